From an optimization exercise on the open Yosys and OpenROAD flow, aimed at a short achievable clock period and few clock cycles per item; shortcuts taken in it are not production practice.
Function was checked by simulation only, so behaviour that the tests miss may differ from the original.
The runs stand in the order in which they began. Some may have run side by side, so a run need not build on the results above it, and the first need not be the original design.
The series may have gaps, and a smaller design here may also do less where the tests do not look.
Power is estimated from default activity; no workload was simulated.

==> design.v <==
package map_pkg;
  localparam logic [31:0] ram_base    = 32'h3000_0000;   
  localparam logic [31:0] sys_base    = 32'h3000_1000;   
  localparam int unsigned window_bits = 12;              
  typedef enum logic [1:0] {
    tgt_ram  = 2'd0,
    tgt_sys  = 2'd1,
    tgt_none = 2'd2    
  } target_e;
  localparam logic [window_bits-1:0] sys_ctrl_off    = 12'h000;   
  localparam logic [window_bits-1:0] sys_scratch_off = 12'h004;   
  localparam logic [window_bits-1:0] sys_id_off      = 12'h008;   
  localparam logic [31:0] sys_id_value = 32'h4d50_0001;
endpackage
package bus_pkg;
  localparam int unsigned data_width = 32;                
  localparam int unsigned addr_width = 32;                
  localparam int unsigned sel_width  = data_width / 8;    
  typedef struct packed {
    logic                               we;       
    logic [sel_width-1:0]               sel;      
    logic [11:0]                        offset;   
    logic [data_width-1:0]              wdata;    
  } tgt_req_t;
  typedef struct packed {
    logic                  valid;    
    logic [data_width-1:0] rdata;    
  } tgt_rsp_t;
endpackage
`timescale 1ns/1ps
module main_partition #(
  parameter int unsigned ram_words = 256           
) (
  input  logic                           wb_clk_i,
  input  logic                           rst_n_i,
  input  logic                           wbs_cyc_i,
  input  logic                           wbs_stb_i,
  input  logic                           wbs_we_i,
  input  logic [bus_pkg::sel_width-1:0]  wbs_sel_i,
  input  logic [bus_pkg::addr_width-1:0] wbs_adr_i,
  input  logic [bus_pkg::data_width-1:0] wbs_dat_i,
  output logic                           wbs_ack_o,
  output logic                           wbs_err_o,    
  output logic [bus_pkg::data_width-1:0] wbs_dat_o,
  output logic                           proc_rst_n_o  
);
  localparam int unsigned idx_width = $clog2(ram_words);
  localparam int unsigned hi_width  = bus_pkg::addr_width - map_pkg::window_bits;
  localparam logic [hi_width-1:0] ram_hi = hi_width'(map_pkg::ram_base >> map_pkg::window_bits);
  localparam logic [hi_width-1:0] sys_hi = hi_width'(map_pkg::sys_base >> map_pkg::window_bits);
  logic                            req;        
  logic                            ram_sel;    
  logic                            sys_sel;    
  logic [map_pkg::window_bits-1:0] offset;
  logic [idx_width-1:0]            idx;        
  assign req     = wbs_cyc_i && wbs_stb_i && rst_n_i;
  assign ram_sel = wbs_adr_i[bus_pkg::addr_width-1:map_pkg::window_bits] == ram_hi;
  assign sys_sel = wbs_adr_i[bus_pkg::addr_width-1:map_pkg::window_bits] == sys_hi;
  assign offset  = wbs_adr_i[map_pkg::window_bits-1:0];
  assign idx     = wbs_adr_i[idx_width+1:2];
  assign wbs_ack_o = req && (ram_sel || sys_sel);
  assign wbs_err_o = req && !(ram_sel || sys_sel);
  logic [bus_pkg::data_width-1:0] mem [ram_words];
  always_ff @(posedge wb_clk_i) begin
    if (req && ram_sel && wbs_we_i) begin
      for (int b = 0; b < bus_pkg::sel_width; b++) begin
        if (wbs_sel_i[b]) begin
          mem[idx][8*b +: 8] <= wbs_dat_i[8*b +: 8];
        end
      end
    end
  end
  logic                           proc_run;    
  logic [bus_pkg::data_width-1:0] scratch;
  logic [bus_pkg::data_width-1:0] sys_rdata;
  always_ff @(posedge wb_clk_i or negedge rst_n_i) begin
    if (!rst_n_i) begin
      proc_run <= 1'b0;
      scratch  <= '0;
    end else if (req && sys_sel && wbs_we_i) begin
      if (offset == map_pkg::sys_ctrl_off && wbs_sel_i[0]) begin
        proc_run <= wbs_dat_i[0];
      end
      if (offset == map_pkg::sys_scratch_off) begin
        for (int b = 0; b < bus_pkg::sel_width; b++) begin
          if (wbs_sel_i[b]) begin
            scratch[8*b +: 8] <= wbs_dat_i[8*b +: 8];
          end
        end
      end
    end
  end
  always_comb begin
    case (offset)
      map_pkg::sys_ctrl_off:    sys_rdata = {{(bus_pkg::data_width-1){1'b0}}, proc_run};
      map_pkg::sys_scratch_off: sys_rdata = scratch;
      map_pkg::sys_id_off:      sys_rdata = map_pkg::sys_id_value;
      default:                  sys_rdata = '0;
    endcase
  end
  assign proc_rst_n_o = proc_run;
  assign wbs_dat_o = wbs_adr_i[map_pkg::window_bits] ? sys_rdata : mem[idx];
endmodule
==> run.sh <==
#!/bin/bash
# synth_recipe.tcl (not shown) runs the flow's synth.tcl, then flattens the netlist and writes it again
# the make line also repeats each setting of config.mk as NAME=value (left out here)
make -C /OpenROAD-flow-scripts/flow DESIGN_CONFIG=/design/flow/config.mk WORK_HOME=/design/flow/orfs CLKGATE_MAP_FILE= SYNTH_SCRIPT=/design/flow/synth_recipe.tcl finish
==> config.mk <==
export PLATFORM = sky130hd
export DESIGN_NAME = main_partition
export DESIGN_NICKNAME = main_partition
export VERILOG_FILES = /design/flow/design.v
export SDC_FILE = /design/flow/constraint.sdc
export NUM_CORES = 4
export LEC_CHECK = 0
export ABC_CLOCK_PERIOD_IN_PS = 1500
export CAP_MARGIN = 20
export CORE_MARGIN = 2
export CORE_UTILIZATION = 40
export SETUP_SLACK_MARGIN = 3.5
export SLEW_MARGIN = 20
export SYNTH_MEMORY_MAX_BITS = 16384
==> constraint.sdc <==
create_clock -name core_clock -period 8.0 [get_ports {wb_clk_i}]
set_input_delay 1.6000 -clock core_clock [delete_from_list [all_inputs] [get_ports {wb_clk_i}]]
set_output_delay 1.6000 -clock core_clock [all_outputs]
set_load 0.01 [all_outputs]
==> summary.md, run 1 <==
| Metric | Value |
|---|---|
| Status | timing/DRC/antenna clean |
| Combinational power share | 6.1% |
| #FFs+latches synth | ~8k |
| Top FF cell, synth | edfxtp_1 |
| Clock transition at path regs | 0.06 ns |
| Clock root cell | clkbuf_16 |
| Initial antenna violation count | slightly below 100 |
| I/O pin cnt | about 110 |
| Clk Latency, worst-skew pair | around 1.2 ns |
| Yosys cell types | 70 |
| IO buf count | 107 |
| Clock Sink Count | about 8k |
| NumNets Final | around 16k |
| Fin Clk Skew | 0 ns |
| Area of the multi-input gates | between 70000 and 80000 um^2 |
| Register area | 247000 um^2 |
| Gr ovfl total | 0 |
| Crit path max fanout | 17 |
| Per-cell routed wire length | ~36 um |
| Hold_buf cts | 0 |
| Slew @ Worst Pin | ~1.3 ns |
| Number of placement rows | 328 |
| CP arrival | about 5.5 ns |
| CTS buffer count | ~810 |
| Net Sw Frac | between 20% and 30% |
| Mapped Area | 320000 um^2 |
| Syn. warnings | 1 |
| Slew headroom | between 10% and 20% |
| RSZ-0062 raised after global routing | yes |
| GP Congestion | about 0.9 |
| Via Count | about 170k |
| DRC | 0 |
| Final ANT Viol Nets | 0 |
| Max Cap Viol | 0 |
| Starting density of the core | between 40% and 50% |
| Post-synthesis sequential area ratio | roughly 77% |
| Share of flip-flops with an asynchronous set or reset | less than 1% |
| Synth Area per Inst | 20.8 um^2 |
| Share of cells above drive strength 1 | around 28% |
| Area growth from synthesis to layout | 16.4% |
| Power Internal | around 70 mW |
| Gate Count Post-Synth | around 15k |
| Critical path type | input port to output port |
| Tmin final | a little over 7 ns |
| Final Util | a little under half |
| Max Slew Vio Count | 0 |
| Die area | just over 800000 um^2 |
| P_sw | approximately 20 mW |
| Final hold violations | 0 |
| EDFF count, synth | between 8k and 9k |
| Pleak | 116 nW |
| Tot GR Track Use | a little under a quarter |
| Power Density | around 240 nW/um^2 |
| Maximum VDD drop | about 240 uV |
| Largest net degree at the start of global routing | about 190 |
| Endpoints failing setup | 0 |
| Core area | between 700000 and 800000 um^2 |
| WL final | around 1000000 um |
| Die X | 898 um |
| Crit end category | output port |
| Initial drt markers | approximately 27k |
| Vias in the first global route | 161k |
| Worst hold-check path type | flip-flop to flip-flop |
| CP Launch Type | input port |
| Hpwl dp | between 600000 and 700000 um |
| First drt pass iteration count | 9 |
| Power share of the clock group | just over 40% |
| Flop pwr share | between 50% and 60% |
| Fillers | around 66k |
| Total power | between 80 and 90 mW |
| Vias/cell | approximately 6.1 |
| CTS tree | built |
| Global-route wire length before repair | 1350000 um |
| F_max | between 100 and 150 MHz |
| Htree depth | 6 |
| Final period util | about nine tenths |
| CP required | ~6.4 ns |
| Die height | roughly 900 um |
| Max Root-Sink Buffers | 4 |
[path summary, 6_finish.rpt]
path | from | end | slack, ns | depth (start not counted)
worst max-delay path | wbs_adr_i[3] | wbs_dat_o[12] | 0.89 | 16
worst min-delay path | scratch[0]$_DFFE_PN0P_ | scratch[0]$_DFFE_PN0P_ | 0.50 | 1
worst max register to register | proc_run$_DFFE_PN0P_ | proc_run$_DFFE_PN0P_ | 6.93 | 1
worst min register to register | scratch[0]$_DFFE_PN0P_ | scratch[0]$_DFFE_PN0P_ | 0.50 | 1
max in group asynchronous | rst_n_i | scratch[20]$_DFFE_PN0P_ | 6.77 | 2
min in group asynchronous | rst_n_i | scratch[28]$_DFFE_PN0P_ | 0.74 | 2
[stage by stage]
stage / TNS [ns] / hold slack (ns) / worst slack (ns) / instances / cell area, um^2
finish: 0 / 0.497 / 0.893 / 27600 / 372000
global route: 0 / 0.516 / 1.04 / 27600 / 372000
CTS: 0 / 0.495 / 1.05 / 27500 / 368000
detailed placement: -1.48 / 0.481 / -0.292 / 25800 / 336000
global placement: -2.67 / 0.475 / -0.622 / 25800 / 336000
floorplan: 0 / 0.464 / 2.82 / 15400 / 320000
[state kept, by name (all words and copies together), names as in the netlist]
| signal | count |
|---|---|
| mem | 8192 |
| scratch | 32 |
| proc_run | 1 |
[power groups by stage]
stage | Sequential, mW | Clock, mW | Combinational (mW)
after floorplan | 48.3 | 0 | 2.17
after global placement | 48.3 | 0 | 4.68
after detailed placement | 48.3 | 0 | 4.73
after CTS | 47.4 | 37.4 | 5.20
after global routing | 47.4 | 39.0 | 5.56
final | 47.4 | 37.2 | 5.45
[layout by cell type (no fill, tap or decap), types with 34 or more instances in the layout]
cell type and count:
nor4_1 49, buf_4 580, nor2_2 215, buf_6 97
buf_16 83, bufbuf_16 37, nor2_1 864, o21ai_0 58
mux2i_1 867, clkinv_1 228, mux4_2 1721, clkbuf_16 832
nor2_4 40, a31oi_1 112, a22oi_2 166, edfxtp_1 8192
a21o_1 49, buf_8 56, bufinv_16 54, mux2_2 102
and2_1 48, nand3_1 115, o22ai_1 141, nand2_1 520
o2111ai_1 35, buf_12 185, diode_2 66, clkinv_2 140
a21oi_1 103, clkbuf_1 168, a22oi_1 359, a221oi_1 34
[worst max-delay path, stage by stage]
cell and delay, ns:
buf_16 0.14, buf_12 0.17, buf_16 0.15, nor2b_4 0.16, buf_6 0.15, buf_12 0.14, buf_12 0.17, a22oi_2 0.23
a31oi_2 0.15, o221ai_4 0.32, buf_6 0.19, nand3_2 0.10, buf_12 0.20, a222oi_1 1.07, buf_4 0.30, buf_6 0.12
[area by class of cell]
type,instances,share of cell area (%)
Antenna cell,66,0.0444
Clock buffer,992,5.70
Clock inverter,486,1.14
Inverter,9,0.0195
Multi-Input combinational cell,6186,19.3
Sequential cell,8225,66.4
Tap cell,10600,3.55
Timing Repair Buffer,1104,3.85
Timing Repair inverter,1,0.00236
[per-layer routing]
| metal | vias to the layer above | global-route usage [%] | part of all wire (%) |
|---|---|---|---|
| li1 | 66100 | - | - |
| met2 | 9916 | 36.2 | 45 |
| met3 | 1747 | 6.75 | 12 |
| met4 | 34 | 9.92 | 4.8 |
| met5 | - | 0 | 0.042 |
| met1 | 90000 | 32.8 | 38 |
[cells in the mapped netlist, drive strengths merged, types with 75 or more instances]
cell type     n  area [um^2]
nand2       559         2110
mux2        137         1540
edfxtp     8192       246000
buf         495         3400
nor2       1119         4200
o2111ai      75          657
a31oi       124          776
mux2i       882         8830
a21oi       131          656
mux4       1721        38800
a22oi       525         3940
o22ai       151          945
clkbuf      457         1720
nand3       157          786
nor4         95          624
[logic make-up after synthesis]
kind of cell / share of synthesized area, %
AND/OR/NAND/NOR: 2.76
flip-flops: 77.2
buffers and inverters: 1.61
multiplexers: 15.4
AO/OA/AOI/OAI: 3.04
[repair_timing]
| item | 4_1_cts | 5_1_grt |
|---|---|---|
| gates resized for setup | 627 | 711 |
| setup endpoints to repair | 7896 | 7567 |
| setup buffers | 158 | 87 |
| pin swaps | 112 | 140 |
| gates cloned | 61 | 10 |
Testbench counts, summed over its fixed seeds: cycles 8,000, items 8,000.
==> run 2, diff against run 1 <==
--- a/design.v
+++ b/design.v
@@ -28,6 +28,57 @@
   } tgt_rsp_t;
 endpackage
 `timescale 1ns/1ps
+module wb_decoder (
+  input  logic                           rst_n_i,     
+  input  logic                           wbs_cyc_i,
+  input  logic                           wbs_stb_i,
+  input  logic                           wbs_we_i,
+  input  logic [bus_pkg::addr_width-1:0] wbs_adr_i,
+  input  logic                           rd_wait_i,   
+  output logic                           ack_o,
+  output logic                           err_o
+);
+  localparam int unsigned hi_width = bus_pkg::addr_width - map_pkg::window_bits;
+  localparam logic [hi_width-1:0] ram_hi = hi_width'(map_pkg::ram_base >> map_pkg::window_bits);
+  logic req;
+  logic mapped;    
+  assign req    = wbs_cyc_i && wbs_stb_i && rst_n_i;
+  assign mapped = wbs_adr_i[bus_pkg::addr_width-1:map_pkg::window_bits+1] == ram_hi[hi_width-1:1];
+  assign ack_o = req && (rd_wait_i || (mapped && wbs_we_i));
+  assign err_o = req && !mapped;
+endmodule
+`timescale 1ns/1ps
+module sys_manager (
+  input  logic [map_pkg::window_bits-1:0] offset_i,
+  input  logic                            proc_run_i,
+  input  logic [bus_pkg::data_width-1:0]  scratch_i,
+  output logic [bus_pkg::data_width-1:0]  rdata_o
+);
+  always_comb begin
+    case (offset_i)
+      map_pkg::sys_ctrl_off:    rdata_o = {{(bus_pkg::data_width-1){1'b0}}, proc_run_i};
+      map_pkg::sys_scratch_off: rdata_o = scratch_i;
+      map_pkg::sys_id_off:      rdata_o = map_pkg::sys_id_value;
+      default:                  rdata_o = '0;
+    endcase
+  end
+endmodule
+`timescale 1ns/1ps
+module wb_responder #(
+  parameter int unsigned n_grp = 4
+) (
+  input  logic [n_grp-1:0][bus_pkg::data_width-1:0] pick_i,
+  input  logic [bus_pkg::data_width-1:0]            sys_rdata_i,
+  output logic [bus_pkg::data_width-1:0]            dat_o
+);
+  always_comb begin
+    dat_o = sys_rdata_i;
+    for (int g = 0; g < n_grp; g++) begin
+      dat_o = dat_o | pick_i[g];
+    end
+  end
+endmodule
+`timescale 1ns/1ps
 module main_partition #(
   parameter int unsigned ram_words = 256           
 ) (
@@ -46,11 +97,15 @@
 );
   localparam int unsigned idx_width = $clog2(ram_words);
   localparam int unsigned hi_width  = bus_pkg::addr_width - map_pkg::window_bits;
+  localparam int unsigned grp_bits  = 2;                         
+  localparam int unsigned n_grp     = 1 << grp_bits;             
+  localparam int unsigned grp_words = ram_words / n_grp;         
   localparam logic [hi_width-1:0] ram_hi = hi_width'(map_pkg::ram_base >> map_pkg::window_bits);
   localparam logic [hi_width-1:0] sys_hi = hi_width'(map_pkg::sys_base >> map_pkg::window_bits);
   logic                            req;        
   logic                            ram_sel;    
   logic                            sys_sel;    
+  logic                            rd_wait;    
   logic [map_pkg::window_bits-1:0] offset;
   logic [idx_width-1:0]            idx;        
   assign req     = wbs_cyc_i && wbs_stb_i && rst_n_i;
@@ -58,8 +113,19 @@
   assign sys_sel = wbs_adr_i[bus_pkg::addr_width-1:map_pkg::window_bits] == sys_hi;
   assign offset  = wbs_adr_i[map_pkg::window_bits-1:0];
   assign idx     = wbs_adr_i[idx_width+1:2];
-  assign wbs_ack_o = req && (ram_sel || sys_sel);
-  assign wbs_err_o = req && !(ram_sel || sys_sel);
+  wb_decoder inst_wb_decoder (
+    .rst_n_i   (rst_n_i  ),
+    .wbs_cyc_i (wbs_cyc_i), .wbs_stb_i (wbs_stb_i), .wbs_we_i (wbs_we_i),
+    .wbs_adr_i (wbs_adr_i), .rd_wait_i (rd_wait  ),
+    .ack_o     (wbs_ack_o), .err_o     (wbs_err_o)
+  );
+  always_ff @(posedge wb_clk_i or negedge rst_n_i) begin
+    if (!rst_n_i) begin
+      rd_wait <= 1'b0;
+    end else begin
+      rd_wait <= req && (ram_sel || sys_sel) && !wbs_we_i && !rd_wait;
+    end
+  end
   logic [bus_pkg::data_width-1:0] mem [ram_words];
   always_ff @(posedge wb_clk_i) begin
     if (req && ram_sel && wbs_we_i) begin
@@ -67,6 +133,16 @@
         if (wbs_sel_i[b]) begin
           mem[idx][8*b +: 8] <= wbs_dat_i[8*b +: 8];
         end
+      end
+    end
+  end
+  logic [n_grp-1:0][bus_pkg::data_width-1:0] pick;
+  always_ff @(posedge wb_clk_i) begin
+    for (int g = 0; g < n_grp; g++) begin
+      if (!wbs_adr_i[map_pkg::window_bits] && idx[idx_width-1 -: grp_bits] == grp_bits'(g)) begin
+        pick[g] <= mem[g * grp_words + int'(idx[idx_width-grp_bits-1:0])];
+      end else begin
+        pick[g] <= '0;
       end
     end
   end
@@ -90,14 +166,19 @@
       end
     end
   end
-  always_comb begin
-    case (offset)
-      map_pkg::sys_ctrl_off:    sys_rdata = {{(bus_pkg::data_width-1){1'b0}}, proc_run};
-      map_pkg::sys_scratch_off: sys_rdata = scratch;
-      map_pkg::sys_id_off:      sys_rdata = map_pkg::sys_id_value;
-      default:                  sys_rdata = '0;
-    endcase
+  sys_manager inst_sys_manager (
+    .offset_i   (offset   ), .proc_run_i (proc_run),
+    .scratch_i  (scratch  ), .rdata_o    (sys_rdata)
+  );
+  logic [bus_pkg::data_width-1:0] sys_pick;
+  always_ff @(posedge wb_clk_i) begin
+    sys_pick <= wbs_adr_i[map_pkg::window_bits] ? sys_rdata : '0;
   end
   assign proc_rst_n_o = proc_run;
-  assign wbs_dat_o = wbs_adr_i[map_pkg::window_bits] ? sys_rdata : mem[idx];
+  wb_responder #(
+    .n_grp (n_grp)
+  ) inst_wb_responder (
+    .pick_i      (pick     ),
+    .sys_rdata_i (sys_pick ), .dat_o  (wbs_dat_o)
+  );
 endmodule
==> config.mk (replaced) <==
export PLATFORM = sky130hd
export DESIGN_NAME = main_partition
export DESIGN_NICKNAME = main_partition
export VERILOG_FILES = /design/flow/design.v
export SDC_FILE = /design/flow/constraint.sdc
export NUM_CORES = 4
export LEC_CHECK = 0
export ABC_CLOCK_PERIOD_IN_PS = 1000
export CAP_MARGIN = 40
export CORE_MARGIN = 2
export CORE_UTILIZATION = 50
export SETUP_SLACK_MARGIN = 4.2
export SLEW_MARGIN = 60
export SYNTH_HIERARCHICAL = 1
export SYNTH_MEMORY_MAX_BITS = 16384
export TNS_END_PERCENT = 20
==> run 2 against run 1 <==
Net effect:
- register-to-register slack lost 1.2 ns
- worst setup slack gained 3.0 ns
- largest cell class unchanged
- synthesized cell count shrank 5.0%
- power grew 1.6%
- critical endpoint is now mem[251][24]$_DFFE_PP_
- sequential share of layout area grew 1.5 points
- design area shrank 0.84%
- largest power group unchanged
- critical path depth shrank 8
- global-route usage grew 1.9 points
- still clean on timing, DRC and antenna
==> summary.md, run 2 <==
| Metric | Value |
|---|---|
| IO buf count | 107 (unchanged) |
| EDFF count, synth | 8192 (unchanged) |
| Gate Count Post-Synth | 14.6k (-5.0%) |
| Status | timing/DRC/antenna clean |
| Synth Area per Inst | 21.9 um^2 (+5.2%) |
| Die height | 804 um (-11%) |
| Global-route wire length before repair | 1180000 um (-12%) |
| Worst hold-check path type | flip-flop to flip-flop |
| Clock Sink Count | 8386 (+2.0%) |
| Most frequent cells in the layout | edfxtp_1 (8192), mux4_2 (2048), nor2_2 (856), clkbuf_16 (845), a22oi_1 (766) |
| Biggest regs | mem (8192), pick (128) |
| Synth top area cells | edfxtp_1 (77%), mux4_2 (14%), a22oi_1 (1.8%) |
| GP Congestion | 0.860 (-4.9%) |
| F_max | 243 MHz (+73%) |
| Max reg flops | 8192 (unchanged) |
| Final hold violations | 0 (unchanged) |
| Share of cells above drive strength 1 | 33.9% (+5.9 points) |
| Share of flip-flops with an asynchronous set or reset | 0.405% (+0.0042 points) |
| Tmin final | 4.12 ns (-2.99 ns) |
| Top FF cell, synth | edfxtp_1 |
| Hpwl dp | 543000 um (-13%) |
| Yosys cell types | 43 (-39%) |
| Vias in the first global route | 153k (-5.0%) |
| Power Density | 248 nW/um^2 (+2.4%) |
| Maximum VDD drop | 259 uV (+5.9%) |
| DRC | 0 (unchanged) |
| Final period util | 51.4% (-37 points) |
| Clock transition at path regs | 0.06 ns (about the same) |
| Starting density of the core | 50.2% (+10 points) |
| Initial antenna violation count | 25 (-75%) |
| Core area | 637000 um^2 (-20%) |
| Syn. warnings | 9 (+8) |
| NumNets Final | 15.2k (-7.2%) |
| Slew headroom | 56.5% (+45 points) |
| Die X | 804 um (-11%) |
| Synth top cells by count | edfxtp_1 (8192), mux4_2 (2048), nor2_1 (1091), a22oi_1 (768), nand2_1 (554) |
| Slew @ Worst Pin | 0.651 ns (-0.679 ns) |
| Crit path max fanout | 8 (-9) |
| RSZ-0062 raised after global routing | yes |
| Endpoints failing setup | 0 (unchanged) |
| First drt pass iteration count | 8 (-1) |
| Mapped Area | 320000 um^2 (about the same) |
| Htree depth | 6 (unchanged) |
| Clock root cell | clkbuf_16 |
| Die area | 646000 um^2 (-20%) |
| Synth top area share | 77.0% (about the same) |
| Max Root-Sink Buffers | 4 (unchanged) |
| Largest net degree at the start of global routing | 91 (-53%) |
| Commonest non-fill, non-tap cell in the layout | edfxtp_1 |
| CTS tree | built |
| Pre-CTS setup slack | 2.25 ns (+2.54 ns) |
| Fin Clk Skew | 0.0482 ns (+0.0482 ns) |
| Initial drt markers | 20.0k (-26%) |
| Max Cap Viol | 0 (unchanged) |
| I/O pin cnt | 108 (unchanged) |
| Final hold slack | 0.468 ns (-0.0287 ns) |
| Largest area contributor in the netlist | edfxtp_1 |
| CP Launch Type | input port |
| Gr ovfl total | 0 (unchanged) |
| Setup TNS | 0 ns (unchanged) |
| Hold_buf cts | 0 (unchanged) |
| Post-synthesis sequential area ratio | 78.2% (+1.0 points) |
| Tot GR Track Use | 25.8% (+1.9 points) |
| CP arrival | 4.88 ns (-0.63 ns) |
| Final ANT Viol Nets | 0 (unchanged) |
| Critical path type | input port to flip-flop |
| Area growth from synthesis to layout | 15.4% |
| Placed cell count | 22.7k (-12%) |
| Per-cell routed wire length | 34.8 um (-3.8%) |
| Most frequent cell after synthesis | edfxtp_1 |
| Crit end category | flip-flop |
| #FFs+latches synth | 8386 (+2.0%) |
| Max Slew Vio Count | 0 (unchanged) |
| Number of placement rows | 293 (-11%) |
| Vias/cell | 6.31 (+3.9%) |
| Layout Cells excl Fill | 24.3k (-12%) |
| CP required | 8.77 ns (+2.37 ns) |
| Pleak | 113 nW (-2.7%) |
| CTS buffer count | 824 (+1.5%) |
| Top reg by flops | mem |
| WL final | 845000 um (-15%) |
| Via Count | 153k (-8.7%) |
| Total power | 91.4 mW (+1.6%) |
| Clk Latency, worst-skew pair | 1.16 ns (about the same) |
| Final setup margin | 3.88 ns (+2.99 ns) |
==> run 2: layer usage <==
metal | share of wire, % | vias up | global-route usage [%]
met5 | 0.010 | - | 0
met4 | 4.0 | 12 | 9.00
met3 | 9.3 | 1143 | 5.40
met2 | 46 | 7298 | 38.7
met1 | 41 | 82000 | 38.2
li1 | - | 62700 | -
==> run 2: cell families (layout without fill, tap and decap cells) <==
logic type             count (synthesis)  after routing  share of synthesized area (%)
other                                  0              2                              0
muxes                               2337           2337                           15.3
AOI/OAI and AO/OA                   1162           1162                           2.85
and+or+nand+nor                     1826           1827                           2.35
DFF                                 8386           8386                           78.2
buffers and inverters                899           2143                           1.23
==> run 2: timing repair <==
| item | in CTS | in global routing |
|---|---|---|
| gates resized for setup | 601 | 114 |
| pin swaps | 46 | 8 |
| setup buffers | 14 | 3 |
| gates cloned | 13 | 2 |
| endpoints found under the hold margin | 0 | 0 |
| endpoints found under the setup margin | 5380 | 2906 |
==> run 2: path summary, 6_finish.rpt <==
| check | cells after the start | end | startpoint | slack, ns |
|---|---|---|---|---|
| worst max-delay path | 8 | mem[251][24]$_DFFE_PP_ | wbs_adr_i[4] | 3.88 |
| min in group asynchronous | 3 | scratch[20]$_DFFE_PN0P_ | rst_n_i | 0.61 |
| worst max register to register | 5 | pick[94]$_SDFF_PN0_ | mem[162][30]$_DFFE_PP_ | 5.76 |
| worst min-delay path | 1 | rd_wait$_DFF_PN0_ | rd_wait$_DFF_PN0_ | 0.47 |
| max in group asynchronous | 3 | scratch[4]$_DFFE_PN0P_ | rst_n_i | 7.21 |
| worst min register to register | 1 | rd_wait$_DFF_PN0_ | rd_wait$_DFF_PN0_ | 0.47 |
==> run 2: final cells by class <==
type / count / area (um^2)
fill: 45100 / 268000
clock buffer: 1007 / 21900
multi-input combinational: 5326 / 70700
clock inverter: 511 / 5070
antenna: 2 / 5.00
inverter: 2 / 7.51
sequential: 8386 / 250000
tap: 8407 / 10500
timing repair buffer: 623 / 10300
==> run 2: stage by stage <==
| stage | utilization (%) | instance area (um^2) |
|---|---|---|
| 2_1_floorplan | - | 320000 |
| 3_3_place_gp | 52.0 | 331000 |
| 3_5_place_dp | 53.1 | 338000 |
| 4_1_cts | 57.6 | 367000 |
| 5_1_grt | 57.9 | 369000 |
| 6_report | 57.9 | 369000 |
==> run 2: Yosys stat by module, one instance, submodules excluded, excerpt <==
module / copies in the design / cells / area (um^2)
sys_manager: 1 / 87 / 820
wb_decoder: 1 / 11 / 95.1
main_partition: 1 / 14400 / 318000
==> run 2: worst max-delay path, cell delays in order <==
cell and delay [ns]:
clkdlybuf4s50_1 0.68, buf_4 0.33, nand2b_1 0.30, nor2_4 0.36, buf_6 0.21, buf_4 0.42, nand2_1 0.41, nor2_2 0.52
==> run 2: power by group <==
part           switching [mW]  leakage, nW  internal [mW]
sequential             0.0709         75.4           48.2
clock                    16.6         13.1           22.2
combinational            2.70         24.4           1.62
Testbench counts for the RTL of run 2, summed over its fixed seeds: cycles 11,838, items 8,000.
==> run 3, diff against run 2 <==
--- a/design.v
+++ b/design.v
@@ -48,6 +48,29 @@
   assign err_o = req && !mapped;
 endmodule
 `timescale 1ns/1ps
+module sram_decoder #(
+  parameter int unsigned idx_width = 8
+) (
+  input  logic [idx_width-1:0]      idx_i,
+  input  logic                      en_i,
+  output logic [(1<<idx_width)-1:0] wl_o
+);
+  always_comb begin
+    for (int w = 0; w < (1 << idx_width); w++) begin
+      wl_o[w] = en_i && (idx_i == idx_width'(w));
+    end
+  end
+endmodule
+module sram_column #(
+  parameter int unsigned words = 256
+) (
+  input  logic [words-1:0] wl_i,
+  input  logic [words-1:0] bit_i,
+  output logic             bit_o
+);
+  assign bit_o = |(wl_i & bit_i);
+endmodule
+`timescale 1ns/1ps
 module sys_manager (
   input  logic [map_pkg::window_bits-1:0] offset_i,
   input  logic                            proc_run_i,
@@ -61,21 +84,6 @@
       map_pkg::sys_id_off:      rdata_o = map_pkg::sys_id_value;
       default:                  rdata_o = '0;
     endcase
-  end
-endmodule
-`timescale 1ns/1ps
-module wb_responder #(
-  parameter int unsigned n_grp = 4
-) (
-  input  logic [n_grp-1:0][bus_pkg::data_width-1:0] pick_i,
-  input  logic [bus_pkg::data_width-1:0]            sys_rdata_i,
-  output logic [bus_pkg::data_width-1:0]            dat_o
-);
-  always_comb begin
-    dat_o = sys_rdata_i;
-    for (int g = 0; g < n_grp; g++) begin
-      dat_o = dat_o | pick_i[g];
-    end
   end
 endmodule
 `timescale 1ns/1ps
@@ -97,9 +105,6 @@
 );
   localparam int unsigned idx_width = $clog2(ram_words);
   localparam int unsigned hi_width  = bus_pkg::addr_width - map_pkg::window_bits;
-  localparam int unsigned grp_bits  = 2;                         
-  localparam int unsigned n_grp     = 1 << grp_bits;             
-  localparam int unsigned grp_words = ram_words / n_grp;         
   localparam logic [hi_width-1:0] ram_hi = hi_width'(map_pkg::ram_base >> map_pkg::window_bits);
   localparam logic [hi_width-1:0] sys_hi = hi_width'(map_pkg::sys_base >> map_pkg::window_bits);
   logic                            req;        
@@ -126,25 +131,35 @@
       rd_wait <= req && (ram_sel || sys_sel) && !wbs_we_i && !rd_wait;
     end
   end
-  logic [bus_pkg::data_width-1:0] mem [ram_words];
+  logic [ram_words-1:0][bus_pkg::data_width-1:0] mem;
   always_ff @(posedge wb_clk_i) begin
-    if (req && ram_sel && wbs_we_i) begin
-      for (int b = 0; b < bus_pkg::sel_width; b++) begin
-        if (wbs_sel_i[b]) begin
-          mem[idx][8*b +: 8] <= wbs_dat_i[8*b +: 8];
+    for (int w = 0; w < ram_words; w++) begin
+      if (req && ram_sel && wbs_we_i && idx == idx_width'(w)) begin
+        for (int b = 0; b < bus_pkg::sel_width; b++) begin
+          if (wbs_sel_i[b]) begin
+            mem[w][8*b +: 8] <= wbs_dat_i[8*b +: 8];    
+          end
         end
       end
     end
   end
-  logic [n_grp-1:0][bus_pkg::data_width-1:0] pick;
-  always_ff @(posedge wb_clk_i) begin
-    for (int g = 0; g < n_grp; g++) begin
-      if (!wbs_adr_i[map_pkg::window_bits] && idx[idx_width-1 -: grp_bits] == grp_bits'(g)) begin
-        pick[g] <= mem[g * grp_words + int'(idx[idx_width-grp_bits-1:0])];
-      end else begin
-        pick[g] <= '0;
-      end
+  logic [ram_words-1:0]           wl;
+  logic [bus_pkg::data_width-1:0] ram_rdata;
+  sram_decoder #(
+    .idx_width (idx_width)
+  ) inst_sram_decoder (
+    .idx_i (idx), .en_i (1'b1), .wl_o (wl)
+  );
+  for (genvar b = 0; b < bus_pkg::data_width; b++) begin : g_col
+    logic [ram_words-1:0] col;
+    for (genvar w = 0; w < ram_words; w++) begin : g_word
+      assign col[w] = mem[w][b];
     end
+    sram_column #(
+      .words (ram_words)
+    ) inst_sram_column (
+      .wl_i (wl), .bit_i (col), .bit_o (ram_rdata[b])
+    );
   end
   logic                           proc_run;    
   logic [bus_pkg::data_width-1:0] scratch;
@@ -170,15 +185,10 @@
     .offset_i   (offset   ), .proc_run_i (proc_run),
     .scratch_i  (scratch  ), .rdata_o    (sys_rdata)
   );
-  logic [bus_pkg::data_width-1:0] sys_pick;
+  assign proc_rst_n_o = proc_run;
+  logic [bus_pkg::data_width-1:0] rdata;
   always_ff @(posedge wb_clk_i) begin
-    sys_pick <= wbs_adr_i[map_pkg::window_bits] ? sys_rdata : '0;
+    rdata <= wbs_adr_i[map_pkg::window_bits] ? sys_rdata : ram_rdata;
   end
-  assign proc_rst_n_o = proc_run;
-  wb_responder #(
-    .n_grp (n_grp)
-  ) inst_wb_responder (
-    .pick_i      (pick     ),
-    .sys_rdata_i (sys_pick ), .dat_o  (wbs_dat_o)
-  );
+  assign wbs_dat_o = rdata;
 endmodule
==> run 3 against run 2 <==
Net effect:
- area after synthesis down 4.8%
- first-iteration DRC count grew 36%
- largest cell class unchanged
- still clean on timing, DRC and antenna
- highest routed layer unchanged
- flip-flop and latch count decreased by 128
- cell count grew 8.1%
- sequential power decreased by 1%
==> summary.md, run 3 <==
| Metric | Value |
|---|---|
| Biggest regs | mem (8192), rdata (32), scratch (32) |
| Power share of the clock group | 42.6% (about the same) |
| XOR/XNOR Fraction of Synth Area | 0% (unchanged) |
| GRT busiest layer | met2 |
| Max reg flops | 8192 (unchanged) |
| Simple-gate area share of the yosys netlist | 3.97% (+1.6 points) |
| Endpoints failing setup | 0 (unchanged) |
| Die area | 615000 um^2 (-4.8%) |
| Final period util | 54.0% (+2.6 points) |
| Setup TNS | 0 ns (unchanged) |
| Largest area contributor in the netlist | edfxtp_1 |
| Share of flip-flops with an asynchronous set or reset | 0.412% (+0.0063 points) |
| Area growth from synthesis to layout | 22.2% |
| Hpwl dp | 666000 um (+23%) |
| Synth top cells by count | edfxtp_1 (8192), a22o_1 (2048), a221oi_1 (1024), a221oi_2 (1024), nor3_1 (760) |
| Initial drt markers | 27.2k (+36%) |
| Via Count | 180k (+18%) |
| Syn. warnings | 9 (unchanged) |
| Mapped Area | 304000 um^2 (-4.8%) |
| Die X | 784 um (-2.4%) |
| Clock Sink Count | 8258 (-1.5%) |
| Crit path max-delay cell type | nand4_1 |
| Crit path max fanout | 32 (+24) |
| Worst hold-check path type | flip-flop to flip-flop |
| Tmin final | 4.32 ns (+0.206 ns) |
| Synth top area share | 80.8% (+3.9 points) |
| Final hold violations | 0 (unchanged) |
| Crit path cell chain | buf_16 > nand2b_4 > buf_12 > buf_16 > buf_16 > buf_12 > buf_4 > nor3_4 > buf_6 > a221oi_4 > nand4_1 > nor4_4 > buf_6 > buf_6 > nand4_1 > mux2_4 |
| DRC | 0 (unchanged) |
| Clk Latency, worst-skew pair | 1.18 ns (+0.02 ns) |
| Slew @ Worst Pin | 0.678 ns (+0.0269 ns) |
| Net Sw Frac | 21.0% (-0.15 points) |
| Top delay family on crit path | simple AND/OR/NAND/NOR gates |
| Clock root cell | clkbuf_16 |
| IO buf count | 107 (unchanged) |
| Max Root-Sink Buffers | 4 (unchanged) |
| Synth top area cells | edfxtp_1 (81%), a22o_1 (5.9%), a221oi_2 (5.1%) |
| Power Density | 235 nW/um^2 (-5.3%) |
| Fin Clk Skew | 0.0660 ns (+0.0177 ns) |
| I/O pin cnt | 108 (unchanged) |
| CP required | 9.06 ns (+0.29 ns) |
| Slew headroom | 54.8% (-1.7 points) |
| Gr ovfl total | 0 (unchanged) |
| Final hold slack | 0.491 ns (+0.0226 ns) |
| Critical path type | input port to flip-flop |
| Max Slew Vio Count | 0 (unchanged) |
| Final ANT Viol Nets | 0 (unchanged) |
| RSZ-0062 raised after global routing | yes |
| Top FF cell, synth | edfxtp_1 |
| Starting density of the core | 50.2% (about the same) |
| Met3 GRT Util | 8.14% (+2.7 points) |
| Per-cell routed wire length | 39.0 um (+12%) |
| Crit end category | flip-flop |
| CTS buffer count | 807 (-2.1%) |
| CP Launch Type | input port |
| Hold_buf cts | 0 (unchanged) |
| Core area | 607000 um^2 (-4.7%) |
| F_max | 231 MHz (-4.8%) |
| Vias/cell | 6.86 (+8.7%) |
| Post-synthesis mux area share | 0.241% (-15 points) |
| Global-route wire length before repair | 1390000 um (+18%) |
| EDFF count, synth | 8192 (unchanged) |
| GP Congestion | 0.897 (+4.4%) |
| Most frequent cell after synthesis | edfxtp_1 |
| Yosys cell types | 50 (+16%) |
| Synth Area per Inst | 20.3 um^2 (-7.0%) |
| Htree depth | 6 (unchanged) |
| Maximum VDD drop | 265 uV (+2.6%) |
| Share of cells above drive strength 1 | 31.7% (-2.1 points) |
| Met2 Use GR | 48.9% (+10 points) |
| M1 GR Usage | 45.9% (+7.7 points) |
| Top reg by flops | mem |
| NumNets Final | 17.5k (+15%) |
| Pleak | 122 nW (+7.7%) |
| CP bufs+invs | 9 (+5) |
| Commonest non-fill, non-tap cell in the layout | edfxtp_1 |
| Largest family of logic cells by synthesized area | compound AO/OA/AOI/OAI gates |
| Initial antenna violation count | 68 (+170%) |
| CTS tree | built |
| Number of placement rows | 286 (-2.4%) |
| Tot GR Track Use | 32.6% (+6.7 points) |
| Die height | 784 um (-2.4%) |
| Post-synthesis sequential area ratio | 81.3% (+3.1 points) |
| #FFs+latches synth | 8258 (-1.5%) |
| P_sw | 18.3 mW (-5.2%) |
| CP arrival | 5.38 ns (+0.50 ns) |
| Clock transition at path regs | 0.06 ns (about the same) |
| CP max stage delay | 0.47 ns (-0.21 ns) |
| Fillers | 42.4k (-6.1%) |
| Power Internal | 68.9 mW (-4.3%) |
| WL final | 1020000 um (+21%) |
| Vias in the first global route | 171k (+11%) |
| Most frequent cells in the layout | edfxtp_1 (8192), a22o_1 (2039), a221oi_2 (1113), buf_4 (906), a221oi_1 (876) |
| Gate Count Post-Synth | 15.0k (+2.4%) |
| Status | timing/DRC/antenna clean |
| First drt pass iteration count | 6 (-2) |
| Flop pwr share | 54.6% (+1.8 points) |
| Compound-Gate Fraction of Synth Area | 13.9% (+11 points) |
| Combinational power share | 2.9% (-1.8 points) |
| Post-synthesis adder-cell area fraction | 0% (unchanged) |
| Largest net degree at the start of global routing | 94 (+3.3%) |
| Max Cap Viol | 0 (unchanged) |
==> run 3: through the flow <==
| step | power [mW] | setup WS (ns) | util [%] | area, um^2 | instances |
|---|---|---|---|---|---|
| after floorplan | 48.8 | 3.71 | - | 307000 | 15000 |
| after global placement | 50.5 | 0.0421 | 53.7 | 326000 | 23600 |
| after detailed placement | 50.7 | 1.68 | 55.6 | 337000 | 24300 |
| after CTS | 87.3 | 3.93 | 60.9 | 369000 | 26000 |
| after global routing | 89.0 | 3.79 | 61.3 | 372000 | 26200 |
| final | 87.3 | 3.68 | 61.3 | 372000 | 26200 |
==> run 3: power by group through the flow <==
stage	Clock [mW]	Sequential, mW	Combinational [mW]
global route	38.9	47.6	2.53
global placement	0	48.5	1.93
finish	37.1	47.6	2.52
floorplan	0	48.5	0.333
CTS	37.3	47.6	2.38
detailed placement	0	48.5	2.20
==> run 3: Yosys stat by module (local to each module, per instance), a selection <==
module          cells  times used  cell area, um^2
main_partition   9726           1           255000
wb_decoder         11           1             95.1
sys_manager        87           1              820
==> run 3: cell type report <==
cell class	instances	area (um^2)	share of cell area (%)
timing repair buffer	2049	22600	6.09
clock buffer	1018	21300	5.74
clock inverter	461	4170	1.12
antenna	36	90.1	0.0242
sequential	8258	248000	66.6
tap	8064	10100	2.71
multi-input combinational	6341	65900	17.7
==> run 3: per-layer routing <==
layer	vias to the layer above	part of all wire (%)
met5	-	0.047
met4	30	4.8
met3	1796	12
met2	11100	45
met1	94700	38
li1	72300	-
==> run 3: path summary, 6_finish.rpt <==
path / from / end / slack [ns] / cells past startpoint
hold reg to reg: rd_wait$_DFF_PN0_ / rd_wait$_DFF_PN0_ / 0.49 / 1
min in group asynchronous: rst_n_i / scratch[31]$_DFFE_PN0P_ / 0.57 / 2
max in group asynchronous: rst_n_i / scratch[18]$_DFFE_PN0P_ / 6.98 / 3
setup reg to reg: mem[714]$_DFFE_PP_ / rdata[10]$_DFF_P_ / 4.82 / 8
hold / removal: rd_wait$_DFF_PN0_ / rd_wait$_DFF_PN0_ / 0.49 / 1
setup / recovery: wbs_adr_i[2] / rdata[10]$_DFF_P_ / 3.68 / 16
==> run 3: what timing repair did <==
action                                  CTS  global route
gates cloned                             31             9
endpoints found under the setup margin  820            75
setup buffers                           224            83
pin swaps                               268            73
resized for setup                       737           108
==> run 3: worst reg2reg max path, cell delays in order (launching register included) <==
cell	delay [ns]
edfxtp_1	0.39
a22o_4	0.27
a221oi_4	0.29
nand4_1	0.50
nor4_4	0.44
buf_6	0.18
buf_6	0.15
nand4_1	0.42
mux2_4	0.44
==> run 3: kinds of logic after synthesis <==
kind of cell,after synthesis
other,1
AOI/OAI and AO/OA,4106
and+or+nand+nor,2165
buffers and inverters,362
muxes,65
DFF,8258
Testbench counts for the RTL of run 3, summed over its fixed seeds: cycles 11,838, items 8,000.
==> run 4, diff against run 3 <==
==> flow/run.sh (new file) <==
#!/bin/bash
# Own layout flow: the standard layout (standard.sh) in two calls. The
# synthesis is the standard one, unchanged. The layout after it places port
# buffers of one fixed strength and keeps delay cells out of placement,
# resizing, clock tree and routing repairs. Each call's full output goes to
# a log file of its own in this folder; ORFS keeps its per-step logs under
# orfs/logs.
set -euo pipefail

bash standard.sh synth > standard_synth.log 2>&1

export BUFFER_PORTS_ARGS="-buffer_cell sky130_fd_sc_hd__buf_4"
export DONT_USE_CELLS="sky130_fd_sc_hd__clkdlybuf4s15_1 sky130_fd_sc_hd__clkdlybuf4s15_2 \
sky130_fd_sc_hd__clkdlybuf4s18_1 sky130_fd_sc_hd__clkdlybuf4s18_2 \
sky130_fd_sc_hd__clkdlybuf4s25_1 sky130_fd_sc_hd__clkdlybuf4s25_2 \
sky130_fd_sc_hd__clkdlybuf4s50_1 sky130_fd_sc_hd__clkdlybuf4s50_2 \
sky130_fd_sc_hd__dlygate4sd1_1 sky130_fd_sc_hd__dlygate4sd2_1 sky130_fd_sc_hd__dlygate4sd3_1 \
sky130_fd_sc_hd__dlymetal6s2s_1 sky130_fd_sc_hd__dlymetal6s4s_1 sky130_fd_sc_hd__dlymetal6s6s_1"

bash standard.sh > standard_layout.log 2>&1
==> standard.sh (new file) <==
#!/bin/bash
# synth_recipe.tcl (not shown) runs the flow's synth.tcl, then flattens the netlist and writes it again
# the make line also repeats each setting of config.mk as NAME=value (left out here)
make -C /OpenROAD-flow-scripts/flow DESIGN_CONFIG=/design/flow/config.mk WORK_HOME=/design/flow/orfs CLKGATE_MAP_FILE= SYNTH_SCRIPT=/design/flow/synth_recipe.tcl "${@:-finish}"
removed: run.sh
==> run 4 against run 3 <==
Net effect:
- still clean on timing, DRC and antenna
- sequential share of layout area up 0.80 points
- global-route usage down 0.84 points
- combinational power down 6%
- flip-flop and latch count unchanged
- power down 0.12%
- clock power about the same
- utilization down 0.73 points
- design area down 1.2%
- area after synthesis unchanged
- clock-buffer cell count down 10
- die area unchanged
- largest cell class unchanged
- synthesized cell count unchanged
- critical path type unchanged
==> summary.md, run 4 <==
| Metric | Value |
|---|---|
| Register area | 248000 um^2 (about the same) |
| Net Sw Frac | 20.9% (-0.12 points) |
| WL final | 996000 um (-2.7%) |
| Tmin final | 4.15 ns (-0.173 ns) |
| NumNets Final | 17.2k (-2.2%) |
| Crit path cell chain | buf_16 > nand3b_1 > buf_6 > buf_12 > buf_16 > buf_4 > nor3_4 > buf_8 > a22o_1 > a221oi_4 > nand4_1 > nor4_2 > buf_6 > nand4_1 > mux2_2 |
| Final hold violations | 0 (unchanged) |
| Largest area contributor in the netlist | edfxtp_1 |
| Htree depth | 6 (unchanged) |
| Power Internal | 69.0 mW (about the same) |
| Final Util | 60.6% (-0.73 points) |
| Synth top area share | 80.8% (unchanged) |
| CP arrival | 5.17 ns (-0.21 ns) |
| Core area | 607000 um^2 (unchanged) |
| Number of placement rows | 286 (unchanged) |
| Slew headroom | 54.4% (-0.36 points) |
| Hold_buf cts | 0 (unchanged) |
| Starting density of the core | 50.2% (unchanged) |
| Power share of the clock group | 42.7% (about the same) |
| Clock Sink Count | 8258 (unchanged) |
| P_sw | 18.2 mW (-0.68%) |
| Pleak | 119 nW (-1.9%) |
| Initial antenna violation count | 45 (-34%) |
| Yosys cell types | 50 (unchanged) |
| Vias in the first global route | 168k (-1.2%) |
| Synth top area cells | edfxtp_1 (81%), a22o_1 (5.9%), a221oi_2 (5.1%) |
| Die area | 615000 um^2 (unchanged) |
| Final ANT Viol Nets | 0 (unchanged) |
| Post-synthesis sequential area ratio | 81.3% (unchanged) |
| Syn. warnings | 9 (unchanged) |
| Mapped Area | 304000 um^2 (unchanged) |
| CP required | 9.02 ns (-0.04 ns) |
| Top delay family on crit path | simple AND/OR/NAND/NOR gates |
| CP max stage delay | 0.53 ns (+0.06 ns) |
| Setup TNS | 0 ns (unchanged) |
| Share of flip-flops with an asynchronous set or reset | 0.412% (unchanged) |
| Crit path max fanout | 32 (unchanged) |
| Synth Area per Inst | 20.3 um^2 (unchanged) |
| Max Cap Viol | 0 (unchanged) |
| Combinational power share | 2.7% (-0.2 points) |
| Clock transition at path regs | 0.06 ns (about the same) |
| Vias/cell | 6.83 (-0.45%) |
| EDFF count, synth | 8192 (unchanged) |
| Fin Clk Skew | 0.0704 ns (+0.00445 ns) |
| Top reg by flops | mem |
| Final period util | 51.9% (-2.2 points) |
| Power Density | 237 nW/um^2 (+1.1%) |
| Tot GR Track Use | 31.7% (-0.84 points) |
| Max Root-Sink Buffers | 4 (unchanged) |
| Worst hold-check path type | input port to asynchronous set/reset pin |
| RSZ-0062 raised after global routing | yes |
| F_max | 241 MHz (+4.2%) |
| Synth top cells by count | edfxtp_1 (8192), a22o_1 (2048), a221oi_1 (1024), a221oi_2 (1024), nor3_1 (760) |
| Hpwl dp | 641000 um (-3.8%) |
| Biggest regs | mem (8192), rdata (32), scratch (32) |
| Flop pwr share | 54.6% (about the same) |
| Commonest non-fill, non-tap cell in the layout | edfxtp_1 |
| Gr ovfl total | 0 (unchanged) |
| Endpoints failing setup | 0 (unchanged) |
| Share of cells above drive strength 1 | 29.8% (-1.9 points) |
| Most frequent cell after synthesis | edfxtp_1 |
| Clock root cell | clkbuf_16 |
| Die height | 784 um (unchanged) |
| Critical path type | input port to flip-flop |
| CTS tree | built |
| Initial drt markers | 24.0k (-12%) |
| CTS buffer count | 808 (+0.12%) |
| Per-cell routed wire length | 38.5 um (-1.2%) |
| Crit path max-delay cell type | nand4_1 |
| CP bufs+invs | 7 (-2) |
| Top FF cell, synth | edfxtp_1 |
| GP Congestion | 0.886 (-1.2%) |
| Maximum VDD drop | 254 uV (-4.2%) |
| Status | timing/DRC/antenna clean |
| I/O pin cnt | 108 (unchanged) |
| Slew @ Worst Pin | 0.682 ns (+0.00341 ns) |
| IO buf count | 107 (unchanged) |
| Largest net degree at the start of global routing | 115 (+22%) |
| Crit end category | flip-flop |
| Gate Count Post-Synth | 15.0k (unchanged) |
| Via Count | 176k (-1.9%) |
| Max reg flops | 8192 (unchanged) |
| Clk Latency, worst-skew pair | 1.20 ns (+0.02 ns) |
| CP Launch Type | input port |
| Fillers | 42.8k (+1.0%) |
| Global-route wire length before repair | 1370000 um (-2.1%) |
| Most frequent cells in the layout | edfxtp_1 (8192), a22o_1 (2041), a221oi_2 (1071), a221oi_1 (940), clkbuf_16 (828) |
| Area growth from synthesis to layout | 20.7% |
| #FFs+latches synth | 8258 (unchanged) |
| First drt pass iteration count | 6 (unchanged) |
| Die X | 784 um (unchanged) |
| Area of the multi-input gates | 65200 um^2 (-1.1%) |
| DRC | 0 (unchanged) |
| Max Slew Vio Count | 0 (unchanged) |
-- run 4: cell types whose count changed in the layout (fill, tap and decap cells not counted), moves of 15 or more --
cell and change:
diode_2 -17, clkinv_1 +30, buf_4 -220, a221oi_4 -22, buf_6 -69, nor4_2 -15
clkdlybuf4s50_1 -39, clkinv_2 -23, buf_12 -39, a221oi_1 +64, clkbuf_8 -21, nand3_1 +15
a221oi_2 -42
-- run 4: cells by family after synthesis --
group | Yosys count | synth area share, %
flops | 8258 | 81.3
compound gates | 4106 | 13.9
simple gates | 2165 | 3.97
buf+inv | 362 | 0.516
mux | 65 | 0.241
other cells | 1 | 0.00123
-- run 4: worst paths after layout --
check                                    start                       to  slack, ns  depth (start not counted)
setup / recovery                  wbs_adr_i[5]        rdata[30]$_DFF_P_       3.85                         15
hold / removal                         rst_n_i        rd_wait$_DFF_PN0_       0.25                          1
setup reg to reg           mem[2411]$_DFFE_PP_        rdata[11]$_DFF_P_       5.08                          7
hold reg to reg              rd_wait$_DFF_PN0_        rd_wait$_DFF_PN0_       0.48                          1
max in group asynchronous              rst_n_i  scratch[18]$_DFFE_PN0P_       7.43                          1
min in group core_clock      rd_wait$_DFF_PN0_        rd_wait$_DFF_PN0_       0.48                          1
-- run 4: timing repair --
action | CTS | global route
pin swaps | 126 | 76
resized for setup | 318 | 163
setup endpoints to repair | 45 | 48
cloned | 33 | 4
setup buffers | 112 | 44
-- run 4: routing by layer --
metal | wire (um) | track usage [%] | up-vias
met1 | 384000 | 44.9 | 92700
met5 | 162 | 0 | -
met2 | 449000 | 48.1 | 10500
li1 | - | - | 71500
met3 | 115000 | 7.44 | 1739
met4 | 46600 | 12.3 | 24
-- run 4: power groups by stage --
stage               clock [mW]  sequential, mW  combinational [mW]
floorplan                    0            48.5               0.333
global route              39.0            47.6                2.39
detailed placement           0            48.5                2.13
finish                    37.2            47.6                2.37
CTS                       37.4            47.6                2.26
global placement             0            48.6                1.84
-- run 4: cell type report --
type | instances | area share (%)
clock buffer | 1008 | 5.80
sequential | 8258 | 67.4
timing repair buffer | 1672 | 5.17
multi-input combinational | 6340 | 17.7
tap | 8064 | 2.75
clock inverter | 476 | 1.16
antenna | 19 | 0.0129
-- run 4: metrics by stage --
stage / setup slack (ns) / hold WS, ns / cells / cell area, um^2 / power [mW]
after CTS: 3.92 / 0.201 / 25700 / 365000 / 87.3
after floorplan: 3.71 / 0.411 / 15000 / 307000 / 48.8
after global placement: 0.650 / 0.437 / 23500 / 324000 / 50.4
final: 3.85 / 0.252 / 25800 / 367000 / 87.2
after global routing: 3.86 / 0.229 / 25800 / 367000 / 89.0
after detailed placement: 1.86 / 0.438 / 24100 / 336000 / 50.7
-- run 4: modules after synthesis, one instance, submodules excluded, excerpt --
module / cells inside / cell area [um^2] / copies in the design
sys_manager: 87 / 820 / 1
wb_decoder: 11 / 95.1 / 1
main_partition: 9726 / 255000 / 1
==> run 5, diff against run 4 <==
--- a/design.v
+++ b/design.v
@@ -28,24 +28,33 @@
   } tgt_rsp_t;
 endpackage
 `timescale 1ns/1ps
-module wb_decoder (
+module wb_ack (
   input  logic                           rst_n_i,     
   input  logic                           wbs_cyc_i,
   input  logic                           wbs_stb_i,
   input  logic                           wbs_we_i,
   input  logic [bus_pkg::addr_width-1:0] wbs_adr_i,
   input  logic                           rd_wait_i,   
-  output logic                           ack_o,
-  output logic                           err_o
+  output logic                           ack_o
 );
   localparam int unsigned hi_width = bus_pkg::addr_width - map_pkg::window_bits;
   localparam logic [hi_width-1:0] ram_hi = hi_width'(map_pkg::ram_base >> map_pkg::window_bits);
-  logic req;
   logic mapped;    
-  assign req    = wbs_cyc_i && wbs_stb_i && rst_n_i;
   assign mapped = wbs_adr_i[bus_pkg::addr_width-1:map_pkg::window_bits+1] == ram_hi[hi_width-1:1];
-  assign ack_o = req && (rd_wait_i || (mapped && wbs_we_i));
-  assign err_o = req && !mapped;
+  assign ack_o  = wbs_cyc_i && wbs_stb_i && rst_n_i && (rd_wait_i || (mapped && wbs_we_i));
+endmodule
+module wb_err (
+  input  logic                           rst_n_i,     
+  input  logic                           wbs_cyc_i,
+  input  logic                           wbs_stb_i,
+  input  logic [bus_pkg::addr_width-1:0] wbs_adr_i,
+  output logic                           err_o
+);
+  localparam int unsigned hi_width = bus_pkg::addr_width - map_pkg::window_bits;
+  localparam logic [hi_width-1:0] ram_hi = hi_width'(map_pkg::ram_base >> map_pkg::window_bits);
+  logic mapped;    
+  assign mapped = wbs_adr_i[bus_pkg::addr_width-1:map_pkg::window_bits+1] == ram_hi[hi_width-1:1];
+  assign err_o  = wbs_cyc_i && wbs_stb_i && rst_n_i && !mapped;
 endmodule
 `timescale 1ns/1ps
 module sram_decoder #(
@@ -118,11 +127,15 @@
   assign sys_sel = wbs_adr_i[bus_pkg::addr_width-1:map_pkg::window_bits] == sys_hi;
   assign offset  = wbs_adr_i[map_pkg::window_bits-1:0];
   assign idx     = wbs_adr_i[idx_width+1:2];
-  wb_decoder inst_wb_decoder (
+  wb_ack inst_wb_ack (
     .rst_n_i   (rst_n_i  ),
     .wbs_cyc_i (wbs_cyc_i), .wbs_stb_i (wbs_stb_i), .wbs_we_i (wbs_we_i),
-    .wbs_adr_i (wbs_adr_i), .rd_wait_i (rd_wait  ),
-    .ack_o     (wbs_ack_o), .err_o     (wbs_err_o)
+    .wbs_adr_i (wbs_adr_i), .rd_wait_i (rd_wait  ), .ack_o    (wbs_ack_o)
+  );
+  wb_err inst_wb_err (
+    .rst_n_i   (rst_n_i  ),
+    .wbs_cyc_i (wbs_cyc_i), .wbs_stb_i (wbs_stb_i),
+    .wbs_adr_i (wbs_adr_i), .err_o     (wbs_err_o)
   );
   always_ff @(posedge wb_clk_i or negedge rst_n_i) begin
     if (!rst_n_i) begin
@@ -143,23 +156,27 @@
       end
     end
   end
-  logic [ram_words-1:0]           wl;
-  logic [bus_pkg::data_width-1:0] ram_rdata;
+  localparam int unsigned n_half     = 2;
+  localparam int unsigned half_words = ram_words / n_half;
+  logic [ram_words-1:0]                          wl;
+  logic [n_half-1:0][bus_pkg::data_width-1:0]    ram_half;
   sram_decoder #(
     .idx_width (idx_width)
   ) inst_sram_decoder (
-    .idx_i (idx), .en_i (1'b1), .wl_o (wl)
-  );
-  for (genvar b = 0; b < bus_pkg::data_width; b++) begin : g_col
-    logic [ram_words-1:0] col;
-    for (genvar w = 0; w < ram_words; w++) begin : g_word
-      assign col[w] = mem[w][b];
-    end
-    sram_column #(
-      .words (ram_words)
-    ) inst_sram_column (
-      .wl_i (wl), .bit_i (col), .bit_o (ram_rdata[b])
-    );
+    .idx_i (idx), .en_i (!wbs_adr_i[map_pkg::window_bits]), .wl_o (wl)
+  );
+  for (genvar h = 0; h < n_half; h++) begin : g_half
+    for (genvar b = 0; b < bus_pkg::data_width; b++) begin : g_col
+      logic [half_words-1:0] col;
+      for (genvar w = 0; w < half_words; w++) begin : g_word
+        assign col[w] = mem[h * half_words + w][b];
+      end
+      sram_column #(
+        .words (half_words)
+      ) inst_sram_column (
+        .wl_i (wl[h * half_words +: half_words]), .bit_i (col), .bit_o (ram_half[h][b])
+      );
+    end
   end
   logic                           proc_run;    
   logic [bus_pkg::data_width-1:0] scratch;
@@ -186,9 +203,16 @@
     .scratch_i  (scratch  ), .rdata_o    (sys_rdata)
   );
   assign proc_rst_n_o = proc_run;
-  logic [bus_pkg::data_width-1:0] rdata;
+  logic [n_half-1:0][bus_pkg::data_width-1:0] ram_pick;
+  logic [bus_pkg::data_width-1:0]             sys_pick;
   always_ff @(posedge wb_clk_i) begin
-    rdata <= wbs_adr_i[map_pkg::window_bits] ? sys_rdata : ram_rdata;
-  end
-  assign wbs_dat_o = rdata;
-endmodule
+    ram_pick <= ram_half;
+    sys_pick <= wbs_adr_i[map_pkg::window_bits] ? sys_rdata : '0;
+  end
+  always_comb begin
+    wbs_dat_o = sys_pick;
+    for (int h = 0; h < n_half; h++) begin
+      wbs_dat_o = wbs_dat_o | ram_pick[h];
+    end
+  end
+endmodule
--- a/flow/run.sh
+++ b/flow/run.sh
@@ -1,8 +1,9 @@
 #!/bin/bash
 # Own layout flow: the standard layout (standard.sh) in two calls. The
 # synthesis is the standard one, unchanged. The layout after it places port
-# buffers of one fixed strength and keeps delay cells out of placement,
-# resizing, clock tree and routing repairs. Each call's full output goes to
+# buffers of one fixed strength, splits the load of input ports that feed
+# paths to the outputs (flow/isolate.tcl, after global placement) and keeps
+# delay cells out of placement, resizing, clock tree and routing repairs. Each call's full output goes to
 # a log file of its own in this folder; ORFS keeps its per-step logs under
 # orfs/logs.
 set -euo pipefail
@@ -10,6 +11,7 @@
 bash standard.sh synth > standard_synth.log 2>&1
 
 export BUFFER_PORTS_ARGS="-buffer_cell sky130_fd_sc_hd__buf_4"
+export POST_GLOBAL_PLACE_TCL="$(pwd)/flow/isolate.tcl"
 export DONT_USE_CELLS="sky130_fd_sc_hd__clkdlybuf4s15_1 sky130_fd_sc_hd__clkdlybuf4s15_2 \
 sky130_fd_sc_hd__clkdlybuf4s18_1 sky130_fd_sc_hd__clkdlybuf4s18_2 \
 sky130_fd_sc_hd__clkdlybuf4s25_1 sky130_fd_sc_hd__clkdlybuf4s25_2 \
==> flow/isolate.tcl (new file) <==
# Runs after global placement, once the ports have their buffers. For each
# input port whose buffer feeds both logic with a combinational path to an
# output port and other logic, the other logic is moved behind a buffer of
# its own, so that the paths to the outputs see only their own load.
set iso_count 0
set iso_block [ord::get_db_block]
set iso_crit [dict create]
foreach p [get_fanin -to [all_outputs] -flat -trace_arcs timing] {
  dict set iso_crit [get_full_name $p] 1
}
foreach bterm [$iso_block getBTerms] {
  if { [$bterm getIoType] != "INPUT" || [$bterm getSigType] == "CLOCK" } { continue }
  set pname [$bterm getName]
  if { $pname == "wb_clk_i" } { continue }
  set pnet [$bterm getNet]
  if { $pnet == "NULL" } { continue }
  foreach iterm [$pnet getITerms] {
    set buf [get_cells [[$iterm getInst] getName]]
    set outs [get_pins -quiet -of_objects $buf -filter "direction==output"]
    if { [llength $outs] != 1 } { continue }
    set onet [get_nets -quiet -of_objects $outs]
    if { $onet == "" } { continue }
    set crit {}
    set rest {}
    foreach load [get_pins -quiet -of_objects $onet -filter "direction==input"] {
      if { [dict exists $iso_crit [get_full_name $load]] } {
        lappend crit $load
      } else {
        lappend rest $load
      }
    }
    if { [llength $crit] > 0 && [llength $rest] > 1 } {
      insert_buffer -buffer_cell sky130_fd_sc_hd__buf_8 -net [get_full_name $onet] -load_pins $rest
      incr iso_count
      puts "isolate: $pname keeps [llength $crit] loads, [llength $rest] behind a buffer"
    }
  }
}
puts "isolate: $iso_count port nets split"
==> run 5 against run 4 <==
Net effect:
- routed wire length decreased by 1.7%
- largest power group unchanged
- critical path type is now input port to output port
- critical path depth decreased by 9
- still clean
- clock power decreased by 1%
- worst hold slack improved by 0.23 ns
- highest routed layer unchanged
- via count increased by 0.27%
==> summary.md, run 5 <==
| Metric | Value |
|---|---|
| Pre-CTS setup slack | 2.20 ns (+0.341 ns) |
| Die X | 782 um (-0.27%) |
| EDFF count, synth | 8192 (unchanged) |
| Synth top area share | 81.3% (+0.44 points) |
| Final setup margin | 3.96 ns (+0.112 ns) |
| Number of placement rows | 285 (-0.35%) |
| Worst hold-check path type | flip-flop to flip-flop |
| Fin area | 364000 um^2 (-0.99%) |
| Slew @ Worst Pin | 0.659 ns (-0.0230 ns) |
| CP max stage delay | 0.24 ns (-0.29 ns) |
| Global-route wire length before repair | 1340000 um (-1.5%) |
| Largest family of logic cells by synthesized area | compound AO/OA/AOI/OAI gates |
| Crit path cell chain | buf_6 > nor4_4 > and3_1 > a31oi_1 > nor2_1 > buf_4 |
| Max Root-Sink Buffers | 4 (unchanged) |
| Synth top cells by count | edfxtp_1 (8192), a22o_1 (1408), a22oi_1 (1280), nor3_1 (841), a221oi_1 (832) |
| Vias in the first global route | 169k (+0.064%) |
| Max Slew Vio Count | 0 (unchanged) |
| Top delay family on crit path | simple AND/OR/NAND/NOR gates |
| Htree depth | 6 (unchanged) |
| Clk Latency, worst-skew pair | 1.18 ns (-0.02 ns) |
| WL final | 978000 um (-1.7%) |
| Per-cell routed wire length | 37.4 um (-2.8%) |
| Mapped Area | 303000 um^2 (-0.54%) |
| Crit path max-delay cell type | nor4_4 |
| Crit end category | output port |
| Gr ovfl total | 0 (unchanged) |
| Most frequent cell after synthesis | edfxtp_1 |
| CP required | 6.40 ns (-2.62 ns) |
| Fin Clk Skew | 0.0543 ns (-0.0161 ns) |
| #FFs+latches synth | 8322 (+0.78%) |
| Setup TNS | 0 ns (unchanged) |
| Synth top area cells | edfxtp_1 (81%), a22o_1 (4.1%), a22oi_1 (3.2%) |
| Clock Sink Count | 8322 (+0.78%) |
| Area growth from synthesis to layout | 20.2% |
| Power Density | 240 nW/um^2 (+0.99%) |
| Critical path type | input port to output port |
| Vias/cell | 6.77 (-0.84%) |
| Crit path max fanout | 3 (-91%) |
| Pleak | 117 nW (-1.6%) |
| Placed Area | 335000 um^2 (-0.27%) |
| Initial antenna violation count | 49 (+8.9%) |
| IO buf count | 107 (unchanged) |
| F_max | 248 MHz (+2.8%) |
| Hpwl dp | 642000 um (+0.27%) |
| Slew headroom | 55.9% (+1.5 points) |
| Core area | 603000 um^2 (-0.64%) |
| Largest area contributor in the netlist | edfxtp_1 |
| DRC | 0 (unchanged) |
| Gate Count Post-Synth | 15.3k (+2.6%) |
| Tmin final | 4.04 ns (-0.112 ns) |
| Post-synthesis sequential area ratio | 82.2% (+0.87 points) |
| Top FF cell, synth | edfxtp_1 |
| CTS buffer count | 799 (-1.1%) |
| Maximum VDD drop | 286 uV (+12%) |
| Die height | 782 um (-0.27%) |
| Starting density of the core | 50.2% (+0.051 points) |
| XOR/XNOR Fraction of Synth Area | 0% (unchanged) |
| CP Launch Type | input port |
| CTS tree | built |
| NumNets Final | 17.5k (+1.9%) |
| Share of flip-flops with an asynchronous set or reset | 0.409% (-0.0032 points) |
| Final hold violations | 0 (unchanged) |
| Largest net degree at the start of global routing | 102 (-11%) |
| Die area | 612000 um^2 (-0.54%) |
| Post-synthesis mux area share | 0.123% (-0.12 points) |
| Share of cells above drive strength 1 | 26.9% (-3.0 points) |
| Total power | 87.2 mW (about the same) |
| Top reg by flops | mem |
| I/O pin cnt | 108 (unchanged) |
| Max Cap Viol | 0 (unchanged) |
| CP arrival | 2.44 ns (-2.73 ns) |
| Most frequent cells in the layout | edfxtp_1 (8192), a22o_1 (1408), a22oi_1 (1280), buf_4 (830), clkbuf_16 (819) |
| Initial drt markers | 26.3k (+9.7%) |
| Max reg flops | 8192 (unchanged) |
| Via Count | 177k (+0.27%) |
| Post-synthesis adder-cell area fraction | 0% (unchanged) |
| Final period util | 50.5% (-1.4 points) |
| Endpoints failing setup | 0 (unchanged) |
| Biggest regs | mem (8192), ram_pick (64) |
| Final ANT Viol Nets | 0 (unchanged) |
| Status | timing/DRC/antenna clean |
| Fillers | 42.9k (+0.28%) |
| Compound-Gate Fraction of Synth Area | 12.6% (-1.4 points) |
| Commonest non-fill, non-tap cell in the layout | edfxtp_1 |
| First drt pass iteration count | 6 (unchanged) |
| Clock transition at path regs | 0.06 ns (about the same) |
| Tot GR Track Use | 31.3% (-0.45 points) |
| Synth Area per Inst | 19.7 um^2 (-3.1%) |
| Simple-gate area share of the yosys netlist | 4.60% (+0.63 points) |
| Yosys cell types | 51 (+2.0%) |
| Clock root cell | clkbuf_16 |
| RSZ-0062 raised after global routing | yes |
| Syn. warnings | 9 (unchanged) |
| CP bufs+invs | 2 (-5) |
[run 5: layer usage]
metal  part of all wire (%)  vias to the layer above  global-route usage (%)  wire (um)
li1                       -                    72100                       -          -
met1                     38                    93000                    43.9     374000
met2                     47                    10400                    49.0     457000
met3                     11                     1480                    6.15     104000
met4                    4.4                        8                    11.6      43000
met5                 0.0080                        -                       0         78
[run 5: cells by family after synthesis]
kind of cell | after synthesis
DFF | 8322
AOI/OAI and AO/OA | 4106
and+or+nand+nor | 2523
buffers and inverters | 362
muxes | 33
[run 5: path summary, 6_finish.rpt]
path | to | start | cells past startpoint | slack [ns]
max | wbs_ack_o | wbs_adr_i[27] | 6 | 3.96
min reg2reg | rd_wait$_DFF_PN0_ | rd_wait$_DFF_PN0_ | 1 | 0.48
max reg2reg | ram_pick[60]$_DFF_P_ | mem[5564]$_DFFE_PP_ | 6 | 5.41
min in group asynchronous | scratch[8]$_DFFE_PN0P_ | rst_n_i | 2 | 0.54
min | rd_wait$_DFF_PN0_ | rd_wait$_DFF_PN0_ | 1 | 0.48
max in group asynchronous | proc_run$_DFFE_PN0P_ | rst_n_i | 2 | 7.29
[run 5: cell type report]
type	instances	area (um^2)	share of cell area, %
sequential	8322	249000	68.4
multi-input combinational	6663	62300	17.1
clock buffer	1036	21400	5.88
timing repair buffer	1621	17200	4.73
tap	8036	10100	2.76
clock inverter	435	3830	1.05
antenna	13	32.5	0.00894
inverter	1	6.26	0.00172
[run 5: power by group]
group          internal [mW]  switching [mW]
combinational          0.554            1.80
sequential              47.9          0.0919
clock                   20.6            16.3
[run 5: through the flow]
stage,util [%],std cells,hold WS [ns]
final,60.4,26100,0.478
after global routing,60.4,26100,0.508
after CTS,60.0,26000,0.465
after detailed placement,55.6,24500,0.470
after global placement,53.6,23800,0.452
after floorplan,-,15300,0.411
[run 5: worst register-to-register path: stages, from the launching register on]
cell and delay (ns):
edfxtp_1 0.36, a22o_1 0.23, a221oi_2 0.25, nand4_1 0.49
nor4_4 0.67, buf_6 0.22, nand3_1 0.20
[run 5: repair_timing]
action / 4_1_cts / 5_1_grt
endpoints found under the setup margin: 1655 / 360
hold buffers: 0 / 0
gates cloned: 7 / 3
pin swaps: 92 / 39
gates resized for setup: 223 / 85
setup buffers: 48 / 41
[run 5: modules after synthesis (local to each module, per instance), excerpt]
module	copies in the design	area (um^2)	cells	flip-flops and latches
wb_ack	1	86.3	9	0
main_partition	1	256000	9821	8322
sys_manager	1	820	87	0
wb_err	1	51.3	8	0
Testbench counts for the RTL of run 5, summed over its fixed seeds: cycles 11,838, items 8,000.
==> run 6, diff against run 5 <==
==> design.v: back to that of run 2 <==
==> run 6 against run 5 <==
Net effect:
- worst hold slack worse by 0.011 ns
- highest routed layer unchanged
- via count is 13% lower
- critical path depth is 1 lower
- cell count is 7.2% lower
- flip-flop and latch count is 64 higher
- clock-buffer cell count is 16 lower
- register-to-register slack better by 0.31 ns
- clock skew is 0.018 ns lower
- largest cell class unchanged
==> summary.md, run 6 <==
| Metric | Value |
|---|---|
| Setup TNS | 0 ns (unchanged) |
| RSZ-0062 raised after global routing | yes |
| Vias/cell | 6.35 (-6.3%) |
| Global-route wire length before repair | 1200000 um (-11%) |
| Final hold violations | 0 (unchanged) |
| Per-cell routed wire length | 35.2 um (-5.9%) |
| Most frequent cell after synthesis | edfxtp_1 |
| Gate Count Post-Synth | 14.6k (-4.8%) |
| Max Root-Sink Buffers | 4 (unchanged) |
| Number of placement rows | 293 (+2.8%) |
| WL final | 854000 um (-13%) |
| R2R Setup Slk | 5.72 ns (+0.31 ns) |
| Power Density | 248 nW/um^2 (+3.5%) |
| Share of flip-flops with an asynchronous set or reset | 0.405% (-0.0031 points) |
| DRC | 0 (unchanged) |
| EDFF count, synth | 8192 (unchanged) |
| Hpwl dp | 550000 um (-14%) |
| Worst hold-check path type | flip-flop to flip-flop |
| First drt pass iteration count | 6 (unchanged) |
| IO buf count | 107 (unchanged) |
| Final period util | 51.4% (+0.99 points) |
| Crit path max fanout | 2 (-1) |
| Post-synthesis sequential area ratio | 78.2% (-4.0 points) |
| Top FF cell, synth | edfxtp_1 |
| Initial drt markers | 20.3k (-23%) |
| Clock root cell | clkbuf_16 |
| Initial antenna violation count | 29 (-41%) |
| #FFs+latches synth | 8386 (+0.77%) |
| Gr ovfl total | 0 (unchanged) |
| CTS buffer count | 820 (+2.6%) |
| Commonest non-fill, non-tap cell in the layout | edfxtp_1 |
| Biggest regs | mem (8192), pick (128) |
| Largest area contributor in the netlist | edfxtp_1 |
| Max Slew Vio Count | 0 (unchanged) |
| Slew @ Worst Pin | 0.679 ns (+0.0202 ns) |
| CP Launch Type | input port |
| Synth top area share | 77.0% (-4.3 points) |
| Reg-to-reg endpoint | pick[118]$_SDFF_PN0_ |
| Clk Latency, worst-skew pair | 1.14 ns (-0.04 ns) |
| Area growth from synthesis to layout | 15.1% |
| Placed Area | 338000 um^2 (+0.82%) |
| WHS Path Cells | 1 (unchanged) |
| Met3 GRT Util | 5.55% (-0.60 points) |
| CP arrival | 2.52 ns (+0.08 ns) |
| Max Cap Viol | 0 (unchanged) |
| GRT busiest layer | met2 |
| Crit end category | output port |
| Fin area | 368000 um^2 (+1.2%) |
| Clock Sink Count | 8386 (+0.77%) |
| Final ANT Viol Nets | 0 (unchanged) |
| Pleak | 113 nW (-4.0%) |
| Synth top area cells | edfxtp_1 (77%), mux4_2 (14%), a22oi_1 (1.8%) |
| Slew headroom | 54.6% (-1.3 points) |
| Starting density of the core | 50.2% (about the same) |
| I/O pin cnt | 108 (unchanged) |
| CTS tree | built |
| Core area | 637000 um^2 (+5.7%) |
| Die X | 804 um (+2.8%) |
| Die height | 804 um (+2.8%) |
| Crit. Startpoint | wbs_adr_i[31] |
| M1 GR Usage | 38.8% (-5.1 points) |
| Endpoints failing setup | 0 (unchanged) |
| Yosys cell types | 43 (-16%) |
| Reg2reg path depth | 5 (-1) |
| Largest net degree at the start of global routing | 114 (+12%) |
| Top reg by flops | mem |
| Die area | 646000 um^2 (+5.6%) |
| Synth Area per Inst | 21.9 um^2 (+11%) |
| Most frequent cells in the layout | edfxtp_1 (8192), mux4_2 (2048), nor2_2 (926), clkbuf_16 (849), a22oi_1 (768) |
| Worst Setup EP | wbs_err_o |
| CP required | 6.40 ns (about the same) |
| Worst r2r src | mem[234][22]$_DFFE_PP_ |
| Tmin final | 4.12 ns (+0.0790 ns) |
| Maximum VDD drop | 233 uV (-18%) |
| Syn. warnings | 9 (unchanged) |
| F_max | 243 MHz (-1.9%) |
| Synth top cells by count | edfxtp_1 (8192), mux4_2 (2048), nor2_1 (1091), a22oi_1 (768), nand2_1 (554) |
| Clock transition at path regs | 0.06 ns (about the same) |
| Critical path type | input port to output port |
| Fin Clk Skew | 0.0367 ns (-0.0176 ns) |
| Status | timing/DRC/antenna clean |
| Mapped Area | 320000 um^2 (+5.6%) |
| Vias in the first global route | 153k (-9.0%) |
| Htree depth | 6 (unchanged) |
| Via Count | 154k (-13%) |
| Hold_buf cts | 0 (unchanged) |
| NumNets Final | 15.2k (-13%) |
| Max reg flops | 8192 (unchanged) |
| Tot GR Track Use | 26.0% (-5.2 points) |
| Met2 Use GR | 39.3% (-9.7 points) |
| Share of cells above drive strength 1 | 33.7% (+6.9 points) |
[run 6: changes by cell type in the layout (fill, tap and decap cells not counted), moves of 289 or more]
cell	delta
mux4_2	+2048
a22o_1	-1408
a221oi_1	-801
buf_4	-648
a221oi_2	-597
nand4_1	-582
nor2_2	+542
a22oi_1	-512
nor3_4	-425
nand2_1	+320
nor3_2	-289
[run 6: metal layers]
layer	up-vias	share of wire, %	wire length [um]
li1	62600	-	-
met5	-	0.0071	61
met2	7806	46	393000
met4	10	3.3	28600
met1	82300	41	351000
met3	1142	9.6	81700
[run 6: metrics by stage]
step                      hold slack [ns]  power (mW)  worst slack [ns]  util, %  instances
final                               0.467        91.3              3.88     57.8      24200
after global routing                0.462        93.6              3.80     57.8      24200
after detailed placement            0.434        53.4              2.31     53.0      22700
after global placement              0.457        53.1              2.00     52.0      22500
after floorplan                     0.411        51.2              4.13        -      14600
after CTS                           0.415        91.8              3.95     57.4      24200
[run 6: cell type report]
| class | count | area [um^2] |
|---|---|---|
| clock inverters | 498 | 5020 |
| flip-flops and latches | 8386 | 250000 |
| fillers | 45100 | 269000 |
| clock buffers | 1020 | 21900 |
| diodes | 4 | 10.0 |
| well taps | 8407 | 10500 |
| multi-input cells | 5325 | 70300 |
| repair buffers | 602 | 10000 |
| inverters | 2 | 7.51 |
[run 6: kinds of logic (layout without fill, tap and decap cells)]
logic type / count (synthesis) / in the layout / share of synthesized area, %
other: 0 / 4 / 0
flip-flops: 8386 / 8386 / 78.2
buffers and inverters: 899 / 2122 / 1.23
multiplexers: 2337 / 2337 / 15.3
AO/OA/AOI/OAI: 1162 / 1162 / 2.85
AND/OR/NAND/NOR: 1826 / 1826 / 2.35
[run 6: worst min-delay path by stage]
stage	start	endpoint	slack, ns
3_3_place_gp	rd_wait$_DFF_PN0_	rd_wait$_DFF_PN0_	0.46
4_1_cts	rst_n_i	scratch[18]$_DFFE_PN0P_	0.42
3_5_place_dp	rd_wait$_DFF_PN0_	rd_wait$_DFF_PN0_	0.43
6_report	rd_wait$_DFF_PN0_	rd_wait$_DFF_PN0_	0.47
2_1_floorplan	rd_wait$_DFF_PN0_	rd_wait$_DFF_PN0_	0.41
5_1_grt	rst_n_i	scratch[28]$_DFFE_PN0P_	0.46
[run 6: repair_timing]
item | 4_1_cts | 5_1_grt
endpoints found under the setup margin | 1250 | 1905
cloned | 12 | 7
pin swaps | 45 | 5
gates resized for setup | 237 | 66
setup buffers | 5 | 1
[run 6: worst max-delay path, stage by stage]
cell	delay, ns
buf_6	0.10
nor4_4	0.25
nand4_1	0.21
o21a_1	0.24
buf_6	0.12
[run 6: per-module statistics from Yosys (local to each module, per instance), excerpt]
module	cells	copies in the design
main_partition	14400	1
sys_manager	87	1
wb_decoder	11	1
[run 6: power by group]
part           internal [mW]  leakage [nW]  total [mW]  switching (mW)
logic                   1.61          24.2        4.28            2.67
clock network           22.3          13.1        38.8            16.4
registers               48.2          75.4        48.3          0.0650
Testbench counts for the RTL of run 6, summed over its fixed seeds: cycles 11,838, items 8,000.

==> afterwards: timing with drivers on the ports <==
Ports are ideal in the flow. The routed layouts listed here were re-timed in OpenROAD. Step 1: set_driving_cell puts a clkbuf_16 on wb_clk_i and a buf_2 on each other input, an assumption about the parent block. Step 2 moves the port delays by t, midway between the first and last clock arrival at a register: inputs arrive t later, outputs are due t later. That takes back most of the time a late clock gives input paths. Slacks: ideal ports / drivers / drivers and shift; pairs: ideal ports / drivers.
| run | t, ns | slack for setup (ns) | worst register clock-pin slew, ns |
|---|---|---|---|
| run 1 | 1.284 | 0.893 / 0.476 / 0.476 | 0.07 / 0.07 |
| run 2 | 1.268 | 3.884 / 3.841 / 2.713 | 0.07 / 0.07 |
| run 3 | 1.292 | 3.678 / 3.634 / 2.342 | 0.07 / 0.07 |
| run 4 | 1.294 | 3.851 / 3.685 / 2.391 | 0.07 / 0.07 |
| run 5 | 1.292 | 3.963 / 3.929 / 2.679 | 0.07 / 0.07 |
| run 6 | 1.242 | 3.884 / 3.846 / 2.857 | 0.07 / 0.07 |
After both steps setup and hold are still met in every run listed. For run 4, which loses most, drivers alone change the setup slack by -0.166 ns; drivers and shift together by -1.460 ns.
